What follows belongs to an exercise in optimizing a design on an open flow for a short achievable clock period and few clock cycles; a production flow would make more cautious choices.
The RTL was checked by simulation tests, not by an equivalence proof against the original design.
The runs stand in the order in which they began. Some may have run side by side, so a run need not build on the results above it, and the first need not be the original design.
The series may have gaps, and a smaller design here may also do less where the tests do not look.

[flow/config.mk]
export PLATFORM = sky130hd
export DESIGN_NAME = rv_core
export DESIGN_NICKNAME = rv_core
export VERILOG_FILES = /design/flow/design.v
export SDC_FILE = /design/flow/constraint.sdc
export NUM_CORES = 4
export LEC_CHECK = 0
export CAP_MARGIN = 20
export CORE_MARGIN = 2
export CORE_UTILIZATION = 40
export SLEW_MARGIN = 20
[flow/constraint.sdc]
create_clock -name core_clock -period 7.0 [get_ports {clk}]
set_input_delay 1.4000 -clock core_clock [delete_from_list [all_inputs] [get_ports {clk}]]
set_output_delay 1.4000 -clock core_clock [all_outputs]
set_load 0.01 [all_outputs]
[flow/design.v]
package rv_pkg;
    localparam int          xlen       = 32;
    localparam int          reg_addr_w = 5;
    localparam logic [31:0] reset_pc   = 32'h0000_0000;   
    localparam logic [6:0] opc_op     = 7'b0110011;   
    localparam logic [6:0] opc_op_imm = 7'b0010011;   
    localparam logic [6:0] opc_lui    = 7'b0110111;
    localparam logic [6:0] opc_branch = 7'b1100011;
    localparam logic [2:0] f3_add  = 3'b000;   
    localparam logic [2:0] f3_sll  = 3'b001;
    localparam logic [2:0] f3_slt  = 3'b010;
    localparam logic [2:0] f3_sltu = 3'b011;
    localparam logic [2:0] f3_xor  = 3'b100;
    localparam logic [2:0] f3_sr   = 3'b101;   
    localparam logic [2:0] f3_or   = 3'b110;
    localparam logic [2:0] f3_and  = 3'b111;
    localparam logic [2:0] f3_beq  = 3'b000;
    localparam logic [2:0] f3_bne  = 3'b001;
    localparam logic [2:0] f3_blt  = 3'b100;
    localparam logic [2:0] f3_bge  = 3'b101;
    localparam logic [2:0] f3_bltu = 3'b110;
    localparam logic [2:0] f3_bgeu = 3'b111;
    localparam logic [6:0] f7_alt = 7'b0100000;   
    typedef logic [xlen-1:0]       word_t;
    typedef logic [reg_addr_w-1:0] reg_addr_t;
    typedef logic [6:0]            opcode_t;
    typedef struct packed {
        logic [6:0] funct7;
        reg_addr_t  rs2;
        reg_addr_t  rs1;
        logic [2:0] funct3;
        reg_addr_t  rd;
        opcode_t    opcode;
    } r_fmt_t;
    typedef struct packed {
        logic [11:0] imm;      
        reg_addr_t   rs1;
        logic [2:0]  funct3;
        reg_addr_t   rd;
        opcode_t     opcode;
    } i_fmt_t;
    typedef struct packed {
        logic [19:0] imm;      
        reg_addr_t   rd;
        opcode_t     opcode;
    } u_fmt_t;
    typedef struct packed {
        logic       imm12;     
        logic [5:0] imm10_5;
        reg_addr_t  rs2;
        reg_addr_t  rs1;
        logic [2:0] funct3;
        logic [3:0] imm4_1;
        logic       imm11;
        opcode_t    opcode;
    } b_fmt_t;
    typedef union packed {
        r_fmt_t r;
        i_fmt_t i;
        u_fmt_t u;
        b_fmt_t b;
        word_t  raw;
    } instr_t;
    typedef enum logic [3:0] {
        alu_add, alu_sub, alu_sll, alu_slt, alu_sltu, alu_xor,
        alu_srl, alu_sra, alu_or, alu_and, alu_pass_b
    } alu_op_t;
    typedef struct packed {
        logic       valid;
        word_t      pc;
        reg_addr_t  rs1;
        reg_addr_t  rs2;
        reg_addr_t  rd;
        word_t      imm;
        alu_op_t    alu_op;
        logic       use_imm;     
        logic       is_branch;
        logic [2:0] br_f3;       
        logic       wr_rd;       
    } decoded_op_t;
    typedef struct packed {
        logic       valid;
        word_t      pc;
        word_t      rs1_data;
        word_t      rs2_data;
        reg_addr_t  rd;
        word_t      imm;
        alu_op_t    alu_op;
        logic       use_imm;
        logic       is_branch;
        logic [2:0] br_f3;
        logic       wr_rd;
    } exec_op_t;
    typedef struct packed {
        logic  taken;
        word_t target;
    } redirect_t;
    typedef struct packed {
        logic      enable;
        reg_addr_t rd;
        word_t     data;
    } wb_t;
    typedef struct packed {
        logic      valid;
        word_t     pc;
        reg_addr_t rd;
        word_t     rd_data;
    } retire_t;
endpackage
`timescale 1ns/1ns
module instr_fetch_decode (
    input  logic                clk,
    input  logic                reset,
    input  rv_pkg::instr_t      instr,         
    input  rv_pkg::redirect_t   redirect,      
    output rv_pkg::word_t       pc,
    output logic                instr_rd_en,
    output rv_pkg::decoded_op_t dec_op
);
    rv_pkg::opcode_t     opcode;
    rv_pkg::decoded_op_t dec_next;
    logic                supported;            
    assign opcode = instr.r.opcode;            
    function automatic rv_pkg::alu_op_t alu_sel(input logic [2:0] f3, input logic alt);
        rv_pkg::alu_op_t op;
        case (f3)
            rv_pkg::f3_add:  op = alt ? rv_pkg::alu_sub : rv_pkg::alu_add;
            rv_pkg::f3_sll:  op = rv_pkg::alu_sll;
            rv_pkg::f3_slt:  op = rv_pkg::alu_slt;
            rv_pkg::f3_sltu: op = rv_pkg::alu_sltu;
            rv_pkg::f3_xor:  op = rv_pkg::alu_xor;
            rv_pkg::f3_sr:   op = alt ? rv_pkg::alu_sra : rv_pkg::alu_srl;
            rv_pkg::f3_or:   op = rv_pkg::alu_or;
            default:         op = rv_pkg::alu_and;   
        endcase
        alu_sel = op;
    endfunction
    always_ff @(posedge clk) begin
        if (reset) begin
            pc          <= rv_pkg::reset_pc;
            instr_rd_en <= 1'b0;
        end else begin
            instr_rd_en <= 1'b1;
            if (redirect.taken) begin
                pc <= redirect.target;                 
            end else if (instr_rd_en) begin
                pc <= pc + rv_pkg::word_t'(4);
            end
        end
    end
    always_comb begin
        dec_next        = '0;
        dec_next.pc     = pc;
        dec_next.alu_op = rv_pkg::alu_add;
        supported       = 1'b1;
        case (opcode)
            rv_pkg::opc_op: begin
                dec_next.rs1    = instr.r.rs1;
                dec_next.rs2    = instr.r.rs2;
                dec_next.rd     = instr.r.rd;
                dec_next.alu_op = alu_sel(instr.r.funct3, instr.r.funct7 == rv_pkg::f7_alt);
                dec_next.wr_rd  = 1'b1;
            end
            rv_pkg::opc_op_imm: begin
                dec_next.rs1     = instr.i.rs1;
                dec_next.rd      = instr.i.rd;
                dec_next.imm     = {{20{instr.i.imm[11]}}, instr.i.imm};   
                dec_next.use_imm = 1'b1;
                dec_next.alu_op  = alu_sel(instr.i.funct3,
                                           instr.i.funct3 == rv_pkg::f3_sr && instr.i.imm[10]);
                dec_next.wr_rd   = 1'b1;
            end
            rv_pkg::opc_lui: begin
                dec_next.rd      = instr.u.rd;
                dec_next.imm     = {instr.u.imm, 12'h000};
                dec_next.use_imm = 1'b1;
                dec_next.alu_op  = rv_pkg::alu_pass_b;   
                dec_next.wr_rd   = 1'b1;
            end
            rv_pkg::opc_branch: begin
                dec_next.rs1       = instr.b.rs1;
                dec_next.rs2       = instr.b.rs2;
                dec_next.imm       = {{19{instr.b.imm12}}, instr.b.imm12, instr.b.imm11,
                                      instr.b.imm10_5, instr.b.imm4_1, 1'b0};
                dec_next.is_branch = 1'b1;
                dec_next.br_f3     = instr.b.funct3;
            end
            default: supported = 1'b0;          
        endcase
        if (dec_next.rd == '0) begin
            dec_next.wr_rd = 1'b0;
        end
        dec_next.valid = instr_rd_en && supported && !redirect.taken;   
    end
    always_ff @(posedge clk) begin
        dec_op <= dec_next;
        if (reset) begin
            dec_op.valid <= 1'b0;
        end
    end
endmodule
`timescale 1ns/1ns
module operand_fetch (
    input  logic                clk,
    input  logic                reset,
    input  rv_pkg::decoded_op_t dec_op,
    input  rv_pkg::wb_t         wb,         
    input  rv_pkg::redirect_t   redirect,
    output rv_pkg::exec_op_t    ex_op
);
    rv_pkg::word_t    regs [0:(1 << rv_pkg::reg_addr_w)-1];   
    rv_pkg::word_t    rs1_val;
    rv_pkg::word_t    rs2_val;
    rv_pkg::exec_op_t ex_next;
    function automatic rv_pkg::word_t read_src(
        input rv_pkg::reg_addr_t idx,
        input rv_pkg::word_t     stored,
        input rv_pkg::wb_t       w
    );
        rv_pkg::word_t val;
        if (idx == '0) begin
            val = '0;                                   
        end else if (w.enable && w.rd == idx) begin
            val = w.data;                               
        end else begin
            val = stored;
        end
        read_src = val;
    endfunction
    always_ff @(posedge clk) begin
        if (wb.enable && wb.rd != '0) begin
            regs[wb.rd] <= wb.data;
        end
    end
    assign rs1_val = read_src(dec_op.rs1, regs[dec_op.rs1], wb);
    assign rs2_val = read_src(dec_op.rs2, regs[dec_op.rs2], wb);
    always_comb begin
        ex_next.valid     = dec_op.valid && !redirect.taken;   
        ex_next.pc        = dec_op.pc;
        ex_next.rs1_data  = rs1_val;
        ex_next.rs2_data  = rs2_val;
        ex_next.rd        = dec_op.rd;
        ex_next.imm       = dec_op.imm;
        ex_next.alu_op    = dec_op.alu_op;
        ex_next.use_imm   = dec_op.use_imm;
        ex_next.is_branch = dec_op.is_branch;
        ex_next.br_f3     = dec_op.br_f3;
        ex_next.wr_rd     = dec_op.wr_rd;
    end
    always_ff @(posedge clk) begin
        ex_op <= ex_next;
        if (reset) begin
            ex_op.valid <= 1'b0;
        end
    end
endmodule
`timescale 1ns/1ns
module instr_exec (
    input  logic              clk,
    input  logic              reset,
    input  rv_pkg::exec_op_t  ex_op,
    output rv_pkg::wb_t       wb,
    output rv_pkg::redirect_t redirect,
    output rv_pkg::retire_t   retire
);
    rv_pkg::word_t op_a;
    rv_pkg::word_t op_b;
    rv_pkg::word_t alu_res;
    logic          br_cond;                     
    assign op_a = ex_op.rs1_data;
    assign op_b = ex_op.use_imm ? ex_op.imm : ex_op.rs2_data;
    always_comb begin
        case (ex_op.alu_op)
            rv_pkg::alu_add:    alu_res = op_a + op_b;
            rv_pkg::alu_sub:    alu_res = op_a - op_b;
            rv_pkg::alu_sll:    alu_res = op_a << op_b[4:0];    
            rv_pkg::alu_slt:    alu_res = rv_pkg::word_t'($signed(op_a) < $signed(op_b));
            rv_pkg::alu_sltu:   alu_res = rv_pkg::word_t'(op_a < op_b);
            rv_pkg::alu_xor:    alu_res = op_a ^ op_b;
            rv_pkg::alu_srl:    alu_res = op_a >> op_b[4:0];
            rv_pkg::alu_sra:    alu_res = rv_pkg::word_t'($signed(op_a) >>> op_b[4:0]);
            rv_pkg::alu_or:     alu_res = op_a | op_b;
            rv_pkg::alu_and:    alu_res = op_a & op_b;
            default:            alu_res = op_b;                 
        endcase
    end
    always_comb begin
        case (ex_op.br_f3)
            rv_pkg::f3_beq:  br_cond = ex_op.rs1_data == ex_op.rs2_data;
            rv_pkg::f3_bne:  br_cond = ex_op.rs1_data != ex_op.rs2_data;
            rv_pkg::f3_blt:  br_cond = $signed(ex_op.rs1_data) < $signed(ex_op.rs2_data);
            rv_pkg::f3_bge:  br_cond = $signed(ex_op.rs1_data) >= $signed(ex_op.rs2_data);
            rv_pkg::f3_bltu: br_cond = ex_op.rs1_data < ex_op.rs2_data;
            rv_pkg::f3_bgeu: br_cond = ex_op.rs1_data >= ex_op.rs2_data;
            default:         br_cond = 1'b0;            
        endcase
    end
    assign redirect.taken  = ex_op.valid && ex_op.is_branch && br_cond;
    assign redirect.target = ex_op.pc + ex_op.imm;
    assign wb.enable = ex_op.valid && ex_op.wr_rd;
    assign wb.rd     = ex_op.rd;
    assign wb.data   = alu_res;
    always_ff @(posedge clk) begin
        retire.valid   <= wb.enable;
        retire.pc      <= ex_op.pc;
        retire.rd      <= wb.rd;
        retire.rd_data <= wb.data;
        if (reset) begin
            retire.valid <= 1'b0;
        end
    end
endmodule
`timescale 1ns/1ns
module rv_core (
    input  logic        clk,
    input  logic        reset,
    input  logic [31:0] instr,             
    output logic [31:0] pc,
    output logic        instr_rd_en,
    output logic        retire_valid,      
    output logic [31:0] retire_pc,
    output logic [4:0]  retire_rd,
    output logic [31:0] retire_rd_data
);
    rv_pkg::decoded_op_t dec_op;           
    rv_pkg::exec_op_t    ex_op;            
    rv_pkg::wb_t         wb;               
    rv_pkg::redirect_t   redirect;         
    rv_pkg::instr_t      instr_w;
    rv_pkg::retire_t     retire;
    assign instr_w        = instr;
    assign retire_valid   = retire.valid;
    assign retire_pc      = retire.pc;
    assign retire_rd      = retire.rd;
    assign retire_rd_data = retire.rd_data;
    instr_fetch_decode instr_fetch_decode_inst (
        .clk         (clk),
        .reset       (reset),
        .instr       (instr_w),
        .redirect    (redirect),
        .pc          (pc),
        .instr_rd_en (instr_rd_en),
        .dec_op      (dec_op)
    );
    operand_fetch operand_fetch_inst (
        .clk      (clk),
        .reset    (reset),
        .dec_op   (dec_op),
        .wb       (wb),
        .redirect (redirect),
        .ex_op    (ex_op)
    );
    instr_exec instr_exec_inst (
        .clk      (clk),
        .reset    (reset),
        .ex_op    (ex_op),
        .wb       (wb),
        .redirect (redirect),
        .retire   (retire)
    );
endmodule
[flow/run.sh]
#!/bin/bash
# synth_recipe.tcl (not shown) runs the flow's synth.tcl, then flattens the netlist and writes it again
# the make line also repeats each setting of config.mk as NAME=value (left out here)
make -C /OpenROAD-flow-scripts/flow DESIGN_CONFIG=/design/flow/config.mk WORK_HOME=/design/flow/orfs CLKGATE_MAP_FILE= SYNTH_SCRIPT=/design/flow/synth_recipe.tcl finish
==> flow_summary.toml, run 1 <==
[outcome]
run_status = "finished clean"

[timing]
period_share_pct = 89.6
setup_viol = 0
relSlewSlack_pct = 20.6
worst_slew_pin_slew_ns = 1.18
final-hold-violation-count = 0
final.setup_skew_ns = 0.0366
drv_slew = 0
rsz0062_at_grt = "false"
fin_tns_setup_ns = 0
max_freq_ghz = 0.159
finalCriticalPeriod_ns = 6.27

[synth]
synthArstFlopShare_pct = 0
syn_area_mm2 = 0.0685
synth_cell_types = 106
synth_flop_cell = "edfxtp_1"
netlist_top_cells_area = "edfxtp_1 45%, mux4_2 22%, dfxtp_1 9.8%"
syn_avg_cell_area_um2 = 15.1
synth_top_area_share_pct = 44.9
syn_inst = 4548
synth_edf_count = 1024
netlist.top_cell.by_area = "edfxtp_1"
ys_seq_elements = 1361
yosysWarnings = 3
ys_seq_area_share_pct = 54.7

[floorplanning]
fp.dieW_um = 418
boundaryPins = 137
die_area_mm2 = 0.175
die_h_um = 418
start_util_pct = 40.4
num_rows = 151
coreArea_mm2 = 0.170

[routing]
num_vias = 45310
detail-route-antenna-nets = 0
drc = 0
wl_per_cell_um = 34.6
viasPerCell = 6.46
drt-initial-drc-count = 6167
drt_pass1_iterations = 6
wirelength_um = 243000

[placement]
portBuffers = 136
dp.cells = 6733
dp_hpwl_um = 158000
place_congestion = 1.05

[finish]
fin_cells = 7011
nNetsFinal = 4864
final_cell_mix = "1,024 x edfxtp_1, 664 x mux4_2, 325 x dfxtp_1, 206 x nand2_1, 198 x nor2_1"
layout_commonest_cell = "edfxtp_1"
drive_above_1_share_pct = 24.5
syn2layout_area_growth_pct = 13.5

[clock_network]
clkLatencyLatePin_ns = 0.82
htree_levels = 4
cts_tree = "built"
cts_resized = 0
cts_hold_buf = 0
cts_root_buf = "clkbuf_16"
clock_path_buffers = 3
cts_made_buffers = 149
clock_sinks = 1361
post-cts-setup-buffers = 0
clk_pin_slew_ns = 0.06

[setup_path]
crit_chain = "mux2i_4 > inv_2 > ha_1 > fa_1 > a21o_1 > a21o_1 > and4_1 > nor2_1 > a211oi_1 > o21ai_0 > a21oi_1 > a221o_1 > o21ai_1 > inv_1"
cp_top_family = "compound AO/OA/AOI/OAI gates"
slowest_stage = "o21ai_0"
cp_num_buf_inv = 2
cp_max_fo = 33
cp_common_cell = "a21o_1"
cp_slowest_stage_delay_ns = 0.82
cp-end-kind = "flop"
cp_data_required_time_ns = 7.37
path_class = "reg -> reg"
cp.arrival_ns = 6.64
critPathLaunchType = "flop"

[global_routing]
track_usage_pct = 27.5
grt_overflow = 0
antenna_found_initial = 4
grt_max_degree = 114
grt_first_pass_wirelength_um = 340000
grt_pass1_vias = 44320

[hold_path]
hp-class = "reg -> reg"

[job]
drv_cap = 0
[state kept, by name, indices dropped and copies added (netlist names)]
signal / count
instr_exec_inst.retire: 70
operand_fetch_inst.regs: 1024
operand_fetch_inst.ex_op: 144
instr_fetch_decode_inst.pc: 32
instr_fetch_decode_inst.dec_op: 90
instr_fetch_decode_inst.instr_rd_en: 1
[cell usage after synthesis (all sizes together), types with 21 or more instances]
cell type	count
and3	26
a31oi	33
xnor2	65
nor2	237
buf	170
edfxtp	1024
or3	21
a21o	66
a211oi	83
dfxtp	337
clkbuf	175
o22ai	38
o21ai	147
nand3	51
and2	31
o211ai	34
nand2b	22
xor2	27
inv	150
ha	161
mux2	28
nor2b	39
nand4	29
mux4	664
nand2	206
nor3	69
a21oi	188
a221oi	26
mux2i	156
[per-stage QoR]
step | setup WS [ns] | utilization, % | area, um^2 | hold slack (ns)
global placement | 1.19 | 42.8 | 72800 | 0.310
CTS | 1.04 | 45.8 | 77800 | 0.313
floorplan | 1.86 | - | 68700 | 0.310
finish | 0.727 | 45.8 | 77800 | 0.316
detailed placement | 1.07 | 42.9 | 72800 | 0.312
global route | 0.624 | 45.8 | 77800 | 0.327
[layout make-up]
class / instances / area [um^2]
inverters: 151 / 572
repair buffers: 281 / 2550
multi-input cells: 2722 / 29400
diodes: 4 / 10.0
clock buffers: 211 / 4250
fillers: 14670 / 92100
clock inverters: 63 / 747
well taps: 2218 / 2780
flip-flops and latches: 1361 / 37500
[worst register-to-register path: stages, from the launching register on]
cell,delay (ns)
dfxtp_2,0.79
mux2i_4,0.36
inv_2,0.23
ha_1,0.34
fa_1,0.46
a21o_1,0.18
a21o_1,0.21
and4_1,0.20
nor2_1,0.34
a211oi_1,0.28
o21ai_0,0.82
a21oi_1,0.20
a221o_1,0.36
o21ai_1,0.46
inv_1,0.58
[per-layer routing]
layer | global-route usage, % | wire length (um) | vias to the layer above
li1 | - | - | 18518
met1 | 38.3 | 99000 | 23779
met2 | 43.0 | 112000 | 2576
met3 | 4.78 | 20900 | 437
met4 | 10.9 | 10200 | 0
met5 | 0 | 0 | -
[kinds of logic (layout without fill, tap and decap cells)]
family / after synthesis / count (layout) / synth area share, %
muxes: 848 / 848 / 24.6
other: 1 / 36 / 0.00547
xor gates and xnor gates: 92 / 92 / 1.18
DFF: 1361 / 1361 / 54.7
buffers and inverters: 496 / 706 / 3.14
and+or+nand+nor: 788 / 788 / 5.48
adders and majority gates: 164 / 164 / 3.03
AOI/OAI and AO/OA: 798 / 798 / 7.86
[path summary, 6_finish.rpt]
kind | from | to | slack (ns) | cells past startpoint
min reg2reg | instr_fetch_decode_inst.dec_op[40] | operand_fetch_inst.ex_op[40] | 0.32 | 0
min | instr_fetch_decode_inst.dec_op[40] | operand_fetch_inst.ex_op[40] | 0.32 | 0
max | operand_fetch_inst.ex_op[5] | operand_fetch_inst.regs[10][30] | 0.73 | 14
max reg2reg | operand_fetch_inst.ex_op[5] | operand_fetch_inst.regs[10][30] | 0.73 | 14
Testbench counts, summed over its fixed seeds: cycles 61,098.
Power of run 1 is not shown: the default activity estimate is doubtful for this run.
==> inputs of run 2 (changes only) <==
==> flow/design.v (replaced) <==
package rv_pkg;
    localparam int          xlen       = 32;
    localparam int          reg_addr_w = 5;
    localparam logic [31:0] reset_pc   = 32'h0000_0000;   
    localparam logic [6:0] opc_op     = 7'b0110011;   
    localparam logic [6:0] opc_op_imm = 7'b0010011;   
    localparam logic [6:0] opc_lui    = 7'b0110111;
    localparam logic [6:0] opc_branch = 7'b1100011;
    localparam logic [6:0] f7_alt = 7'b0100000;   
    typedef logic [xlen-1:0]       word_t;
    typedef logic [reg_addr_w-1:0] reg_addr_t;
    typedef struct packed {
        logic add;
        logic sub;
        logic sll;
        logic slt;
        logic sltu;
        logic xor_;
        logic sr;        
        logic sra;       
        logic or_;
        logic and_;
    } alu_sel_t;
    typedef struct packed {
        logic eq;
        logic lt;
        logic ltu;
        logic inv;
    } br_sel_t;
    function automatic word_t br_target(input word_t pc, input word_t w);
        logic [12:0] bimm;
        logic [13:0] lo;
        logic [18:0] hi;
        bimm = {w[31], w[7], w[30:25], w[11:8], 1'b0};
        lo   = {1'b0, pc[12:0]} + {1'b0, bimm};
        if (bimm[12] == lo[13]) hi = pc[31:13];
        else if (lo[13])        hi = pc[31:13] + 19'd1;
        else                    hi = pc[31:13] - 19'd1;
        br_target = {hi, lo[12:0]};
    endfunction
    function automatic logic br_predict(input word_t w);
        logic is_br;
        logic f3_ok;
        logic rs_eq;
        is_br = w[6:0] == opc_branch;
        f3_ok = w[14:13] != 2'b01;                  
        rs_eq = w[19:15] == w[24:20];
        br_predict = is_br && f3_ok && (rs_eq ? (w[12] == w[14]) : w[31]);
    endfunction
endpackage
`timescale 1ns/1ns
module instr_fetch_decode (
    input  logic          clk,
    input  logic          reset,
    input  rv_pkg::word_t instr,          
    input  logic          mispredict,     
    input  rv_pkg::word_t fix_pc,         
    output rv_pkg::word_t pc,
    output logic          instr_rd_en,
    output logic          d_valid,
    output rv_pkg::word_t d_ir,
    output rv_pkg::word_t d_pc,
    output logic          d_pred
);
    logic          pred;
    rv_pkg::word_t target;
    assign pred   = rv_pkg::br_predict(instr);
    assign target = rv_pkg::br_target(pc, instr);
    always_ff @(posedge clk) begin
        if (reset) begin
            pc          <= rv_pkg::reset_pc;
            instr_rd_en <= 1'b0;
        end else begin
            instr_rd_en <= 1'b1;
            if (mispredict) begin
                pc <= fix_pc;
            end else if (instr_rd_en) begin
                pc <= pred ? target : pc + rv_pkg::word_t'(4);
            end
        end
    end
    always_ff @(posedge clk) begin
        d_valid <= instr_rd_en && !mispredict && !reset;
        d_ir    <= instr;
        d_pc    <= pc;
        d_pred  <= pred;
    end
endmodule
`timescale 1ns/1ns
module operand_fetch (
    input  logic                clk,
    input  logic                reset,
    input  logic                d_valid,
    input  rv_pkg::word_t       d_ir,
    input  rv_pkg::word_t       d_pc,
    input  logic                d_pred,
    input  logic                mispredict,
    input  logic                ex_wr,        
    input  rv_pkg::reg_addr_t   ex_rd,
    input  logic                res_wr,       
    input  rv_pkg::reg_addr_t   res_rd,
    input  rv_pkg::word_t       res_data,
    output logic                e_valid,
    output rv_pkg::word_t       e_pc,
    output rv_pkg::word_t       e_a,
    output rv_pkg::word_t       e_b,
    output logic                e_fwd_a,
    output logic                e_fwd_b,
    output rv_pkg::reg_addr_t   e_rd,
    output logic                e_wr,
    output rv_pkg::alu_sel_t    e_alu,
    output logic                e_br,
    output rv_pkg::br_sel_t     e_brs,
    output logic                e_pred,
    output rv_pkg::word_t       e_fix
);
    rv_pkg::word_t     regs [1:31];
    logic [6:0]        opc;
    logic [2:0]        f3;
    logic              is_op, is_imm, is_lui, is_br;
    logic              alt;
    rv_pkg::reg_addr_t rs1, rs2, rd;
    rv_pkg::word_t     imm;
    rv_pkg::word_t     rv1, rv2;
    rv_pkg::alu_sel_t  alu;
    assign opc    = d_ir[6:0];
    assign f3     = d_ir[14:12];
    assign is_op  = opc == rv_pkg::opc_op;
    assign is_imm = opc == rv_pkg::opc_op_imm;
    assign is_lui = opc == rv_pkg::opc_lui;
    assign is_br  = opc == rv_pkg::opc_branch && d_ir[14:13] != 2'b01;
    assign rs1    = is_lui ? 5'd0 : d_ir[19:15];    
    assign rs2    = d_ir[24:20];
    assign rd     = d_ir[11:7];
    assign alt    = is_op ? d_ir[31:25] == rv_pkg::f7_alt : (f3 == 3'b101 && d_ir[30]);
    assign imm    = is_lui ? {d_ir[31:12], 12'h000} : {{20{d_ir[31]}}, d_ir[31:20]};
    always_comb begin
        alu      = '0;
        alu.add  = is_lui || (f3 == 3'b000 && !alt);
        alu.sub  = !is_lui && f3 == 3'b000 && alt;
        alu.sll  = !is_lui && f3 == 3'b001;
        alu.slt  = !is_lui && f3 == 3'b010;
        alu.sltu = !is_lui && f3 == 3'b011;
        alu.xor_ = !is_lui && f3 == 3'b100;
        alu.sr   = !is_lui && f3 == 3'b101;
        alu.sra  = alt;
        alu.or_  = !is_lui && f3 == 3'b110;
        alu.and_ = !is_lui && f3 == 3'b111;
    end
    always_ff @(posedge clk) begin
        if (res_wr) begin
            regs[res_rd] <= res_data;
        end
    end
    always_comb begin
        if (rs1 == '0)                        rv1 = '0;
        else if (res_wr && res_rd == rs1)     rv1 = res_data;
        else                                  rv1 = regs[rs1];
        if (rs2 == '0)                        rv2 = '0;
        else if (res_wr && res_rd == rs2)     rv2 = res_data;
        else                                  rv2 = regs[rs2];
    end
    always_ff @(posedge clk) begin
        e_valid <= d_valid && !mispredict && !reset;
        e_pc    <= d_pc;
        e_a     <= rv1;
        e_b     <= (is_imm || is_lui) ? imm : rv2;
        e_fwd_a <= ex_wr && ex_rd == rs1 && rs1 != '0;
        e_fwd_b <= ex_wr && ex_rd == rs2 && rs2 != '0 && !(is_imm || is_lui);
        e_rd    <= rd;
        e_wr    <= (is_op || is_imm || is_lui) && rd != '0;
        e_alu   <= alu;
        e_br    <= is_br;
        e_brs   <= {f3[2:1] == 2'b00, f3[2:1] == 2'b10, f3[2:1] == 2'b11, f3[0]};
        e_pred  <= d_pred;
        e_fix   <= d_pred ? d_pc + rv_pkg::word_t'(4) : rv_pkg::br_target(d_pc, d_ir);
    end
endmodule
`timescale 1ns/1ns
module instr_exec (
    input  logic              clk,
    input  logic              reset,
    input  logic              e_valid,
    input  rv_pkg::word_t     e_pc,
    input  rv_pkg::word_t     e_a,
    input  rv_pkg::word_t     e_b,
    input  logic              e_fwd_a,
    input  logic              e_fwd_b,
    input  rv_pkg::reg_addr_t e_rd,
    input  logic              e_wr,
    input  rv_pkg::alu_sel_t  e_alu,
    input  logic              e_br,
    input  rv_pkg::br_sel_t   e_brs,
    input  logic              e_pred,
    input  rv_pkg::word_t     e_fix,
    output logic              mispredict,
    output rv_pkg::word_t     fix_pc,
    output logic              ex_wr,
    output logic              res_wr,
    output rv_pkg::word_t     res_pc,
    output rv_pkg::reg_addr_t res_rd,
    output rv_pkg::word_t     res_data
);
    rv_pkg::word_t a, b;
    rv_pkg::word_t alu_res;
    logic          eq, lt, ltu, cond;
    logic [32:0]   sr_in;
    assign a = e_fwd_a ? res_data : e_a;
    assign b = e_fwd_b ? res_data : e_b;
    assign eq    = a == b;
    assign lt    = $signed(a) < $signed(b);
    assign ltu   = a < b;
    assign sr_in = {e_alu.sra & a[31], a};
    assign alu_res = ({32{e_alu.add}}  & (a + b))
                   | ({32{e_alu.sub}}  & (a - b))
                   | ({32{e_alu.sll}}  & (a << b[4:0]))
                   | ({32{e_alu.slt}}  & {31'd0, lt})
                   | ({32{e_alu.sltu}} & {31'd0, ltu})
                   | ({32{e_alu.xor_}} & (a ^ b))
                   | ({32{e_alu.sr}}   & 32'($signed(sr_in) >>> b[4:0]))
                   | ({32{e_alu.or_}}  & (a | b))
                   | ({32{e_alu.and_}} & (a & b));
    assign cond       = ((e_brs.eq & eq) | (e_brs.lt & lt) | (e_brs.ltu & ltu)) ^ e_brs.inv;
    assign mispredict = e_valid && e_br && (cond != e_pred);
    assign fix_pc     = e_fix;
    assign ex_wr      = e_valid && e_wr;
    always_ff @(posedge clk) begin
        res_wr   <= ex_wr && !reset;
        res_pc   <= e_pc;
        res_rd   <= e_rd;
        res_data <= alu_res;
    end
endmodule
`timescale 1ns/1ns
module rv_core (
    input  logic        clk,
    input  logic        reset,
    input  logic [31:0] instr,             
    output logic [31:0] pc,
    output logic        instr_rd_en,
    output logic        retire_valid,      
    output logic [31:0] retire_pc,
    output logic [4:0]  retire_rd,
    output logic [31:0] retire_rd_data
);
    logic              mispredict;
    rv_pkg::word_t     fix_pc;
    logic              d_valid;
    rv_pkg::word_t     d_ir;
    rv_pkg::word_t     d_pc;
    logic              d_pred;
    logic              e_valid;
    rv_pkg::word_t     e_pc;
    rv_pkg::word_t     e_a;
    rv_pkg::word_t     e_b;
    logic              e_fwd_a;
    logic              e_fwd_b;
    rv_pkg::reg_addr_t e_rd;
    logic              e_wr;
    rv_pkg::alu_sel_t  e_alu;
    logic              e_br;
    rv_pkg::br_sel_t   e_brs;
    logic              e_pred;
    rv_pkg::word_t     e_fix;
    logic              ex_wr;
    instr_fetch_decode instr_fetch_decode_inst (
        .clk         (clk),
        .reset       (reset),
        .instr       (instr),
        .mispredict  (mispredict),
        .fix_pc      (fix_pc),
        .pc          (pc),
        .instr_rd_en (instr_rd_en),
        .d_valid     (d_valid),
        .d_ir        (d_ir),
        .d_pc        (d_pc),
        .d_pred      (d_pred)
    );
    operand_fetch operand_fetch_inst (
        .clk        (clk),
        .reset      (reset),
        .d_valid    (d_valid),
        .d_ir       (d_ir),
        .d_pc       (d_pc),
        .d_pred     (d_pred),
        .mispredict (mispredict),
        .ex_wr      (ex_wr),
        .ex_rd      (e_rd),
        .res_wr     (retire_valid),
        .res_rd     (retire_rd),
        .res_data   (retire_rd_data),
        .e_valid    (e_valid),
        .e_pc       (e_pc),
        .e_a        (e_a),
        .e_b        (e_b),
        .e_fwd_a    (e_fwd_a),
        .e_fwd_b    (e_fwd_b),
        .e_rd       (e_rd),
        .e_wr       (e_wr),
        .e_alu      (e_alu),
        .e_br       (e_br),
        .e_brs      (e_brs),
        .e_pred     (e_pred),
        .e_fix      (e_fix)
    );
    instr_exec instr_exec_inst (
        .clk        (clk),
        .reset      (reset),
        .e_valid    (e_valid),
        .e_pc       (e_pc),
        .e_a        (e_a),
        .e_b        (e_b),
        .e_fwd_a    (e_fwd_a),
        .e_fwd_b    (e_fwd_b),
        .e_rd       (e_rd),
        .e_wr       (e_wr),
        .e_alu      (e_alu),
        .e_br       (e_br),
        .e_brs      (e_brs),
        .e_pred     (e_pred),
        .e_fix      (e_fix),
        .mispredict (mispredict),
        .fix_pc     (fix_pc),
        .ex_wr      (ex_wr),
        .res_wr     (retire_valid),
        .res_pc     (retire_pc),
        .res_rd     (retire_rd),
        .res_data   (retire_rd_data)
    );
endmodule
==> run 2 against run 1 <==
Critical endpoint is now instr_fetch_decode_inst.pc[28]. Flip-flop and latch count fell by 48. Non-clock buffer count rose by 7. Largest cell class unchanged. Critical path depth rose by 3. Still clean. Routed wire length rose by 0.74%. Worst hold slack improved by 0.0038 ns. Highest routed layer is now met5. Via count rose by 16%.
==> flow_summary.toml, run 2 <==
[outcome]
run_status = "finished clean"

[routing]
drc = 0
viasPerCell = 6.26
drt-initial-drc-count = 6814
detail-route-antenna-nets = 0
wirelength_um = 244000
drt_pass1_iterations = 6
num_vias = 52725
wl_per_cell_um = 29.0

[synth]
ys_seq_area_share_pct = 52.4
ys_seq_elements = 1313
synth_comb_area_leader = "multiplexers"
synth_flop_cell = "edfxtp_1"
synth.area.mux_share_pct = 16.2
synth_cell_types = 91
yosysWarnings = 3
synth_edf_count = 992
syn_avg_cell_area_um2 = 11.5
synth_xor_area_share_pct = 1.49
syn_inst = 6007
netlist.top_cell.by_area = "edfxtp_1"
syn_area_mm2 = 0.0691
synth-adder-area-share_pct = 3.01
synth_top_area_share_pct = 43.1
synth_compound_area_share_pct = 13.1
netlist_top_cells_area = "edfxtp_1 43%, dfxtp_1 9.3%, mux4_2 8.4%"
synthArstFlopShare_pct = 0
synth_commonest_cells = "992 x edfxtp_1, 696 x nand2_1, 526 x mux2i_1, 425 x nor2_1, 412 x a21oi_1"
synthSimpleGateAreaFrac_pct = 10.4
yosysMostFrequentCell = "edfxtp_1"

[setup_path]
cp_common_cell = "o21ai_1"
worstRegToRegCells = 20
critPathLaunchType = "input port"
r2r-end = "operand_fetch_inst.e_fix[30]"
cp-end-kind = "flop"
crit_path_start = "instr[8]"
crit_chain = "clkdlybuf4s50_1 > ha_1 > fa_1 > a211oi_1 > o21a_1 > o21ai_1 > a31oi_2 > ha_1 > a211oi_1 > o21ai_1 > a311oi_1 > o21ai_1 > a21oi_1 > xnor2_1 > nand2_1 > a311o_1 > a21oi_2"
regToRegSetupSlack_ns = 1.58
cp-endpoint = "instr_fetch_decode_inst.pc[28]"
slowest_stage = "a31oi_2"
cp.arrival_ns = 6.33
cp_data_required_time_ns = 7.72
path_class = "in -> reg"
cp_slowest_stage_delay_ns = 0.53
cp_max_fo = 9
r2r_start = "instr_fetch_decode_inst.d_ir[8]"

[global_routing]
grt_pass1_vias = 51313
grt_max_degree = 117
track_usage_pct = 27.2
antenna_found_initial = 5
grt_overflow = 0
grt_first_pass_wirelength_um = 352000

[clock_network]
cts_resized = 0
cts_root_buf = "clkbuf_16"
clock_sinks = 1313
cts_tree = "built"
htree_levels = 4
clock_path_buffers = 3
post-cts-setup-buffers = 0
clkLatencyLatePin_ns = 0.79
clk_pin_slew_ns = 0.06
cts_hold_buf = 0
cts_made_buffers = 146

[timing]
rsz0062_at_grt = "false"
period_share_pct = 80.2
final-hold-violation-count = 0
max_freq_ghz = 0.178
setup_viol = 0
final.setup_skew_ns = 0.0273
finalCriticalPeriod_ns = 5.61
relSlewSlack_pct = 32.2
drv_slew = 0
fin_tns_setup_ns = 0
worst_slew_pin_slew_ns = 1.01

[floorplanning]
boundaryPins = 137
die_h_um = 420
die_area_mm2 = 0.176
num_rows = 152
coreArea_mm2 = 0.172
fp.dieW_um = 420
start_util_pct = 40.3

[hold_path]
hp-class = "reg -> reg"

[placement]
portBuffers = 136
place_congestion = 1.00
dp_hpwl_um = 149000

[finish]
nNetsFinal = 6197
top_register = "operand_fetch_inst.regs"
syn2layout_area_growth_pct = 12.9
drive_above_1_share_pct = 12.4
layout_commonest_cell = "edfxtp_1"
largest_register_ffs = 992
final_cell_mix = "992 x edfxtp_1, 693 x nand2_1, 523 x mux2i_1, 412 x a21oi_1, 393 x nor2_1"

[job]
drv_cap = 0
[run 2: changes by cell type after synthesis, moves of 32 or more]
cell,before,now
inv_1,146,112
edfxtp_1,1024,992
mux2i_1,151,526
nand2_1,206,696
a21oi_1,186,412
a211oi_1,80,231
mux4_2,664,257
o21ai_0,118,238
nand3_1,51,253
a22oi_1,7,46
a21o_1,66,27
nor2_1,236,425
clkbuf_1,175,296
buf_4,44,3
[run 2: critical path, delay by kind of cell]
family | cells | cell delay [ns]
buffers and inverters | 1 | 0.42
adder cells (fa/ha/maj) | 3 | 1.09
AO/OA/AOI/OAI | 11 | 3.18
AND/OR/NAND/NOR | 1 | 0.07
XOR/XNOR | 1 | 0.16
[run 2: layout make-up]
| type | count | area (um^2) |
|---|---|---|
| clock inverters | 74 | 744 |
| multi-input cells | 4126 | 31000 |
| clock buffers | 184 | 3960 |
| diodes | 3 | 7.51 |
| well taps | 2310 | 2890 |
| fillers | 15582 | 93700 |
| flip-flops and latches | 1313 | 36200 |
| repair buffers | 288 | 2720 |
| inverters | 125 | 469 |
[run 2: metrics by stage]
step	instances	util (%)	setup slack, ns	area (um^2)	hold WS (ns)
2_1_floorplan	6007	-	1.24	69100	0.310
3_3_place_gp	8162	42.7	0.590	73300	0.313
3_5_place_dp	8162	42.7	0.679	73300	0.312
4_1_cts	8420	45.4	1.47	78000	0.320
5_1_grt	8420	45.4	1.06	78000	0.327
6_report	8423	45.4	1.39	78000	0.320
[run 2: kinds of logic (layout without fill, tap and decap cells)]
family / count (synthesis) / after routing
other: 0 / 3
muxes: 797 / 797
DFF: 1313 / 1313
adders and majority gates: 163 / 163
AOI/OAI and AO/OA: 1408 / 1408
buffers and inverters: 568 / 671
xor gates and xnor gates: 118 / 118
and+or+nand+nor: 1640 / 1640
[run 2: how the worst min path moves through the flow]
stage	startpoint	cells past startpoint	endpoint	slack, ns
after CTS	operand_fetch_inst.e_pc[9]	0	instr_exec_inst.res_pc[9]	0.32
after global placement	operand_fetch_inst.e_pc[18]	0	instr_exec_inst.res_pc[18]	0.31
after floorplan	operand_fetch_inst.e_pc[10]	0	instr_exec_inst.res_pc[10]	0.31
after detailed placement	operand_fetch_inst.e_pc[11]	0	instr_exec_inst.res_pc[11]	0.31
final	operand_fetch_inst.e_pc[20]	0	instr_exec_inst.res_pc[20]	0.32
after global routing	operand_fetch_inst.e_pc[11]	0	instr_exec_inst.res_pc[11]	0.33
[run 2: layer usage]
metal | routed length [um] | vias up | track usage, % | share of wire, %
met4 | 11300 | 8 | 12.0 | 4.6
met3 | 23300 | 579 | 5.62 | 9.5
met5 | 51 | - | 0 | 0.021
met2 | 111000 | 2867 | 42.8 | 46
li1 | - | 22883 | - | -
met1 | 98200 | 26388 | 36.2 | 40
Testbench counts for the RTL of run 2, summed over its fixed seeds: cycles 52,776.
Power of run 2 is not shown: the default activity estimate is doubtful for this run.
==> inputs of run 3 (changes only) <==
--- a/flow/design.v
+++ b/flow/design.v
@@ -57,12 +57,8 @@
     input  rv_pkg::word_t fix_pc,         
     output rv_pkg::word_t pc,
     output logic          instr_rd_en,
-    output logic          d_valid,
-    output rv_pkg::word_t d_ir,
-    output rv_pkg::word_t d_pc,
-    output logic          d_pred
+    output logic          pred            
 );
-    logic          pred;
     rv_pkg::word_t target;
     assign pred   = rv_pkg::br_predict(instr);
     assign target = rv_pkg::br_target(pc, instr);
@@ -79,12 +75,6 @@
             end
         end
     end
-    always_ff @(posedge clk) begin
-        d_valid <= instr_rd_en && !mispredict && !reset;
-        d_ir    <= instr;
-        d_pc    <= pc;
-        d_pred  <= pred;
-    end
 endmodule
 `timescale 1ns/1ns
 module operand_fetch (
@@ -245,10 +235,7 @@
 );
     logic              mispredict;
     rv_pkg::word_t     fix_pc;
-    logic              d_valid;
-    rv_pkg::word_t     d_ir;
-    rv_pkg::word_t     d_pc;
-    logic              d_pred;
+    logic              pred;
     logic              e_valid;
     rv_pkg::word_t     e_pc;
     rv_pkg::word_t     e_a;
@@ -271,18 +258,15 @@
         .fix_pc      (fix_pc),
         .pc          (pc),
         .instr_rd_en (instr_rd_en),
-        .d_valid     (d_valid),
-        .d_ir        (d_ir),
-        .d_pc        (d_pc),
-        .d_pred      (d_pred)
+        .pred        (pred)
     );
     operand_fetch operand_fetch_inst (
         .clk        (clk),
         .reset      (reset),
-        .d_valid    (d_valid),
-        .d_ir       (d_ir),
-        .d_pc       (d_pc),
-        .d_pred     (d_pred),
+        .d_valid    (instr_rd_en),
+        .d_ir       (instr),
+        .d_pc       (pc),
+        .d_pred     (pred),
         .mispredict (mispredict),
         .ex_wr      (ex_wr),
         .ex_rd      (e_rd),
--- a/flow/config.mk
+++ b/flow/config.mk
@@ -5,7 +5,9 @@
 export SDC_FILE = /design/flow/constraint.sdc
 export NUM_CORES = 4
 export LEC_CHECK = 0
+export ABC_CLOCK_PERIOD_IN_PS = 3000
 export CAP_MARGIN = 20
 export CORE_MARGIN = 2
 export CORE_UTILIZATION = 40
+export SETUP_SLACK_MARGIN = 4.0
 export SLEW_MARGIN = 20
==> run 3 against run 2 <==
Setup slack better by 1.1 ns. Clock skew is 0.030 ns higher. Fmax is 24% higher. Non-clock buffer count is 488 higher. Count of clock-buffer cells in the layout is 2 lower. Cell count is 1.8% higher. Register-to-register slack better by 1.2 ns. Global-route usage is 6.2 points higher. Synthesized area is 4.8% lower.
==> flow_summary.toml, run 3 <==
[floorplanning]
boundaryPins = 137
fp.dieW_um = 410
die_h_um = 410
num_rows = 148
die_area_mm2 = 0.168
coreArea_mm2 = 0.163
start_util_pct = 40.4

[clock_network]
clock_path_buffers = 3
cts_made_buffers = 139
cts_tree = "built"
clock_sinks = 1247
clkLatencyLatePin_ns = 0.84
clk_pin_slew_ns = 0.07
htree_levels = 4
cts_root_buf = "clkbuf_16"

[finish]
fin_cells = 8576
top_register = "operand_fetch_inst.regs"
largest_register_ffs = 992
final_cell_mix = "992 x edfxtp_1, 646 x nand2_1, 356 x nor2_1, 350 x mux2i_1, 331 x buf_4"
layout_commonest_cell = "edfxtp_1"
nFillCells = 13525
syn2layout_area_growth_pct = 31.5
drive_above_1_share_pct = 29.5
nNetsFinal = 6446

[placement]
dp.cells = 7797
dp_hpwl_um = 146000
portBuffers = 136
post-place-ws_ns = 0.625
place_congestion = 0.940

[outcome]
run_status = "finished clean"

[timing]
final.setup_skew_ns = 0.0570
fin_ws_ns = 2.48
finalCriticalPeriod_ns = 4.52
relSlewSlack_pct = 22.2
final-hold-violation-count = 0
max_freq_ghz = 0.221
setup_viol = 0
period_share_pct = 64.5
drv_slew = 0
fin_tns_setup_ns = 0
rsz0062_at_grt = "true"
worst_slew_pin_slew_ns = 1.17

[hold_path]
hold_start = "operand_fetch_inst.e_pc[10]"
hold_depth = 0
hp-class = "reg -> reg"
worstHoldEndpoint = "instr_exec_inst.res_pc[10]"

[setup_path]
cp_data_required_time_ns = 7.71
critPathLaunchType = "input port"
crit_chain = "buf_8 > ha_4 > fa_2 > a211o_1 > o211ai_1 > a21oi_2 > a221o_2 > clkinvlp_4 > buf_4 > ha_4 > a21o_1 > a31o_2 > a22oi_2 > nand4_1 > nand2_2 > o21ai_1 > mux2i_1 > nand2_1 > or3_1 > a41oi_2"
slowest_stage = "a221o_2"
cp_max_fo = 6
worstRegToRegCells = 16
cp_slowest_stage_delay_ns = 0.45
cp_common_cell = "ha_4"
cp.arrival_ns = 5.23
cp-end-kind = "flop"
r2r-end = "instr_fetch_decode_inst.pc[31]"
regToRegSetupSlack_ns = 2.77
path_class = "in -> reg"
r2r_start = "operand_fetch_inst.e_fwd_a"

[global_routing]
track_usage_pct = 33.4
grt_max_degree = 111
grt_pass1_vias = 54416
grt_overflow = 0
antenna_found_initial = 12
grt_first_pass_wirelength_um = 404000

[synth]
synth_top_area_share_pct = 45.2
syn_inst = 5812
netlist_top_cells_area = "edfxtp_1 45%, dfxtp_1 7.8%, mux4_2 7.3%"
yosysWarnings = 3
synth_flop_cell = "edfxtp_1"
synth_edf_count = 992
synthArstFlopShare_pct = 0
ys_seq_area_share_pct = 53.0
synth_commonest_cells = "992 x edfxtp_1, 656 x nand2_1, 434 x mux2i_1, 408 x nor2_1, 349 x clkbuf_1"
synth_cell_types = 92
ys_seq_elements = 1247
syn_avg_cell_area_um2 = 11.3
yosysMostFrequentCell = "edfxtp_1"
syn_area_mm2 = 0.0658
netlist.top_cell.by_area = "edfxtp_1"

[routing]
viasPerCell = 6.73
drt_pass1_iterations = 10
detail-route-antenna-nets = 0
drt-initial-drc-count = 9370
num_vias = 57715
wl_per_cell_um = 34.5
wirelength_um = 296000
drc = 0

[job]
drv_cap = 0
-- run 3: cell families (layout without fill, tap and decap cells) --
kind of cell / after synthesis / in the layout / synth area share, %
fa+ha+maj: 131 / 131 / 2.54
buf+inv: 618 / 1181 / 3.63
xor+xnor: 94 / 94 / 1.25
flops: 1247 / 1247 / 53.0
simple gates: 1643 / 1657 / 11.0
mux: 667 / 671 / 14.3
compound gates: 1412 / 1412 / 14.3
other cells: 0 / 8 / 0
-- run 3: worst max-delay path by stage --
| stage | from | endpoint | slack (ns) | depth (start not counted) |
|---|---|---|---|---|
| after detailed placement | instr[8] | instr_fetch_decode_inst.pc[31] | 0.63 | 19 |
| after global routing | instr[8] | instr_fetch_decode_inst.pc[30] | 2.39 | 20 |
| after floorplan | instr[8] | instr_fetch_decode_inst.pc[31] | 1.93 | 18 |
| final | instr[8] | instr_fetch_decode_inst.pc[31] | 2.48 | 20 |
| after global placement | instr[8] | instr_fetch_decode_inst.pc[31] | 0.65 | 19 |
| after CTS | instr[8] | instr_fetch_decode_inst.pc[30] | 2.61 | 20 |
-- run 3: per-stage QoR --
step | hold WS (ns) | instance area (um^2) | util [%]
finish | 0.311 | 86600 | 53.1
global route | 0.326 | 86600 | 53.1
CTS | 0.308 | 84100 | 51.6
detailed placement | 0.312 | 70700 | 43.3
global placement | 0.311 | 70700 | 43.3
floorplan | 0.310 | 68000 | -
-- run 3: final cells by class --
| cell class | instances | area (um^2) | area share [%] |
|---|---|---|---|
| flip-flops and latches | 1247 | 35100 | 40.6 |
| multi-input cells | 3965 | 33300 | 38.5 |
| repair buffers | 776 | 10200 | 11.8 |
| clock buffers | 182 | 3680 | 4.25 |
| well taps | 2175 | 2720 | 3.14 |
| clock inverters | 71 | 876 | 1.01 |
| inverters | 151 | 592 | 0.684 |
| diodes | 8 | 20.0 | 0.0231 |
| repair inverters | 1 | 7.51 | 0.00867 |
-- run 3: per-layer routing --
layer	GRT usage (%)	up-vias	routed length [um]
met3	9.60	1085	41700
li1	-	23284	-
met2	49.0	4596	126000
met1	43.9	28738	107000
met4	19.9	12	20900
met5	0	-	75
-- run 3: worst max-delay path: cells and delay by family --
| family | cells | cell delay, ns |
|---|---|---|
| fa+ha+maj | 3 | 0.69 |
| buf+inv | 3 | 0.45 |
| compound gates | 9 | 1.77 |
| simple gates | 4 | 0.69 |
| mux | 1 | 0.19 |
-- run 3: what timing repair did --
action / CTS / global route
setup buffers: 323 / 88
pin swaps: 261 / 160
gates cloned: 89 / 18
endpoints found under the setup margin: 395 / 184
gates resized for setup: 1142 / 287
hold buffers: 0 / 0
Testbench counts for the RTL of run 3, summed over its fixed seeds: cycles 50,928.
Power of run 3 is not shown: the default activity estimate is doubtful for this run.
==> inputs of run 4 (changes only) <==
==> flow/design.v (replaced) <==
package rv_pkg;
    localparam int          xlen       = 32;
    localparam int          reg_addr_w = 5;
    localparam logic [31:0] reset_pc   = 32'h0000_0000;   
    localparam logic [6:0] opc_op     = 7'b0110011;   
    localparam logic [6:0] opc_op_imm = 7'b0010011;   
    localparam logic [6:0] opc_lui    = 7'b0110111;
    localparam logic [6:0] opc_branch = 7'b1100011;
    localparam logic [6:0] f7_alt = 7'b0100000;   
    typedef logic [xlen-1:0]       word_t;
    typedef logic [reg_addr_w-1:0] reg_addr_t;
    typedef struct packed {
        logic add;
        logic sub;
        logic sll;
        logic slt;
        logic sltu;
        logic xor_;
        logic sr;        
        logic sra;       
        logic or_;
        logic and_;
        logic lui;       
    } alu_sel_t;
    function automatic logic [32:0] carries(input word_t a, input word_t b, input logic cin);
        word_t g, p, gn, pn;
        g    = a & b;
        p    = a ^ b;
        g[0] = g[0] | (p[0] & cin);
        for (int d = 1; d < 32; d = d * 2) begin
            gn = g;
            pn = p;
            for (int i = d; i < 32; i++) begin
                gn[i] = g[i] | (p[i] & g[i-d]);
                pn[i] = p[i] & p[i-d];
            end
            g = gn;
            p = pn;
        end
        carries = {g, cin};
    endfunction
    function automatic word_t add(input word_t a, input word_t b, input logic cin);
        logic [32:0] c;
        c   = carries(a, b, cin);
        add = a ^ b ^ c[31:0];
    endfunction
    function automatic logic [18:0] inc19(input logic [18:0] x);
        logic all1;
        all1 = 1'b1;
        for (int i = 0; i < 19; i++) begin
            inc19[i] = x[i] ^ all1;
            all1     = all1 & x[i];
        end
    endfunction
    function automatic logic [18:0] dec19(input logic [18:0] x);
        logic all0;
        all0 = 1'b1;
        for (int i = 0; i < 19; i++) begin
            dec19[i] = x[i] ^ all0;
            all0     = all0 & !x[i];
        end
    endfunction
    function automatic word_t br_target(input word_t pc, input word_t w);
        logic [12:0] bimm;
        logic [32:0] c;
        logic [18:0] hi;
        bimm = {w[31], w[7], w[30:25], w[11:8], 1'b0};
        c    = carries({19'd0, pc[12:0]}, {19'd0, bimm}, 1'b0);
        if (bimm[12] == c[13]) hi = pc[31:13];
        else if (c[13])        hi = inc19(pc[31:13]);
        else                   hi = dec19(pc[31:13]);
        br_target = {hi, pc[12:0] ^ bimm ^ c[12:0]};
    endfunction
    typedef struct packed {
        logic eq;
        logic ne;
        logic lt;
        logic ge;
        logic ltu;
        logic geu;
    } br_cond_t;
    function automatic br_cond_t compare(input word_t x, input word_t y);
        logic [32:0] c;
        logic        ltu;
        logic        lt;
        logic        eq;
        c   = carries(x, ~y, 1'b1);             
        ltu = !c[32];
        lt  = (x[31] ^ y[31]) ? x[31] : ltu;
        eq  = x == y;
        compare = {eq, !eq, lt, !lt, ltu, !ltu};
    endfunction
    localparam int bp_w = 4;
endpackage
`timescale 1ns/1ns
module instr_fetch_decode (
    input  logic          clk,
    input  logic          reset,
    input  rv_pkg::word_t instr,          
    input  logic          mispredict,     
    input  rv_pkg::word_t fix_pc,         
    output rv_pkg::word_t pc,
    output logic          instr_rd_en,
    output logic          pred,           
    input  logic          upd,            
    input  rv_pkg::word_t upd_pc,
    input  logic          upd_back,       
    input  logic          upd_taken
);
    localparam int n_ent = 1 << rv_pkg::bp_w;
    rv_pkg::word_t           target;
    logic [1:0]              ctr      [0:n_ent-1];    
    logic [4:0]              trip     [0:n_ent-1];    
    logic [4:0]              trip_end [0:n_ent-1];    
    logic                    trip_ok  [0:n_ent-1];    
    logic                    at_end   [0:n_ent-1];    
    logic [rv_pkg::bp_w-1:0] idx;
    logic                    is_br, f3_ok, rs_eq;
    logic                    u_valid;                 
    logic                    u_back;
    logic                    u_taken;
    logic [rv_pkg::bp_w-1:0] u_idx;
    logic [4:0]              u_trip;                  
    logic [4:0]              u_end;
    logic                    u_ok;
    logic [1:0]              u_ctr;
    logic [4:0]              u_next;
    assign idx    = pc[rv_pkg::bp_w+1:2];
    assign is_br  = instr[6:0] == rv_pkg::opc_branch;
    assign f3_ok  = instr[14:13] != 2'b01;           
    assign rs_eq  = instr[19:15] == instr[24:20];
    assign pred   = is_br && f3_ok && (rs_eq ? (instr[12] == instr[14])
                                             : (instr[31] ? !at_end[idx] : ctr[idx][1]));
    assign target = rv_pkg::br_target(pc, instr);
    always_ff @(posedge clk) begin
        u_valid <= upd && !reset;
        u_back  <= upd_back;
        u_taken <= upd_taken;
        u_idx   <= upd_pc[rv_pkg::bp_w+1:2];
        u_trip  <= trip[upd_pc[rv_pkg::bp_w+1:2]];
        u_end   <= trip_end[upd_pc[rv_pkg::bp_w+1:2]];
        u_ok    <= trip_ok[upd_pc[rv_pkg::bp_w+1:2]];
        u_ctr   <= ctr[upd_pc[rv_pkg::bp_w+1:2]];
    end
    assign u_next = u_trip + 5'd1;
    always_ff @(posedge clk) begin
        if (reset) begin
            for (int i = 0; i < n_ent; i++) begin
                ctr[i]      <= 2'b01;
                trip[i]     <= '0;
                trip_end[i] <= '0;
                trip_ok[i]  <= 1'b0;
                at_end[i]   <= 1'b0;
            end
        end else if (u_valid) begin
            if (u_back) begin
                if (u_taken) begin
                    trip[u_idx]     <= u_next;
                    at_end[u_idx]   <= u_ok && u_next == u_end;
                end else begin
                    trip[u_idx]     <= '0;
                    trip_end[u_idx] <= u_trip;
                    trip_ok[u_idx]  <= 1'b1;
                    at_end[u_idx]   <= u_trip == '0;
                end
            end else begin
                if (u_taken && u_ctr != 2'b11) begin
                    ctr[u_idx] <= u_ctr + 2'd1;
                end else if (!u_taken && u_ctr != 2'b00) begin
                    ctr[u_idx] <= u_ctr - 2'd1;
                end
            end
        end
    end
    always_ff @(posedge clk) begin
        if (reset) begin
            pc          <= rv_pkg::reset_pc;
            instr_rd_en <= 1'b0;
        end else begin
            instr_rd_en <= 1'b1;
            if (mispredict) begin
                pc <= fix_pc;
            end else if (instr_rd_en) begin
                pc <= pred ? target : pc + rv_pkg::word_t'(4);
            end
        end
    end
endmodule
`timescale 1ns/1ns
module operand_fetch (
    input  logic                clk,
    input  logic                reset,
    input  logic                d_valid,
    input  rv_pkg::word_t       d_ir,
    input  rv_pkg::word_t       d_pc,
    input  logic                d_pred,
    input  logic                ex_wr,        
    input  rv_pkg::reg_addr_t   ex_rd,
    input  logic                res_wr,       
    input  rv_pkg::reg_addr_t   res_rd,
    input  rv_pkg::word_t       res_data,
    input  rv_pkg::word_t       alu_res,      
    output logic                e_valid,
    output rv_pkg::word_t       e_pc,
    output rv_pkg::word_t       e_a,
    output rv_pkg::word_t       e_b,
    output rv_pkg::reg_addr_t   e_rd,
    output logic                e_wr,
    output rv_pkg::alu_sel_t    e_alu,
    output logic                e_br,
    output rv_pkg::br_cond_t    e_mis,        
    output logic                e_pred,
    output logic                e_back,       
    output rv_pkg::word_t       e_target      
);
    rv_pkg::word_t     regs [1:31];
    rv_pkg::word_t     regs_z [0:31];           
    logic [6:0]        opc;
    logic [2:0]        f3;
    logic              is_op, is_imm, is_lui, is_br;
    logic              alt;
    rv_pkg::reg_addr_t rs1, rs2, rd;
    rv_pkg::word_t     imm;
    rv_pkg::word_t     rv1, rv2;
    rv_pkg::alu_sel_t  alu;
    rv_pkg::br_cond_t  mis;
    logic              fwd_a, fwd_b;
    logic [2:0]        mf3;
    assign opc    = d_ir[6:0];
    assign f3     = d_ir[14:12];
    assign is_op  = opc == rv_pkg::opc_op;
    assign is_imm = opc == rv_pkg::opc_op_imm;
    assign is_lui = opc == rv_pkg::opc_lui;
    assign is_br  = opc == rv_pkg::opc_branch && d_ir[14:13] != 2'b01;
    assign rs1    = d_ir[19:15];
    assign rs2    = d_ir[24:20];
    assign rd     = d_ir[11:7];
    assign alt    = is_op ? d_ir[31:25] == rv_pkg::f7_alt : (f3 == 3'b101 && d_ir[30]);
    assign imm    = is_lui ? {d_ir[31:12], 12'h000} : {{20{d_ir[31]}}, d_ir[31:20]};
    always_comb begin
        alu      = '0;
        alu.add  = !is_lui && f3 == 3'b000 && !alt;
        alu.lui  = is_lui;
        alu.sub  = !is_lui && f3 == 3'b000 && alt;
        alu.sll  = !is_lui && f3 == 3'b001;
        alu.slt  = !is_lui && f3 == 3'b010;
        alu.sltu = !is_lui && f3 == 3'b011;
        alu.xor_ = !is_lui && f3 == 3'b100;
        alu.sr   = !is_lui && f3 == 3'b101;
        alu.sra  = alt;
        alu.or_  = !is_lui && f3 == 3'b110;
        alu.and_ = !is_lui && f3 == 3'b111;
    end
    assign mf3 = {f3[2:1], f3[0] ^ d_pred};
    always_comb begin
        mis = '0;
        if (is_br) begin
            case (mf3)
                3'b000:  mis.eq  = 1'b1;
                3'b001:  mis.ne  = 1'b1;
                3'b100:  mis.lt  = 1'b1;
                3'b101:  mis.ge  = 1'b1;
                3'b110:  mis.ltu = 1'b1;
                default: mis.geu = 1'b1;
            endcase
        end
    end
    always_ff @(posedge clk) begin
        if (res_wr) begin
            regs[res_rd] <= res_data;
        end
    end
    always_comb begin
        regs_z[0] = '0;
        for (int i = 1; i < 32; i++) begin
            regs_z[i] = regs[i];
        end
    end
    assign rv1 = (res_wr && res_rd == rs1) ? res_data : regs_z[rs1];
    assign rv2 = (res_wr && res_rd == rs2) ? res_data : regs_z[rs2];
    assign fwd_a = ex_wr && ex_rd == rs1;
    assign fwd_b = ex_wr && ex_rd == rs2 && !(is_imm || is_lui);
    always_ff @(posedge clk) begin
        e_valid <= d_valid && !reset;               
        e_pc    <= d_pc;
        e_a     <= fwd_a ? alu_res : rv1;
        e_b     <= fwd_b ? alu_res : (is_imm || is_lui) ? imm : rv2;
        e_rd    <= rd;
        e_wr    <= (is_op || is_imm || is_lui) && rd != '0;
        e_alu   <= alu;
        e_br    <= is_br;
        e_mis   <= (d_valid && !reset) ? mis : '0;
        e_pred  <= d_pred;
        e_back  <= d_ir[31];
        e_target <= rv_pkg::br_target(d_pc, d_ir);
    end
endmodule
`timescale 1ns/1ns
module instr_exec (
    input  logic              clk,
    input  logic              reset,
    input  logic              e_valid,
    input  rv_pkg::word_t     e_pc,
    input  rv_pkg::word_t     e_a,
    input  rv_pkg::word_t     e_b,
    input  rv_pkg::reg_addr_t e_rd,
    input  logic              e_wr,
    input  rv_pkg::alu_sel_t  e_alu,
    input  logic              e_br,
    input  rv_pkg::br_cond_t  e_mis,
    input  logic              e_pred,
    input  rv_pkg::word_t     e_target,
    output logic              br_upd,         
    output logic              br_taken,
    output logic              mispredict,
    output rv_pkg::word_t     fix_pc,
    output logic              ex_wr,
    output logic              res_wr,
    output rv_pkg::word_t     res_pc,
    output rv_pkg::reg_addr_t res_rd,
    output rv_pkg::word_t     res_data,
    output rv_pkg::word_t     alu_res         
);
    rv_pkg::word_t a, b;
    logic          lt, ltu, mis;
    logic          squash;                      
    logic [32:0]   sr_in;
    logic [32:0]   sub_c;                       
    assign a = e_a;
    assign b = e_b;
    assign sub_c = rv_pkg::carries(a, ~b, 1'b1);
    assign ltu   = !sub_c[32];
    assign lt    = (a[31] ^ b[31]) ? a[31] : ltu;
    assign sr_in = {e_alu.sra & a[31], a};
    assign alu_res = ({32{e_alu.add}}  & rv_pkg::add(a, b, 1'b0))
                   | ({32{e_alu.sub}}  & (a ^ ~b ^ sub_c[31:0]))
                   | ({32{e_alu.sll}}  & (a << b[4:0]))
                   | ({32{e_alu.slt}}  & {31'd0, lt})
                   | ({32{e_alu.sltu}} & {31'd0, ltu})
                   | ({32{e_alu.xor_}} & (a ^ b))
                   | ({32{e_alu.sr}}   & 32'($signed(sr_in) >>> b[4:0]))
                   | ({32{e_alu.or_}}  & (a | b))
                   | ({32{e_alu.and_}} & (a & b))
                   | ({32{e_alu.lui}}  & b);
    assign mis = |(e_mis & {6{!squash}} & rv_pkg::compare(a, b));
    assign mispredict = mis;
    assign fix_pc     = e_pred ? e_pc + rv_pkg::word_t'(4) : e_target;
    assign br_upd     = e_valid && !squash && e_br;
    assign br_taken   = e_pred ^ mis;
    assign ex_wr      = e_valid && !squash && e_wr;
    always_ff @(posedge clk) begin
        squash   <= mispredict && !reset;
        res_wr   <= ex_wr && !reset;
        res_pc   <= e_pc;
        res_rd   <= e_rd;
        res_data <= alu_res;
    end
endmodule
`timescale 1ns/1ns
module rv_core (
    input  logic        clk,
    input  logic        reset,
    input  logic [31:0] instr,             
    output logic [31:0] pc,
    output logic        instr_rd_en,
    output logic        retire_valid,      
    output logic [31:0] retire_pc,
    output logic [4:0]  retire_rd,
    output logic [31:0] retire_rd_data
);
    logic              mispredict;
    rv_pkg::word_t     fix_pc;
    logic              pred;
    logic              e_valid;
    rv_pkg::word_t     e_pc;
    rv_pkg::word_t     e_a;
    rv_pkg::word_t     e_b;
    rv_pkg::word_t     alu_res;
    rv_pkg::reg_addr_t e_rd;
    logic              e_wr;
    rv_pkg::alu_sel_t  e_alu;
    logic              e_br;
    rv_pkg::br_cond_t  e_mis;
    logic              e_pred;
    rv_pkg::word_t     e_target;
    logic              ex_wr;
    logic              e_back;
    logic              br_upd;
    logic              br_taken;
    instr_fetch_decode instr_fetch_decode_inst (
        .clk         (clk),
        .reset       (reset),
        .instr       (instr),
        .mispredict  (mispredict),
        .fix_pc      (fix_pc),
        .pc          (pc),
        .instr_rd_en (instr_rd_en),
        .pred        (pred),
        .upd         (br_upd),
        .upd_pc      (e_pc),
        .upd_back    (e_back),
        .upd_taken   (br_taken)
    );
    operand_fetch operand_fetch_inst (
        .clk        (clk),
        .reset      (reset),
        .d_valid    (instr_rd_en),
        .d_ir       (instr),
        .d_pc       (pc),
        .d_pred     (pred),
        .ex_wr      (ex_wr),
        .ex_rd      (e_rd),
        .res_wr     (retire_valid),
        .res_rd     (retire_rd),
        .res_data   (retire_rd_data),
        .alu_res    (alu_res),
        .e_valid    (e_valid),
        .e_pc       (e_pc),
        .e_a        (e_a),
        .e_b        (e_b),
        .e_rd       (e_rd),
        .e_wr       (e_wr),
        .e_alu      (e_alu),
        .e_br       (e_br),
        .e_mis      (e_mis),
        .e_pred     (e_pred),
        .e_back     (e_back),
        .e_target   (e_target)
    );
    instr_exec instr_exec_inst (
        .clk        (clk),
        .reset      (reset),
        .e_valid    (e_valid),
        .e_pc       (e_pc),
        .e_a        (e_a),
        .e_b        (e_b),
        .e_rd       (e_rd),
        .e_wr       (e_wr),
        .e_alu      (e_alu),
        .e_br       (e_br),
        .e_mis      (e_mis),
        .e_pred     (e_pred),
        .e_target   (e_target),
        .br_upd     (br_upd),
        .br_taken   (br_taken),
        .mispredict (mispredict),
        .fix_pc     (fix_pc),
        .ex_wr      (ex_wr),
        .res_wr     (retire_valid),
        .res_pc     (retire_pc),
        .res_rd     (retire_rd),
        .res_data   (retire_rd_data),
        .alu_res    (alu_res)
    );
endmodule
==> flow/config.mk (replaced) <==
export PLATFORM = sky130hd
export DESIGN_NAME = rv_core
export DESIGN_NICKNAME = rv_core
export VERILOG_FILES = /design/flow/design.v
export SDC_FILE = /design/flow/constraint.sdc
export NUM_CORES = 4
export LEC_CHECK = 0
export ABC_CLOCK_PERIOD_IN_PS = 2000
export CAP_MARGIN = 20
export CORE_MARGIN = 2
export CORE_UTILIZATION = 30
export SETUP_SLACK_MARGIN = 3.6
export SLEW_MARGIN = 20
==> run 4 against run 3 <==
Still clean. Clock skew up 0.0022 ns. Cell count up 15%. Via count up 13%. First-iteration DRC count up 55%. Setup slack better by 0.96 ns. Sequential share of layout area up 6.6 points. Die area up 45%. Worst hold slack better by 0.028 ns.
==> flow_summary.toml, run 4 <==
[clock_network]
clk_pin_slew_ns = 0.06
clock_sinks = 1494
htree_levels = 4
cts_hold_buf = 0
cts_tree = "built"
clock_path_buffers = 3
clkLatencyLatePin_ns = 0.88
cts_made_buffers = 154
cts_root_buf = "clkbuf_16"

[timing]
period_share_pct = 50.9
final-hold-violation-count = 0
final.setup_skew_ns = 0.0592
drv_slew = 0
fin_tns_setup_ns = 0
whs_ns = 0.339
setup_viol = 0
rsz0062_at_grt = "true"
max_freq_ghz = 0.281
relSlewSlack_pct = 14.7
worst_slew_pin_slew_ns = 1.28
fin_ws_ns = 3.44
finalCriticalPeriod_ns = 3.56

[setup_path]
cp_slowest_stage_delay_ns = 0.60
slowest_stage = "nor3b_4"
critPathLaunchType = "input port"
cp_data_required_time_ns = 7.81
crit_chain = "buf_8 > nor3b_4 > and2_4 > buf_4 > a22oi_1 > nand2_1 > nor3_1 > nand2_1 > a22oi_1 > o21ai_0 > o21a_1"
cp-end-kind = "flop"
worstRegToRegCells = 14
cp_max_fo = 13
path_class = "in -> reg"
r2r_start = "operand_fetch_inst.e_b[1]"
cp.arrival_ns = 4.37
regToRegSetupSlack_ns = 3.47
r2r-end = "operand_fetch_inst.e_a[29]"

[synth]
synth_cell_types = 110
synth_flop_cell = "edfxtp_1"
syn_area_mm2 = 0.0720
synth_edf_count = 1200
synth.area.mux_share_pct = 4.80
synth-adder-area-share_pct = 2.05
synthSimpleGateAreaFrac_pct = 11.4
synth_xor_area_share_pct = 1.55
syn_inst = 6127
syn_avg_cell_area_um2 = 11.7
yosysMostFrequentCell = "edfxtp_1"
synthArstFlopShare_pct = 0
synth_top_area_share_pct = 50.1
ys_seq_elements = 1494
synth_compound_area_share_pct = 18.6
synth_commonest_cells = "1,200 x edfxtp_1, 883 x a22oi_1, 584 x nand2_1, 435 x nor2_1, 368 x clkbuf_1"
yosysWarnings = 4
synth_comb_area_leader = "compound AO/OA/AOI/OAI gates"
netlist.top_cell.by_area = "edfxtp_1"
netlist_top_cells_area = "edfxtp_1 50%, a22oi_1 9.2%, dfxtp_1 8.2%"
ys_seq_area_share_pct = 58.3

[global_routing]
track_usage_pct = 28.4
antenna_found_initial = 25
grt_overflow = 0
grt_max_degree = 74
grt_pass1_vias = 59717
grt_first_pass_wirelength_um = 490000

[floorplanning]
die_h_um = 494
start_util_pct = 30.2
boundaryPins = 137
die_area_mm2 = 0.244
coreArea_mm2 = 0.238
fp.dieW_um = 494
num_rows = 179

[job]
drv_cap = 0

[routing]
drt-initial-drc-count = 14495
wl_per_cell_um = 36.7
wirelength_um = 362000
num_vias = 65066
drt_pass1_iterations = 12
drc = 0
detail-route-antenna-nets = 0
viasPerCell = 6.59

[outcome]
run_status = "finished clean"

[hold_path]
hold_depth = 0
hp-class = "reg -> reg"
worstHoldEndpoint = "instr_fetch_decode_inst.u_back"
hold_start = "operand_fetch_inst.e_back"

[finish]
final_cell_mix = "1,200 x edfxtp_1, 879 x a22oi_1, 578 x nand2_1, 489 x buf_4, 344 x nor2_1"
nFillCells = 22717
reg_top3 = "operand_fetch_inst.regs: 992 flops, instr_fetch_decode_inst.trip: 80 flops, instr_fetch_decode_inst.trip_end: 80 flops"
drive_above_1_share_pct = 22.6
largest_register_ffs = 992
fin_util_pct = 37.5
register_area_mm2 = 0.0422
syn2layout_area_growth_pct = 24.2
top_register = "operand_fetch_inst.regs"
nNetsFinal = 6710
layout_commonest_cell = "edfxtp_1"
multiInputGateArea_mm2 = 0.0304

[placement]
post-place-ws_ns = 1.10
dp_hpwl_um = 217000
place_congestion = 1.01
portBuffers = 136
run 4: cell types whose count changed in the layout (fill, tap and decap cells not counted), sizes merged, moves of 78 or more:
cell    previous run  this run
o22ai             89        11
nor3              70       173
a22oi             16       883
mux4             214       122
a211oi           266        40
edfxtp           992      1200
mux2i            437        55
nand3            304       152
a21oi            344       217
run 4: what timing repair did:
item / CTS / global route
gates resized for setup: 594 / 183
setup buffers: 231 / 89
setup endpoints to repair: 244 / 187
endpoints found under the hold margin: 0 / 0
pin swaps: 104 / 89
cloned: 18 / 3
run 4: cell type report:
type                            count  area share (%)
Sequential cell                  1494            47.2
Timing Repair Buffer              727            7.72
Antenna cell                       14          0.0392
Clock buffer                      202            4.70
Clock inverter                     81            1.22
Tap cell                         3167            4.43
Multi-Input combinational cell   4030            34.0
Inverter                          153           0.689
run 4: logic make-up (layout without fill, tap and decap cells):
| kind of cell | after synthesis | count (layout) |
|---|---|---|
| other | 0 | 14 |
| XOR/XNOR | 127 | 127 |
| adder cells (fa/ha/maj) | 116 | 116 |
| AND/OR/NAND/NOR | 1760 | 1768 |
| multiplexers | 191 | 191 |
| buffers and inverters | 613 | 1163 |
| flip-flops | 1494 | 1494 |
| AO/OA/AOI/OAI | 1826 | 1828 |
run 4: worst max-delay path by stage:
stage | start | to | slack (ns)
final | instr[21] | operand_fetch_inst.e_b[23] | 3.44
after global routing | operand_fetch_inst.e_a[29] | instr_fetch_decode_inst.pc[5] | 3.45
after CTS | operand_fetch_inst.e_a[26] | instr_fetch_decode_inst.pc[9] | 3.56
after detailed placement | instr[22] | operand_fetch_inst.e_b[19] | 1.10
after global placement | instr[22] | operand_fetch_inst.e_b[19] | 1.09
after floorplan | instr[8] | instr_fetch_decode_inst.pc[25] | 3.25
run 4: routing by layer:
metal	share of wire, %	wire length, um	global-route usage [%]	vias up
li1	-	-	-	24921
met1	34	125000	34.8	31571
met2	40	146000	40.8	6628
met4	8.9	32400	18.2	12
met3	16	58600	12.1	1934
met5	0.027	97	0.0391	-
run 4: through the flow:
stage,cells,area [um^2]
floorplan,6127,72300
global placement,9226,78400
detailed placement,9230,78500
CTS,9762,87800
global route,9859,89400
finish,9868,89400
run 4: critical path, delay by kind of cell:
kind / cells / cell delay (ns)
AND/OR/NAND/NOR: 5 / 1.44
buffers and inverters: 2 / 0.57
AO/OA/AOI/OAI: 4 / 0.92
Testbench counts for the RTL of run 4, summed over its fixed seeds: cycles 49,748.
Power of run 4 is not shown: the default activity estimate is doubtful for this run.

## afterwards: timing with drivers on the ports
The flow's constraints put no driver on any port. The routed layouts listed below were extracted and timed again, unchanged, in two steps.
Step 1 (the two cells are an assumption about what drives the block):
set clk [get_ports {clk}]
set_driving_cell -lib_cell sky130_fd_sc_hd__clkbuf_16 $clk
set_driving_cell -lib_cell sky130_fd_sc_hd__buf_2 [delete_from_list [all_inputs] $clk]
Step 2 moves the port delays by t, midway between the first and last clock arrival at a register: inputs arrive t later, outputs are due t later. That takes back most of the time a late clock gives input paths.
a / b / c = no drivers / after step 1 / after step 2; a / b = the first two.
run	t (ns)	setup slack, ns	worst setup path at the end	cell pins on the clock port's net
run 1	0.881	0.727 / 0.727 / 0.727	register to register	1
run 2	0.861	1.386 / 1.385 / 0.524	input to register	1
run 3	0.891	2.484 / 2.519 / 1.628	input to register	1
run 4	0.951	3.440 / 3.460 / 2.509	input to register	1
After both steps setup and hold are still met in every run listed. For run 4, which loses most, drivers alone change the setup slack by +0.020 ns; drivers and shift together by -0.931 ns.
